This design comes from an exercise in tuning for a short achievable clock period and few clock cycles per item on the open sky130 flow, not from production work. In this exercise RTL edits were held to simulation tests only and were not proved equivalent to the original. The runs stand in the order in which they began. Some may have run side by side, so a run need not build on the results above it, and the first need not be the original design. Not every run is shown, and edits may drop behaviour that the tests do not exercise. Power is estimated from default activity; no workload was simulated.

==> flow/design.v <==
package rv_pkg;
	typedef logic [32-1:0]   word_t;
	typedef logic [5-1:0] reg_idx_t;
	typedef enum logic [3:0] {
		ALU_ADD = 4'd0,
		ALU_SUB = 4'd1,
		ALU_AND = 4'd2,
		ALU_OR  = 4'd3,
		ALU_XOR = 4'd4,
		ALU_SLT = 4'd5,
		ALU_SLL = 4'd6,
		ALU_SRL = 4'd7,
		ALU_SRA = 4'd8
	} alu_op_e;
	typedef enum logic {
		WB_ALU = 1'b0,
		WB_MEM = 1'b1
	} wb_src_e;
	typedef struct packed {
		reg_idx_t rs1;
		reg_idx_t rs2;
		reg_idx_t rd;
		word_t    op_a;
		word_t    op_b;
		word_t    imm;
		logic     use_imm;
		alu_op_e  alu_op;
		logic     reg_write;
		logic     mem_read;
		logic     mem_write;
		wb_src_e  wb_src;
	} id_ex_t;
	typedef struct packed {
		reg_idx_t rd;
		word_t    alu;
		word_t    store_data;
		logic     reg_write;
		logic     mem_read;
		logic     mem_write;
		wb_src_e  wb_src;
	} ex_me_t;
	typedef struct packed {
		reg_idx_t rd;
		word_t    alu;
		word_t    load_data;
		logic     reg_write;
		wb_src_e  wb_src;
	} me_wb_t;
	typedef struct packed {
		logic     valid;
		reg_idx_t rd;
		word_t    data;
	} wb_t;
	typedef struct packed {
		logic                ren;
		logic                wen;
		logic [32-3:0] addr;
		word_t               wdata;
	} dmem_req_t;
endpackage
`timescale 1ns/100ps
module rv_stage_reg #(
	parameter int W = 1
) (
	input  logic         clk,
	input  logic         rst_n,
	input  logic         i_hold,
	input  logic         i_bubble,
	input  logic [W-1:0] i_d,
	output logic [W-1:0] o_q
);
	always_ff @(posedge clk or negedge rst_n) begin
		if (!rst_n) begin
			o_q <= '0;
		end else if (i_hold) begin
			o_q <= o_q;
		end else if (i_bubble) begin
			o_q <= '0;
		end else begin
			o_q <= i_d;
		end
	end
endmodule
`timescale 1ns/100ps
module rv_regfile (
	input  logic             clk,
	input  logic             rst_n,
	input  rv_pkg::wb_t      i_wb,
	input  rv_pkg::reg_idx_t i_rs1,
	input  rv_pkg::reg_idx_t i_rs2,
	output rv_pkg::word_t    o_rd1,
	output rv_pkg::word_t    o_rd2
);
	localparam int NREGS = 2 ** 5;
	logic [32-1:0] regs [1:NREGS-1];
	function automatic logic [32-1:0] read_port(input logic [5-1:0] idx);
		if (idx == '0) begin
			read_port = '0;
		end else if (i_wb.valid && i_wb.rd == idx) begin
			read_port = i_wb.data;
		end else begin
			read_port = regs[idx];
		end
	endfunction
	always_comb begin
		o_rd1 = read_port(i_rs1);
		o_rd2 = read_port(i_rs2);
	end
	always_ff @(posedge clk or negedge rst_n) begin
		if (!rst_n) begin
			for (int i = 1; i < NREGS; i++) begin
				regs[i] <= '0;
			end
		end else if (i_wb.valid && i_wb.rd != '0) begin
			regs[i_wb.rd] <= i_wb.data;
		end
	end
endmodule
`timescale 1ns/100ps
module rv_decode (
	input  logic           clk,
	input  logic           rst_n,
	input  logic           i_inst_valid,
	input  rv_pkg::word_t  i_inst,
	input  logic           i_hold,
	input  rv_pkg::id_ex_t i_ex,
	input  rv_pkg::wb_t    i_wb,
	output logic           o_inst_ready,
	output rv_pkg::id_ex_t o_id_ex,
	output logic           o_load_stall
);
	rv_pkg::word_t      inst_id;
	logic [6:0] opcode;
	logic [2:0] funct3;
	logic [6:0] funct7;
	rv_pkg::reg_idx_t   rs1;
	rv_pkg::reg_idx_t   rs2;
	rv_pkg::reg_idx_t   rd;
	rv_pkg::word_t      rs1_val;
	rv_pkg::word_t      rs2_val;
	rv_pkg::word_t      imm_i;
	rv_pkg::word_t      imm_s;
	logic       alt;
	logic       alu_ok;
	logic       supported;
	rv_pkg::alu_op_e    alu_op;
	rv_pkg::id_ex_t     ctrl;
	assign o_inst_ready = !i_hold && !o_load_stall;
	always_ff @(posedge clk or negedge rst_n) begin
		if (!rst_n) begin
			inst_id <= 32'h0000_0013;
		end else if (o_inst_ready) begin
			inst_id <= i_inst_valid ? i_inst : 32'h0000_0013;
		end
	end
	assign opcode = inst_id[6:0];
	assign rd     = inst_id[11:7];
	assign funct3 = inst_id[14:12];
	assign rs1    = inst_id[19:15];
	assign rs2    = inst_id[24:20];
	assign funct7 = inst_id[31:25];
	assign imm_i  = {{20{inst_id[31]}}, inst_id[31:20]};
	assign imm_s  = {{20{inst_id[31]}}, inst_id[31:25], inst_id[11:7]};
	assign alt    = (funct7 == 7'b0100000);
	rv_regfile regfile0 (
		.clk   (clk),
		.rst_n (rst_n),
		.i_wb  (i_wb),
		.i_rs1 (rs1),
		.i_rs2 (rs2),
		.o_rd1 (rs1_val),
		.o_rd2 (rs2_val)
	);
	always_comb begin
		alu_op = rv_pkg::ALU_ADD;
		alu_ok = 1'b1;
		case (funct3)
			3'b000: alu_op = (opcode == 7'b0110011 && alt) ? rv_pkg::ALU_SUB : rv_pkg::ALU_ADD;
			3'b001: alu_op = rv_pkg::ALU_SLL;
			3'b010: alu_op = rv_pkg::ALU_SLT;
			3'b100: alu_op = rv_pkg::ALU_XOR;
			3'b101: alu_op = alt ? rv_pkg::ALU_SRA : rv_pkg::ALU_SRL;
			3'b110:  alu_op = rv_pkg::ALU_OR;
			3'b111: alu_op = rv_pkg::ALU_AND;
			default:    alu_ok = 1'b0;
		endcase
	end
	always_comb begin
		ctrl         = '0;
		supported    = 1'b1;
		ctrl.rs1     = rs1;
		ctrl.rd      = rd;
		ctrl.op_a    = rs1_val;
		ctrl.op_b    = rs2_val;
		ctrl.imm     = imm_i;
		ctrl.use_imm = 1'b1;
		case (opcode)
			7'b0110011: begin
				ctrl.rs2       = rs2;
				ctrl.use_imm   = 1'b0;
				ctrl.alu_op    = alu_op;
				ctrl.reg_write = 1'b1;
				supported      = alu_ok;
			end
			7'b0010011: begin
				ctrl.alu_op    = alu_op;
				ctrl.reg_write = 1'b1;
				supported      = alu_ok;
			end
			7'b0000011: begin
				ctrl.reg_write = 1'b1;
				ctrl.mem_read  = 1'b1;
				ctrl.wb_src    = rv_pkg::WB_MEM;
				supported      = (funct3 == 3'b010);
			end
			7'b0100011: begin
				ctrl.rs2       = rs2;
				ctrl.rd        = '0;
				ctrl.imm       = imm_s;
				ctrl.mem_write = 1'b1;
				supported      = (funct3 == 3'b010);
			end
			default: supported = 1'b0;
		endcase
	end
	assign o_id_ex = supported ? ctrl : '0;
	assign o_load_stall = i_ex.mem_read && (i_ex.rd != '0) &&
		((i_ex.rd == o_id_ex.rs1) || (i_ex.rd == o_id_ex.rs2));
endmodule
`timescale 1ns/100ps
module rv_execute (
	input  rv_pkg::id_ex_t i_ex,
	input  rv_pkg::ex_me_t i_me,
	input  rv_pkg::wb_t    i_wb,
	output rv_pkg::ex_me_t o_ex_me
);
	rv_pkg::word_t src_a;
	rv_pkg::word_t src_b;
	rv_pkg::word_t opnd_b;
	rv_pkg::word_t alu_out;
	function automatic logic [31:0] forward(
		input logic [4:0]  rs,
		input logic [31:0] reg_val,
		input logic        me_write,
		input logic [4:0]  me_rd,
		input logic [31:0] me_alu,
		input logic        wb_valid,
		input logic [4:0]  wb_rd,
		input logic [31:0] wb_data
	);
		forward = reg_val;
		if (rs != '0 && me_write && me_rd == rs) begin
			forward = me_alu;
		end else if (wb_valid && wb_rd == rs) begin
			forward = wb_data;
		end
	endfunction
	assign src_a  = forward(i_ex.rs1, i_ex.op_a, i_me.reg_write, i_me.rd, i_me.alu,
		i_wb.valid, i_wb.rd, i_wb.data);
	assign src_b  = forward(i_ex.rs2, i_ex.op_b, i_me.reg_write, i_me.rd, i_me.alu,
		i_wb.valid, i_wb.rd, i_wb.data);
	assign opnd_b = i_ex.use_imm ? i_ex.imm : src_b;
	always_comb begin
		case (i_ex.alu_op)
			rv_pkg::ALU_ADD: alu_out = src_a + opnd_b;
			rv_pkg::ALU_SUB: alu_out = src_a - opnd_b;
			rv_pkg::ALU_AND: alu_out = src_a & opnd_b;
			rv_pkg::ALU_OR:  alu_out = src_a | opnd_b;
			rv_pkg::ALU_XOR: alu_out = src_a ^ opnd_b;
			rv_pkg::ALU_SLT: alu_out = ($signed(src_a) < $signed(opnd_b)) ? 32'd1 : '0;
			rv_pkg::ALU_SLL: alu_out = src_a << opnd_b[4:0];
			rv_pkg::ALU_SRL: alu_out = src_a >> opnd_b[4:0];
			rv_pkg::ALU_SRA: alu_out = $signed(src_a) >>> opnd_b[4:0];
			default: alu_out = '0;
		endcase
	end
	always_comb begin
		o_ex_me            = '0;
		o_ex_me.rd         = i_ex.rd;
		o_ex_me.alu        = alu_out;
		o_ex_me.store_data = src_b;
		o_ex_me.reg_write  = i_ex.reg_write;
		o_ex_me.mem_read   = i_ex.mem_read;
		o_ex_me.mem_write  = i_ex.mem_write;
		o_ex_me.wb_src     = i_ex.wb_src;
	end
endmodule
`timescale 1ns/100ps
module rv_result (
	input  rv_pkg::ex_me_t    i_me,
	input  rv_pkg::me_wb_t    i_wb_in,
	input  rv_pkg::word_t     i_dmem_rdata,
	input  logic              i_dmem_stall,
	output rv_pkg::dmem_req_t o_dmem,
	output rv_pkg::me_wb_t    o_me_wb,
	output rv_pkg::wb_t       o_wb
);
	always_comb begin
		o_dmem       = '0;
		o_dmem.ren   = i_me.mem_read;
		o_dmem.wen   = i_me.mem_write;
		o_dmem.addr  = i_me.alu[32-1:2];
		o_dmem.wdata = i_me.store_data;
	end
	always_comb begin
		o_me_wb           = '0;
		o_me_wb.rd        = i_me.rd;
		o_me_wb.alu       = i_me.alu;
		o_me_wb.load_data = i_dmem_rdata;
		o_me_wb.reg_write = i_me.reg_write;
		o_me_wb.wb_src    = i_me.wb_src;
	end
	always_comb begin
		o_wb       = '0;
		o_wb.valid = i_wb_in.reg_write && (i_wb_in.rd != '0) && !i_dmem_stall;
		o_wb.rd    = i_wb_in.rd;
		o_wb.data  = (i_wb_in.wb_src == rv_pkg::WB_MEM) ? i_wb_in.load_data : i_wb_in.alu;
	end
endmodule
`timescale 1ns/100ps
module rv_core (
	input  logic        clk,
	input  logic        rst_n,
	input  logic        i_inst_valid,
	input  logic [31:0] i_inst,
	output logic        o_inst_ready,
	output logic        o_dmem_ren,
	output logic        o_dmem_wen,
	output logic [29:0] o_dmem_addr,
	output logic [31:0] o_dmem_wdata,
	input  logic [31:0] i_dmem_rdata,
	input  logic        i_dmem_stall,
	output logic        o_wb_valid,
	output logic [4:0]  o_wb_rd,
	output logic [31:0] o_wb_data
);
	rv_pkg::dmem_req_t o_dmem;
	rv_pkg::wb_t       o_wb;
	assign o_dmem_ren   = o_dmem.ren;
	assign o_dmem_wen   = o_dmem.wen;
	assign o_dmem_addr  = o_dmem.addr;
	assign o_dmem_wdata = o_dmem.wdata;
	assign o_wb_valid   = o_wb.valid;
	assign o_wb_rd      = o_wb.rd;
	assign o_wb_data    = o_wb.data;
	rv_pkg::id_ex_t id_ex_d;
	rv_pkg::id_ex_t id_ex_q;
	rv_pkg::ex_me_t ex_me_d;
	rv_pkg::ex_me_t ex_me_q;
	rv_pkg::me_wb_t me_wb_d;
	rv_pkg::me_wb_t me_wb_q;
	logic   load_stall;
	rv_decode decode0 (
		.clk          (clk),
		.rst_n        (rst_n),
		.i_inst_valid (i_inst_valid),
		.i_inst       (i_inst),
		.i_hold       (i_dmem_stall),
		.i_ex         (id_ex_q),
		.i_wb         (o_wb),
		.o_inst_ready (o_inst_ready),
		.o_id_ex      (id_ex_d),
		.o_load_stall (load_stall)
	);
	rv_stage_reg #(.W($bits(id_ex_d))) id_ex_reg0 (
		.clk      (clk),
		.rst_n    (rst_n),
		.i_hold   (i_dmem_stall),
		.i_bubble (load_stall),
		.i_d      (id_ex_d),
		.o_q      (id_ex_q)
	);
	rv_execute execute0 (
		.i_ex    (id_ex_q),
		.i_me    (ex_me_q),
		.i_wb    (o_wb),
		.o_ex_me (ex_me_d)
	);
	rv_stage_reg #(.W($bits(ex_me_d))) ex_me_reg0 (
		.clk      (clk),
		.rst_n    (rst_n),
		.i_hold   (i_dmem_stall),
		.i_bubble (1'b0),
		.i_d      (ex_me_d),
		.o_q      (ex_me_q)
	);
	rv_result result0 (
		.i_me         (ex_me_q),
		.i_wb_in      (me_wb_q),
		.i_dmem_rdata (i_dmem_rdata),
		.i_dmem_stall (i_dmem_stall),
		.o_dmem       (o_dmem),
		.o_me_wb      (me_wb_d),
		.o_wb         (o_wb)
	);
	rv_stage_reg #(.W($bits(me_wb_d))) me_wb_reg0 (
		.clk      (clk),
		.rst_n    (rst_n),
		.i_hold   (i_dmem_stall),
		.i_bubble (1'b0),
		.i_d      (me_wb_d),
		.o_q      (me_wb_q)
	);
endmodule
==> flow/run.sh <==
#!/bin/bash
# synth_recipe.tcl (not shown) runs the flow's synth.tcl, then flattens the netlist and writes it again
# the make line also repeats each setting of config.mk as NAME=value (left out here)
make -C /OpenROAD-flow-scripts/flow DESIGN_CONFIG=/design/flow/config.mk WORK_HOME=/design/flow/orfs CLKGATE_MAP_FILE= SYNTH_SCRIPT=/design/flow/synth_recipe.tcl finish
==> flow/config.mk <==
export PLATFORM = sky130hd
export DESIGN_NAME = rv_core
export DESIGN_NICKNAME = rv_core
export VERILOG_FILES = /design/flow/design.v
export SDC_FILE = /design/flow/constraint.sdc
export NUM_CORES = 4
export LEC_CHECK = 0
export CAP_MARGIN = 40
export CORE_MARGIN = 2
export CORE_UTILIZATION = 30
export SLEW_MARGIN = 20
==> flow/constraint.sdc <==
create_clock -name core_clock -period 5.5 [get_ports {clk}]
set_input_delay 1.1000 -clock core_clock [delete_from_list [all_inputs] [get_ports {clk}]]
set_output_delay 1.1000 -clock core_clock [all_outputs]
set_load 0.01 [all_outputs]
==> results of run 1 <==
## report_power, final
group	internal [mW]	switching, mW
clock network	5.87	4.34
logic	1.30	2.81
registers	9.46	0.259
## state kept, by name, indices dropped and copies added, names as in the netlist
register,flops
decode0.regfile0.regs,992
id_ex_reg0.o_q,99
ex_me_reg0.o_q,72
me_wb_reg0.o_q,71
decode0.inst_id,32
## area by class of cell
cell class	instances	area (sq um)
Antenna cell	18	45.0
Clock buffer	198	4060
Clock inverter	59	877
Fill cell	22700	144000
Inverter	136	515
Multi-Input combinational cell	5509	34100
Sequential cell	1266	31700
Tap cell	3009	3760
Timing Repair Buffer	847	8100
## synth_stat cells, drive strengths merged, types with 8 or more instances
cell type / instances
and3: 8
a211oi: 25
nand4: 176
o21ai: 686
a221o: 10
mux2i: 77
or4: 25
nor2: 816
a22o: 202
a21oi: 850
o2111ai: 10
a31oi: 50
xor2: 20
a222oi: 64
buf: 159
nand3: 128
and2: 8
o22ai: 24
o21bai: 12
a211o: 9
a32oi: 12
nor2b: 17
o211ai: 60
or2: 12
o221ai: 13
a22oi: 579
nand2: 729
nor3: 151
a21o: 28
dfrtp: 1263
clkbuf: 622
mux2: 140
o21a: 25
a221oi: 169
or3: 30
o31ai: 40
nand2b: 23
xnor2: 27
nor4: 61
ha: 97
inv: 135
## final timing paths
check | to | slack, ns
hold / removal | decode0.regfile0.regs[24][28]$_DFFE_PN0P_ | 0.16
setup reg to reg | ex_me_reg0.o_q[67]$_DFFE_PN0N_ | 0.26
setup / recovery | ex_me_reg0.o_q[67]$_DFFE_PN0N_ | 0.26
hold reg to reg | decode0.inst_id[1]$_DFFE_PN1P_ | 0.49
min in group core_clock | decode0.inst_id[1]$_DFFE_PN1P_ | 0.49
max in group asynchronous | decode0.regfile0.regs[12][16]$_DFFE_PN0P_ | 3.75
## what timing repair did
item	CTS	global route
endpoints found under the setup margin	0	11
setup buffers	0	1
hold buffers	0	0
resized for setup	0	4
## metal layers
layer  global-route usage (%)  up-vias  routed length, um
li1                         -    28800                  -
met1                     40.7    34800             142000
met2                     44.7     6051             152000
met3                     13.1     1795              56300
met4                     17.2       32              27000
met5                    0.186        -                274
## stage by stage
step                      cell area (sq um)  worst slack [ns]  cells  total power [mW]  setup TNS (ns)
after floorplan                       68400           -0.0253   7692              11.5         -0.0253
after global placement                77000            -0.240  10700              13.7           -1.82
after detailed placement              77800            -0.261  10700              13.7           -1.93
after CTS                             82700             0.191  11000              23.8               0
after global routing                  83100            0.0314  11000              24.6               0
final                                 83100             0.260  11000              24.0               0
## worst max-delay path, cell delays in order (launching register included)
cell	delay [ns]
dfrtp_1	0.43
xnor2_1	0.18
nand3_1	0.18
nor3_4	0.60
nor2_2	0.22
a221oi_2	0.34
ha_1	0.33
a21o_1	0.20
and2_1	0.17
a2111oi_1	0.55
buf_4	0.21
o21ai_1	0.06
buf_4	0.17
a31o_2	0.30
a2111oi_2	0.51
o41ai_1	0.15
xnor2_1	0.14
a22oi_1	0.19
a31oi_1	0.10
## cells by family after synthesis
logic type / count (synthesis)
buffers and inverters: 917
xor gates and xnor gates: 47
muxes: 220
DFF: 1266
and+or+nand+nor: 2206
adders and majority gates: 99
AOI/OAI and AO/OA: 2937
==> run summary, run 1 <==
status timing/DRC/antenna clean; Clock Skew 0.0652 ns; Starting Density 30.1%; Mapped Area 68400 sq um; final core utilization 36.6%; die area 232000 sq um; cell count after synthesis 7692; Placer Congestion 1.04; Root Driver clkbuf_16; Site Rows 175; Post-DP HPWL 252000 um; I/O Pins 171; drt pass-1 iters 13; crit path DAT 5.90 ns; Crit path required time 6.16 ns; worst-margin pin slew 1.03 ns; Area contributors post-synth dfrtp_1, a22oi_1, a21oi_1, o21ai_0, nor2_1; largest net degree at the start of global routing 157; largest family of logic cells by synthesized area compound AO/OA/AOI/OAI gates; CTS Buffer Depth 3; relative slew slack 31.0%; RSZ-0062 raised after global routing no; Routed Antenna Nets 0; vias after detailed routing 71500; proportion of layout cells with a drive suffix above 1 15.6%; H-tree depth 4; fmax 0.191 GHz; final hold viol count 0; clk sinks 1266; die width 481 um; Detailed Route WL 378000 um; Die Y-Extent 481 um; vias in the first global route 66800; worst reg2reg path depth 18; startpoint class of the critical path flip-flop; GRT Overall Usage 31.6%; fin crit period 5.24 ns; Max FO, Critical Path 11; Seq/Total Area, Yosys 46.3%; Wirelength per Cell 34.2 um; commonest non-fill, non-tap cells in the layout dfrtp_1, a21oi_1, nor2_1; Congestion Overflow GR 0; Compound-Gate Fraction of Synth Area 27.9%; Main synth FF type dfrtp_1; crit path kind flip-flop to flip-flop; Yosys reg bits 1266; clock transition at the registers of the reported paths 0.06 ns; Tcrit/Tclk final 95.3%; multiplexer area fraction after synthesis 3.54%; drt initial violations 13100; EDFF count, synth 0; CTS tree built; FF-to-FF Start id_ex_reg0.o_q[110]$_DFFE_PN0N_; pwr dens 289 nW/um^2; Layout Nets 8068; Port Buffers 170; Netlist cell types 101; hold crit path type input pin to async pin; largest area contributor in the netlist dfrtp_1; Synth Area per Inst 8.89 sq um; leak pwr 35.2 nW; post-synthesis adder-cell area fraction 1.83%; DRC 0; global-route wire length before repair 526000 um; post-synth top area share 46.2%; Num CTS Buffers 141; Vias/cell 6.48; Setup violations, final 0; worst hold margin 0.160 ns; Synth Warn # 8; worst skew pair latency 0.84 ns; number of max-cap violations 0; worst vdd ir 0.364 mV; critical path endpoint category flip-flop; FFs w/ async S/R, synth 100%; simple-gate share of the synthesized area 14.2%; CP startpoint id_ex_reg0.o_q[110]$_DFFE_PN0N_; total core area 227000 sq um; max-slew violation count 0; Syn-to-layout area delta 21.6%; most common cell after layout, fill and taps aside dfrtp_1; initial antenna violation count 36; XOR/XNOR share of the synthesized area 0.602%
Testbench counts, summed over its fixed seeds: cycles 29,525, instrs 24,000.
==> run 2, diff against run 1 <==
==> flow/design.v (replaced) <==
package rv_pkg;
	typedef logic [32-1:0]   word_t;
	typedef logic [5-1:0] reg_idx_t;
	typedef enum logic [3:0] {
		ALU_ADD = 4'd0,
		ALU_SUB = 4'd1,
		ALU_AND = 4'd2,
		ALU_OR  = 4'd3,
		ALU_XOR = 4'd4,
		ALU_SLT = 4'd5,
		ALU_SLL = 4'd6,
		ALU_SRL = 4'd7,
		ALU_SRA = 4'd8
	} alu_op_e;
	typedef enum logic {
		WB_ALU = 1'b0,
		WB_MEM = 1'b1
	} wb_src_e;
	typedef struct packed {
		reg_idx_t rs1;
		reg_idx_t rs2;
		reg_idx_t rd;
		word_t    op_a;
		word_t    op_b;
		word_t    imm;
		logic     use_imm;
		alu_op_e  alu_op;
		logic     reg_write;
		logic     mem_read;
		logic     mem_write;
		wb_src_e  wb_src;
	} id_ex_t;
	typedef struct packed {
		reg_idx_t rd;
		word_t    alu;
		word_t    store_data;
		logic     reg_write;
		logic     mem_read;
		logic     mem_write;
		wb_src_e  wb_src;
	} ex_me_t;
	typedef struct packed {
		reg_idx_t rd;
		word_t    alu;
		word_t    load_data;
		logic     reg_write;
		wb_src_e  wb_src;
	} me_wb_t;
	typedef struct packed {
		logic     valid;
		reg_idx_t rd;
		word_t    data;
	} wb_t;
	typedef struct packed {
		logic                ren;
		logic                wen;
		logic [32-3:0] addr;
		word_t               wdata;
	} dmem_req_t;
endpackage
`timescale 1ns/100ps
module rv_core (
	input  logic        clk,
	input  logic        rst_n,
	input  logic        i_inst_valid,
	input  logic [31:0] i_inst,
	output logic        o_inst_ready,
	output logic        o_dmem_ren,
	output logic        o_dmem_wen,
	output logic [29:0] o_dmem_addr,
	output logic [31:0] o_dmem_wdata,
	input  logic [31:0] i_dmem_rdata,
	input  logic        i_dmem_stall,
	output logic        o_wb_valid,
	output logic [4:0]  o_wb_rd,
	output logic [31:0] o_wb_data
);
	logic        d_valid;
	logic [31:0] d_ir;
	logic        sk_valid;
	logic [31:0] sk_ir;
	logic        x_wr, x_ld, x_st;
	logic [4:0]  x_rd;
	logic [31:0] x_a, x_b, x_imm;
	logic        x_fa_r, x_fa_m, x_fa_w;        
	logic        x_fs_r, x_fs_m, x_fs_w;        
	logic        x_fb_i, x_fb_r, x_fb_m, x_fb_w;  
	logic        x_add, x_sub, x_slt, x_and, x_or, x_xor, x_sll, x_srl, x_sra;
	logic        m_wr, m_ld, m_st;
	logic [4:0]  m_rd;
	logic [31:0] m_res, m_sd;
	logic        w_wr;
	logic [4:0]  w_rd;
	logic [31:0] w_data;
	logic [31:0] regs [1:31];
	logic [6:0]  opcode;
	logic [2:0]  f3;
	logic [4:0]  rd, rs1, rs2;
	logic        alt;
	logic        is_op, is_imm, is_ld, is_st, alu_ok;
	logic        e_alu, e_ld, e_st, d_wr, use_rs2, use_imm;
	logic [31:0] imm;
	logic [31:0] rv1, rv2;
	assign opcode = d_ir[6:0];
	assign rd     = d_ir[11:7];
	assign f3     = d_ir[14:12];
	assign rs1    = d_ir[19:15];
	assign rs2    = d_ir[24:20];
	assign alt    = (d_ir[31:25] == 7'b0100000);
	assign is_op  = (opcode == 7'b0110011);
	assign is_imm = (opcode == 7'b0010011);
	assign is_ld  = (opcode == 7'b0000011)  && (f3 == 3'b010);
	assign is_st  = (opcode == 7'b0100011) && (f3 == 3'b010);
	assign alu_ok = (f3 != 3'b011);
	assign e_alu   = d_valid && (is_op || is_imm) && alu_ok && (rd != 5'd0);
	assign e_ld    = d_valid && is_ld && (rd != 5'd0);
	assign e_st    = d_valid && is_st;
	assign d_wr    = e_alu || e_ld;
	assign use_rs2 = (e_alu && is_op) || e_st;
	assign use_imm = !(is_op);
	assign imm     = is_st ? {{20{d_ir[31]}}, d_ir[31:25], d_ir[11:7]}
	                       : {{20{d_ir[31]}}, d_ir[31:20]};
	always_comb begin
		rv1 = (rs1 == 5'd0) ? 32'd0 : regs[rs1];
		rv2 = (rs2 == 5'd0) ? 32'd0 : regs[rs2];
		if (w_wr && w_rd == rs1) rv1 = w_data;
		if (w_wr && w_rd == rs2) rv2 = w_data;
	end
	logic fa_m, fa_w, fs_m, fs_w;
	assign fa_m = x_wr && (x_rd == rs1);
	assign fa_w = !fa_m && m_wr && (m_rd == rs1);
	assign fs_m = x_wr && (x_rd == rs2);
	assign fs_w = !fs_m && m_wr && (m_rd == rs2);
	logic lu;
	assign lu = x_ld && (((e_alu || e_ld || e_st) && x_rd == rs1) || (use_rs2 && x_rd == rs2));
	logic [31:0] a, rs2v, b, sum, res;
	logic        sub, lt;
	assign a    = ({32{x_fa_r}} & x_a) | ({32{x_fa_m}} & m_res) | ({32{x_fa_w}} & w_data);
	assign rs2v = ({32{x_fs_r}} & x_b) | ({32{x_fs_m}} & m_res) | ({32{x_fs_w}} & w_data);
	assign b    = ({32{x_fb_i}} & x_imm) | ({32{x_fb_r}} & x_b) | ({32{x_fb_m}} & m_res) |
	              ({32{x_fb_w}} & w_data);
	assign sub = x_sub || x_slt;
	assign sum = a + (b ^ {32{sub}}) + {31'd0, sub};
	assign lt  = (a[31] ^ b[31]) ? a[31] : sum[31];
	always_comb begin
		res = ({32{x_add | x_sub}} & sum) |
		      ({32{x_and}} & (a & b)) |
		      ({32{x_or}}  & (a | b)) |
		      ({32{x_xor}} & (a ^ b)) |
		      ({32{x_sll}} & (a << b[4:0])) |
		      ({32{x_srl}} & (a >> b[4:0])) |
		      ({32{x_sra}} & 32'($signed(a) >>> b[4:0]));
		res[0] = res[0] | (x_slt & lt);
	end
	logic hold, d_adv, ir_free, acc;
	assign hold    = i_dmem_stall && (m_ld || m_st);
	assign d_adv   = !hold && !lu;
	assign ir_free = !d_valid || d_adv;
	assign acc     = i_inst_valid && !sk_valid;
	assign o_inst_ready = !sk_valid;
	always_ff @(posedge clk or negedge rst_n) begin
		if (!rst_n) begin
			d_valid  <= 1'b0;
			sk_valid <= 1'b0;
		end else if (ir_free) begin
			d_valid  <= sk_valid || acc;
			sk_valid <= 1'b0;
		end else if (acc) begin
			sk_valid <= 1'b1;
		end
	end
	always_ff @(posedge clk) begin
		if (ir_free) begin
			d_ir <= sk_valid ? sk_ir : i_inst;
		end
		if (!ir_free && acc) begin
			sk_ir <= i_inst;
		end
	end
	always_ff @(posedge clk or negedge rst_n) begin
		if (!rst_n) begin
			x_wr <= 1'b0;
			x_ld <= 1'b0;
			x_st <= 1'b0;
		end else if (!hold) begin
			x_wr <= d_adv && d_wr;
			x_ld <= d_adv && e_ld;
			x_st <= d_adv && e_st;
		end
	end
	always_ff @(posedge clk) begin
		if (hold) begin
			x_a    <= a;
			x_b    <= rs2v;
			x_fa_r <= 1'b1;
			x_fa_m <= 1'b0;
			x_fa_w <= 1'b0;
			x_fs_r <= 1'b1;
			x_fs_m <= 1'b0;
			x_fs_w <= 1'b0;
			x_fb_r <= !x_fb_i;
			x_fb_m <= 1'b0;
			x_fb_w <= 1'b0;
		end else begin
			x_rd   <= rd;
			x_a    <= rv1;
			x_b    <= rv2;
			x_imm  <= imm;
			x_fa_m <= fa_m;
			x_fa_w <= fa_w;
			x_fa_r <= !fa_m && !fa_w;
			x_fs_m <= fs_m;
			x_fs_w <= fs_w;
			x_fs_r <= !fs_m && !fs_w;
			x_fb_i <= use_imm;
			x_fb_m <= !use_imm && fs_m;
			x_fb_w <= !use_imm && fs_w;
			x_fb_r <= !use_imm && !fs_m && !fs_w;
			x_add  <= (f3 == 3'b000 && !(is_op && alt)) || is_ld || is_st;
			x_sub  <= (f3 == 3'b000 && is_op && alt) && !is_ld && !is_st;
			x_slt  <= (f3 == 3'b010) && !is_ld && !is_st;
			x_xor  <= (f3 == 3'b100);
			x_or   <= (f3 == 3'b110);
			x_and  <= (f3 == 3'b111);
			x_sll  <= (f3 == 3'b001);
			x_srl  <= (f3 == 3'b101) && !alt;
			x_sra  <= (f3 == 3'b101) && alt;
		end
	end
	always_ff @(posedge clk or negedge rst_n) begin
		if (!rst_n) begin
			m_wr <= 1'b0;
			m_ld <= 1'b0;
			m_st <= 1'b0;
		end else if (!hold) begin
			m_wr <= x_wr;
			m_ld <= x_ld;
			m_st <= x_st;
		end
	end
	always_ff @(posedge clk) begin
		if (!hold) begin
			m_rd  <= x_rd;
			m_res <= res;
			m_sd  <= rs2v;
		end
	end
	assign o_dmem_ren   = m_ld;
	assign o_dmem_wen   = m_st;
	assign o_dmem_addr  = m_res[31:2];
	assign o_dmem_wdata = m_sd;
	always_ff @(posedge clk or negedge rst_n) begin
		if (!rst_n) begin
			w_wr <= 1'b0;
		end else begin
			w_wr <= m_wr && !hold;
		end
	end
	always_ff @(posedge clk) begin
		w_rd   <= m_rd;
		w_data <= m_ld ? i_dmem_rdata : m_res;
	end
	assign o_wb_valid = w_wr;
	assign o_wb_rd    = w_rd;
	assign o_wb_data  = w_data;
	always_ff @(posedge clk or negedge rst_n) begin
		if (!rst_n) begin
			for (int i = 1; i < 32; i++) begin
				regs[i] <= '0;
			end
		end else if (w_wr) begin
			regs[w_rd] <= w_data;
		end
	end
endmodule
==> run 2 against run 1 <==
Still clean. Via count decreased by 11%. Clock-buffer cell count increased by 3. Utilization down 0.83 points. Synthesized cell count is 18% lower. Fmax grew 8.7%. Register-to-register slack improved by 0.42 ns. Die area decreased by 0.66%. Critical endpoint is now m_res[28]$_DFFE_PN_. Largest power group unchanged.
==> run summary, run 2 <==
DRC 0 (unchanged); status timing/DRC/antenna clean; FFs w/ async S/R, synth 78.8% (-21 points); leak pwr 35.6 nW (+1.1%); Slowest Stage Delay on Critical Path 0.54 ns (-0.06 ns); Tcrit/Tclk final 87.6% (-7.6 points); Main synth FF type dfrtp_1; Synth Area per Inst 10.7 sq um (+21%); Crit path required time 6.08 ns (-0.08 ns); relative slew slack 29.1% (-1.8 points); Setup violations, final 0 (unchanged); commonest non-fill, non-tap cells in the layout mux2_2, dfrtp_1, a22oi_1; number of max-cap violations 0 (unchanged); RSZ-0062 raised after global routing no; CP max-delay cell a21boi_0; worst-path cell chain buf_4, a22oi_1, a21boi_0, a21oi_1, fa_1, a21o_1, a221o_1, a221o_1, a21bo_2, a41oi_1, o21ai_0, mux2i_1, a211o_1; I/O Pins 171 (unchanged); # resized after CTS 0 (unchanged); Wirelength per Cell 37.6 um (+10%); CTS Buffer Depth 3 (unchanged); Port Buffers 170 (unchanged); total core area 225000 sq um (-0.96%); power after layout 22.9 mW (-4.8%); Detailed Route WL 357000 um (-5.5%); largest area contributor in the netlist dfrtp_1; critical path endpoint category flip-flop; worst vdd ir 0.416 mV (+14%); Largest Register regs; Die Y-Extent 480 um (-0.33%); vias after detailed routing 63500 (-11%); Starting Density 30.2% (+0.089 points); die area 230000 sq um (-0.66%); hold bufs inserted after CTS 0 (unchanged); H-tree depth 4 (unchanged); Design Area, Final 80500 sq um (-3.2%); initial antenna violation count 27 (-25%); Placed Cells 9187 (-15%); largest net degree at the start of global routing 129 (-18%); pwr dens 284 nW/um^2 (-1.7%); clk sinks 1271 (+0.39%); top sig layer met5; worst skew pair latency 0.87 ns (+0.03 ns); Clock Skew 0.106 ns (+0.0404 ns); hold crit path type input pin to async pin; crit path DAT 5.40 ns (-0.50 ns); EDFF count, synth 160 (+160); Netlist cell types 93 (-7.9%); vias in the first global route 59400 (-11%); Metal-1 WL 131000 um (-7.5%); Yosys reg bits 1271 (+0.39%); most common cell after layout, fill and taps aside mux2_2; Post-DP HPWL 235000 um (-6.7%); die width 480 um (-0.33%); post-synth top area share 36.9% (-9.3 points); Area contributors post-synth dfrtp_1, mux2_2, a22oi_1, edfxtp_1, dfxtp_1; GRT Overall Usage 29.8% (-1.8 points); met3 routed WL 56100 um (-0.42%); proportion of layout cells with a drive suffix above 1 28.0% (+12 points); Placer Congestion 1.02 (-1.6%); synth cell count leaders mux2_2, dfrtp_1, a22oi_1, nand2_1, clkbuf_1; drt initial violations 13000 (-0.74%); CP delay by family, top compound AO/OA/AOI/OAI gates; Synth Warn # 2 (-6); Post-Place Cell Area 75000 sq um (-3.6%); fin crit period 4.82 ns (-0.419 ns); Routed Antenna Nets 0 (unchanged); most common cell in the netlist mux2_2; worst-margin pin slew 1.06 ns (+0.0276 ns); Seq/Total Area, Yosys 47.2% (+0.86 points); drt pass-1 iters 13 (unchanged); CTS tree built; Vias/cell 6.69 (+3.3%); Syn-to-layout area delta 18.4%; Num CTS Buffers 144 (+2.1%); Layout Nets 6526 (-19%); max-slew violation count 0 (unchanged); crit path kind flip-flop to flip-flop; max reg flops 992 (unchanged); final hold viol count 0 (unchanged); Congestion Overflow GR 0 (unchanged); setup bufs post-CTS 0 (unchanged); Root Driver clkbuf_16; Mapped Area 67900 sq um (-0.66%); Worst Path Buf+Inv 1 (-1); Fin Setup TNS 0 ns (unchanged); Finished Layout Cells 9486 (-14%); fmax 0.207 GHz (+8.7%); final core utilization 35.8% (-0.83 points); most used cell along the critical path a221o_1; met2 wire length 141000 um (-6.9%); cell count after synthesis 6323 (-18%); global-route wire length before repair 487000 um (-7.4%); clock transition at the registers of the reported paths 0.06 ns (about the same); Max FO, Critical Path 37 (+26); Site Rows 174 (-0.57%); startpoint class of the critical path flip-flop
## run 2: path summary, 6_finish.rpt
path	from	to	slack, ns	cells past startpoint
setup / recovery	w_data[0]$_DFF_P_	m_res[28]$_DFFE_PN_	0.68	13
hold / removal	rst_n	regs[6][4]$_DFFE_PN0P_	0.35	1
setup reg to reg	w_data[0]$_DFF_P_	m_res[28]$_DFFE_PN_	0.68	13
hold reg to reg	m_rd[2]$_DFFE_PN_	w_rd[2]$_DFF_P_	0.47	0
max in group asynchronous	rst_n	regs[16][24]$_DFFE_PN0P_	3.78	2
min in group core_clock	m_rd[2]$_DFFE_PN_	w_rd[2]$_DFF_P_	0.47	0
## run 2: through the flow
stage	hold slack, ns	setup WS (ns)
after CTS	0.337	0.741
final	0.345	0.680
after global routing	0.373	0.526
after global placement	0.434	0.809
after detailed placement	0.433	0.763
after floorplan	0.409	0.0971
## run 2: cell families (layout without fill, tap and decap cells)
family,count (synthesis),after routing,synth area share (%)
AOI/OAI and AO/OA,1857,1857,19.2
DFF,1271,1271,47.2
and+or+nand+nor,1181,1181,8.00
muxes,1112,1112,18.5
buffers and inverters,720,880,4.26
adders and majority gates,96,96,1.78
xor gates and xnor gates,86,86,1.13
other,0,11,0
## run 2: final cells by class
type | instances | area (sq um)
fillers | 22000 | 144000
multi-input cells | 4332 | 33700
flip-flops and latches | 1271 | 32100
repair buffers | 532 | 5510
clock buffers | 201 | 4110
well taps | 2992 | 3740
clock inverters | 66 | 1050
inverters | 81 | 307
diodes | 11 | 27.5
## run 2: where the power goes
group / internal, mW / leakage [nW] / switching, mW / total (mW)
clock network: 6.15 / 2.50 / 4.45 / 10.6
registers: 9.66 / 16.6 / 0.246 / 9.91
logic: 0.669 / 16.4 / 1.70 / 2.37
total: 16.5 / 35.6 / 6.40 / 22.9
## run 2: worst reg2reg max path, stage by stage (launching register included)
cell and delay (ns):
dfxtp_1 0.33, buf_4 0.39, a22oi_1 0.27, a21boi_0 0.54
a21oi_1 0.14, fa_1 0.49, a21o_1 0.24, a221o_1 0.41
a221o_1 0.46, a21bo_2 0.29, a41oi_1 0.39, o21ai_0 0.18
mux2i_1 0.15, a211o_1 0.30
## run 2: metal layers
| layer | vias to the layer above | GRT usage, % |
|---|---|---|
| met1 | 31500 | 37.6 |
| met3 | 1746 | 13.9 |
| li1 | 24100 | - |
| met4 | 34 | 17.8 |
| met5 | - | 0.725 |
| met2 | 6090 | 40.9 |
Testbench counts for the RTL of run 2, summed over its fixed seeds: cycles 27,154, instrs 24,000.
==> run 3, diff against run 2 <==
==> flow/design.v (replaced) <==
package rv_pkg;
	typedef logic [32-1:0]   word_t;
	typedef logic [5-1:0] reg_idx_t;
	typedef enum logic [3:0] {
		ALU_ADD = 4'd0,
		ALU_SUB = 4'd1,
		ALU_AND = 4'd2,
		ALU_OR  = 4'd3,
		ALU_XOR = 4'd4,
		ALU_SLT = 4'd5,
		ALU_SLL = 4'd6,
		ALU_SRL = 4'd7,
		ALU_SRA = 4'd8
	} alu_op_e;
	typedef enum logic {
		WB_ALU = 1'b0,
		WB_MEM = 1'b1
	} wb_src_e;
	typedef struct packed {
		reg_idx_t rs1;
		reg_idx_t rs2;
		reg_idx_t rd;
		word_t    op_a;
		word_t    op_b;
		word_t    imm;
		logic     use_imm;
		alu_op_e  alu_op;
		logic     reg_write;
		logic     mem_read;
		logic     mem_write;
		wb_src_e  wb_src;
	} id_ex_t;
	typedef struct packed {
		reg_idx_t rd;
		word_t    alu;
		word_t    store_data;
		logic     reg_write;
		logic     mem_read;
		logic     mem_write;
		wb_src_e  wb_src;
	} ex_me_t;
	typedef struct packed {
		reg_idx_t rd;
		word_t    alu;
		word_t    load_data;
		logic     reg_write;
		wb_src_e  wb_src;
	} me_wb_t;
	typedef struct packed {
		logic     valid;
		reg_idx_t rd;
		word_t    data;
	} wb_t;
	typedef struct packed {
		logic                ren;
		logic                wen;
		logic [32-3:0] addr;
		word_t               wdata;
	} dmem_req_t;
endpackage
`timescale 1ns/100ps
module rv_opg (
	input  logic sa_r, sa_m, sa_l,
	input  logic sb_r, sb_mp, sb_mn, sb_l,
	input  logic xa, xb, m, l,
	output logic gn, pn
);
	logic a, b;
	assign a  = (sa_r & xa) | (sa_m & m) | (sa_l & l);
	assign b  = (sb_r & xb) | (sb_mp & m) | (sb_mn & ~m) | (sb_l & l);
	assign gn = ~(a & b);
	assign pn = ~(a | b);
endmodule
module rv_opg0 (
	input  logic sa_r, sa_m, sa_l,
	input  logic sb_r, sb_mp, sb_mn, sb_l,
	input  logic xa, xb, m, l, ci,
	output logic gn
);
	logic a, b;
	assign a  = (sa_r & xa) | (sa_m & m) | (sa_l & l);
	assign b  = (sb_r & xb) | (sb_mp & m) | (sb_mn & ~m) | (sb_l & l);
	assign gn = ~((a & b) | (a & ci) | (b & ci));
endmodule
module rv_bc_n2p (
	input  logic gnh, pnh, gnl, pnl,
	output logic g, p
);
	assign g = ~(gnh & (pnh | gnl));
	assign p = ~(pnh | pnl);
endmodule
module rv_bc_p2n (
	input  logic gh, ph, gl, pl,
	output logic gn, pn
);
	assign gn = ~(gh | (ph & gl));
	assign pn = ~(ph & pl);
endmodule
module rv_gc_n2p (
	input  logic gnh, pnh, gnl,
	output logic g
);
	assign g = ~(gnh & (pnh | gnl));
endmodule
module rv_gc_p2n (
	input  logic gh, ph, gl,
	output logic gn
);
	assign gn = ~(gh | (ph & gl));
endmodule
module rv_inv (
	input  logic i,
	output logic o
);
	assign o = ~i;
endmodule
module rv_csel (
	input  logic c, r0n, r1n,
	output logic y
);
	assign y = ~(c ? r1n : r0n);
endmodule
module rv_adder (
	input  logic        sa_r, sa_m, sa_l,
	input  logic        sb_r, sb_mp, sb_mn, sb_l,
	input  logic [31:0] xa, xb, m, l,
	input  logic        ci,
	input  logic [31:0] r0n, r1n,
	output logic [31:0] res
);
	logic [31:0] g [0:5];
	logic [31:0] p [0:5];
	rv_opg0 opg0 (
		.sa_r(sa_r), .sa_m(sa_m), .sa_l(sa_l),
		.sb_r(sb_r), .sb_mp(sb_mp), .sb_mn(sb_mn), .sb_l(sb_l),
		.xa(xa[0]), .xb(xb[0]), .m(m[0]), .l(l[0]), .ci(ci),
		.gn(g[0][0])
	);
	assign p[0][0] = 1'b0;
	for (genvar i = 1; i < 32; i++) begin : g_opg
		rv_opg opg (
			.sa_r(sa_r), .sa_m(sa_m), .sa_l(sa_l),
			.sb_r(sb_r), .sb_mp(sb_mp), .sb_mn(sb_mn), .sb_l(sb_l),
			.xa(xa[i]), .xb(xb[i]), .m(m[i]), .l(l[i]),
			.gn(g[0][i]), .pn(p[0][i])
		);
	end
	for (genvar k = 1; k <= 5; k++) begin : g_lvl
		localparam int D = 1 << (k - 1);
		for (genvar i = 0; i < 32; i++) begin : g_bit
			if (i < D) begin : g_pass
				rv_inv inv (.i(g[k-1][i]), .o(g[k][i]));
				assign p[k][i] = 1'b0;
			end else if (i < 2 * D) begin : g_gray
				if (k % 2 == 1) begin : g_n2p
					rv_gc_n2p gc (.gnh(g[k-1][i]), .pnh(p[k-1][i]), .gnl(g[k-1][i-D]), .g(g[k][i]));
				end else begin : g_p2n
					rv_gc_p2n gc (.gh(g[k-1][i]), .ph(p[k-1][i]), .gl(g[k-1][i-D]), .gn(g[k][i]));
				end
				assign p[k][i] = 1'b0;
			end else begin : g_black
				if (k % 2 == 1) begin : g_n2p
					rv_bc_n2p bc (.gnh(g[k-1][i]), .pnh(p[k-1][i]), .gnl(g[k-1][i-D]),
						.pnl(p[k-1][i-D]), .g(g[k][i]), .p(p[k][i]));
				end else begin : g_p2n
					rv_bc_p2n bc (.gh(g[k-1][i]), .ph(p[k-1][i]), .gl(g[k-1][i-D]),
						.pl(p[k-1][i-D]), .gn(g[k][i]), .pn(p[k][i]));
				end
			end
		end
	end
	rv_csel csel0 (.c(g[5][30]), .r0n(r0n[0]), .r1n(r1n[0]), .y(res[0]));
	for (genvar i = 1; i < 32; i++) begin : g_csel
		rv_csel csel (.c(g[5][i-1]), .r0n(r0n[i]), .r1n(r1n[i]), .y(res[i]));
	end
endmodule
module rv_sel3n (
	input  logic sr, sm, sl,
	input  logic x, m, l,
	output logic y
);
	assign y = ~((sr & x) | (sm & m) | (sl & l));
endmodule
module rv_sel3n_r (
	input  logic sr, sm, sl,
	input  logic x, m, l,
	output logic y
);
	assign y = ~((sr & x) | (sm & m) | (sl & l));
endmodule
module rv_sel2 (
	input  logic sr, sm,
	input  logic x, m,
	output logic y
);
	assign y = (sr & x) | (sm & m);
endmodule
module rv_mxi (
	input  logic s, a0, a1,
	output logic y
);
	assign y = ~(s ? a1 : a0);
endmodule
module rv_shifter (
	input  logic        sr, sm, sl,
	input  logic [31:0] x, m, l,
	input  logic        hr, hm,
	input  logic [4:0]  xh,
	input  logic        sra,
	output logic [31:0] shl,
	output logic [31:0] shr
);
	logic [31:0] an, anr;
	logic [4:0]  shl_amt, shr_amt;
	logic [31:0] vl [0:5];
	logic [31:0] vr [0:5];
	logic        filln;
	for (genvar i = 0; i < 32; i++) begin : g_sel
		rv_sel3n sel (.sr(sr), .sm(sm), .sl(sl), .x(x[i]), .m(m[i]), .l(l[i]), .y(an[i]));
		rv_sel3n_r selr (.sr(sr), .sm(sm), .sl(sl), .x(x[i]), .m(m[i]), .l(l[i]), .y(anr[i]));
	end
	for (genvar k = 0; k < 5; k++) begin : g_amt
		rv_sel2 hl (.sr(hr), .sm(hm), .x(xh[k]), .m(m[k]), .y(shl_amt[k]));
		rv_sel2 hr_ (.sr(hr), .sm(hm), .x(xh[k]), .m(m[k]), .y(shr_amt[k]));
	end
	assign filln = ~(sra & ~anr[31]);
	assign vl[0] = an;
	assign vr[0] = anr;
	for (genvar k = 0; k < 5; k++) begin : g_lvl
		localparam int D = 1 << k;
		for (genvar i = 0; i < 32; i++) begin : g_bit
			if (i >= D) begin : g_l
				rv_mxi ml (.s(shl_amt[k]), .a0(vl[k][i]), .a1(vl[k][i-D]), .y(vl[k+1][i]));
			end else begin : g_l0
				rv_mxi ml (.s(shl_amt[k]), .a0(vl[k][i]), .a1(k % 2 == 0), .y(vl[k+1][i]));
			end
			if (i + D < 32) begin : g_r
				rv_mxi mr (.s(shr_amt[k]), .a0(vr[k][i]), .a1(vr[k][i+D]), .y(vr[k+1][i]));
			end else begin : g_r0
				rv_mxi mr (.s(shr_amt[k]), .a0(vr[k][i]), .a1((k % 2 == 0) ? filln : !filln), .y(vr[k+1][i]));
			end
		end
	end
	assign shl = vl[5];
	assign shr = vr[5];
endmodule
module rv_rlate (
	input  logic e0, e1, sll, shl, sr, shr,
	output logic r0n, r1n
);
	logic t;
	assign t   = (sll & shl) | (sr & shr);
	assign r0n = ~(e0 | t);
	assign r1n = ~(e1 | t);
endmodule
`timescale 1ns/100ps
module rv_core (
	input  logic        clk,
	input  logic        rst_n,
	input  logic        i_inst_valid,
	input  logic [31:0] i_inst,
	output logic        o_inst_ready,
	output logic        o_dmem_ren,
	output logic        o_dmem_wen,
	output logic [29:0] o_dmem_addr,
	output logic [31:0] o_dmem_wdata,
	input  logic [31:0] i_dmem_rdata,
	input  logic        i_dmem_stall,
	output logic        o_wb_valid,
	output logic [4:0]  o_wb_rd,
	output logic [31:0] o_wb_data
);
	logic        d_valid;
	logic [31:0] d_ir;
	logic [31:1] d_oh1, d_oh2;    
	logic        sk_valid;
	logic [31:0] sk_ir;
	logic        x_wr, x_ld, x_st;
	logic [4:0]  x_rd;
	logic [31:0] x_a, x_b, x_bx, x_sd;
	logic [4:0]  x_sh;
	logic        x_fa_r, x_fa_m, x_fa_l;    
	logic        x_fb_r, x_fb_m, x_fb_l;    
	logic        x_fs_r, x_fs_m, x_fs_l;    
	logic        x_fx_r, x_fx_mp, x_fx_mn, x_fx_l;
	logic        x_fh_r, x_fh_m;            
	logic        x_sub;                     
	logic        x_add, x_slt, x_log, x_sll, x_sr, x_sra;
	logic        x_lg1, x_lg2;              
	logic        m_wr, m_ld, m_st;
	logic        m_mem;    
	logic [4:0]  m_rd;
	logic [31:0] m_res, m_sd;
	logic        w_wr;
	logic [4:0]  w_rd;
	logic [31:0] w_data;
	logic [31:0] regs [1:31];
	logic [6:0]  opcode;
	logic [2:0]  f3;
	logic [4:0]  rd, rs1, rs2;
	logic        alt;
	logic        is_op, is_imm, is_ld, is_st, alu_ok;
	logic        e_alu, e_ld, e_st, d_wr;
	logic [31:0] imm;
	logic [31:0] rv1, rv2;
	assign opcode = d_ir[6:0];
	assign rd     = d_ir[11:7];
	assign f3     = d_ir[14:12];
	assign rs1    = d_ir[19:15];
	assign rs2    = d_ir[24:20];
	assign alt    = (d_ir[31:25] == 7'b0100000);
	assign is_op  = (opcode == 7'b0110011);
	assign is_imm = (opcode == 7'b0010011);
	assign is_ld  = (opcode == 7'b0000011)  && (f3 == 3'b010);
	assign is_st  = (opcode == 7'b0100011) && (f3 == 3'b010);
	assign alu_ok = (f3 != 3'b011);
	assign e_alu = d_valid && (is_op || is_imm) && alu_ok && (rd != 5'd0);
	assign e_ld  = d_valid && is_ld && (rd != 5'd0);
	assign e_st  = d_valid && is_st;
	assign d_wr  = e_alu || e_ld;
	assign imm   = is_st ? {{20{d_ir[31]}}, d_ir[31:25], d_ir[11:7]}
	                     : {{20{d_ir[31]}}, d_ir[31:20]};
	always_comb begin
		rv1 = '0;
		rv2 = '0;
		for (int j = 1; j < 32; j++) begin
			rv1 = rv1 | ({32{d_oh1[j]}} & regs[j]);
			rv2 = rv2 | ({32{d_oh2[j]}} & regs[j]);
		end
	end
	logic [31:0] m_val;
	assign m_val = m_mem ? i_dmem_rdata : m_res;    
	logic fa_x, fa_m, fs_x, fs_m;
	assign fa_x = x_wr && (x_rd == rs1);
	assign fa_m = m_wr && (m_rd == rs1);
	assign fs_x = x_wr && (x_rd == rs2);
	assign fs_m = m_wr && (m_rd == rs2);
	logic [31:0] d_a, d_sd;
	logic        d_sub, d_shift;
	assign d_sub   = (is_op && f3 == 3'b000 && alt) || (f3 == 3'b010 && !is_ld && !is_st);
	assign d_shift = (f3 == 3'b001 || f3 == 3'b101) && !is_ld && !is_st;
	assign d_a  = fa_m ? m_val : rv1;
	assign d_sd = fs_m ? m_val : rv2;
	logic [31:0] a, b, sd, hs, lg, shl, shr, e0, e1, r0n, r1n, res;
	logic        lt0, lt1, hold;
	assign a  = ({32{x_fa_r}} & x_a) | ({32{x_fa_m}} & m_res) | ({32{x_fa_l}} & i_dmem_rdata);
	assign b  = ({32{x_fb_r}} & x_b) | ({32{x_fb_m}} & m_res) | ({32{x_fb_l}} & i_dmem_rdata);
	assign sd = ({32{x_fs_r}} & x_sd) | ({32{x_fs_m}} & m_res) | ({32{x_fs_l}} & i_dmem_rdata);
	assign hs = a ^ b ^ {32{x_sub}};
	assign lt0 = (a[31] ^ b[31]) ? a[31] : hs[31];
	assign lt1 = (a[31] ^ b[31]) ? a[31] : !hs[31];
	always_comb begin
		for (int i = 0; i < 32; i++) begin
			lg[i] = a[i] ? (b[i] ? x_lg1 : x_lg2) : (b[i] & x_lg2);
		end
	end
	rv_shifter shifter0 (
		.sr    (x_fa_r),
		.sm    (x_fa_m),
		.sl    (x_fa_l),
		.x     (x_a),
		.m     (m_res),
		.l     (i_dmem_rdata),
		.hr    (x_fh_r),
		.hm    (x_fh_m),
		.xh    (x_sh),
		.sra   (x_sra),
		.shl   (shl),
		.shr   (shr)
	);
	assign hold = i_dmem_stall && m_mem;
	always_comb begin
		e0 = ({32{x_add & !hold}} & hs) | ({32{x_log & !hold}} & lg) | ({32{hold}} & m_res);
		e1 = ({32{x_add & !hold}} & ~hs) | ({32{x_log & !hold}} & lg) | ({32{hold}} & m_res);
		e0[0] = (x_add & !hold & (hs[0] ^ x_sub)) | (x_log & !hold & lg[0]) | (hold & m_res[0]) |
		        (x_slt & !hold & lt0);
		e1[0] = (x_add & !hold & (hs[0] ^ x_sub)) | (x_log & !hold & lg[0]) | (hold & m_res[0]) |
		        (x_slt & !hold & lt1);
	end
	for (genvar i = 0; i < 32; i++) begin : g_rl
		rv_rlate rl (.e0(e0[i]), .e1(e1[i]), .sll(x_sll & !hold), .shl(shl[i]),
			.sr(x_sr & !hold), .shr(shr[i]), .r0n(r0n[i]), .r1n(r1n[i]));
	end
	rv_adder adder0 (
		.sa_r  (x_fa_r),
		.sa_m  (x_fa_m),
		.sa_l  (x_fa_l),
		.sb_r  (x_fx_r),
		.sb_mp (x_fx_mp),
		.sb_mn (x_fx_mn),
		.sb_l  (x_fx_l),
		.xa    (x_a),
		.xb    (x_bx),
		.m     (m_res),
		.l     (i_dmem_rdata),
		.ci    (x_sub),
		.r0n   (r0n),
		.r1n   (r1n),
		.res   (res)
	);
	logic ir_free, acc;
	logic lu;
	assign lu      = x_ld && e_alu && is_op && (d_sub || d_shift) && (x_rd == rs2);
	assign ir_free = !d_valid || (!hold && !lu);
	assign acc     = i_inst_valid && !sk_valid;
	assign o_inst_ready = !sk_valid;
	always_ff @(posedge clk or negedge rst_n) begin
		if (!rst_n) begin
			d_valid  <= 1'b0;
			sk_valid <= 1'b0;
		end else if (ir_free) begin
			d_valid  <= sk_valid || acc;
			sk_valid <= 1'b0;
		end else if (acc) begin
			sk_valid <= 1'b1;
		end
	end
	logic [31:0] ir_next;
	assign ir_next = sk_valid ? sk_ir : i_inst;
	always_ff @(posedge clk) begin
		if (ir_free) begin
			d_ir <= ir_next;
			for (int j = 1; j < 32; j++) begin
				d_oh1[j] <= (ir_next[19:15] == 5'(j));
				d_oh2[j] <= (ir_next[24:20] == 5'(j));
			end
		end
		if (!ir_free && acc) begin
			sk_ir <= i_inst;
		end
	end
	always_ff @(posedge clk or negedge rst_n) begin
		if (!rst_n) begin
			x_wr <= 1'b0;
			x_ld <= 1'b0;
			x_st <= 1'b0;
		end else if (!hold) begin
			x_wr <= d_wr && !lu;
			x_ld <= e_ld && !lu;
			x_st <= e_st && !lu;
		end
	end
	always_ff @(posedge clk) begin
		if (!hold) begin
			x_rd   <= rd;
			x_a    <= d_a;
			x_b    <= is_op ? d_sd : imm;
			x_bx   <= (is_op ? d_sd : imm) ^ {32{d_sub}};
			x_sh   <= (is_op ? d_sd[4:0] : imm[4:0]) & {5{d_shift}};
			x_fx_r  <= !(is_op && fs_x);
			x_fx_mp <= is_op && fs_x && !x_ld && !d_sub;
			x_fx_mn <= is_op && fs_x && !x_ld && d_sub;
			x_fx_l  <= is_op && fs_x && x_ld;
			x_fh_r  <= !(is_op && fs_x && d_shift);
			x_fh_m  <= is_op && fs_x && !x_ld && d_shift;
			x_sd   <= d_sd;
			x_fa_m <= fa_x && !x_ld;
			x_fa_l <= fa_x && x_ld;
			x_fa_r <= !fa_x;
			x_fs_m <= fs_x && !x_ld;
			x_fs_l <= fs_x && x_ld;
			x_fs_r <= !fs_x;
			x_fb_m <= is_op && fs_x && !x_ld;
			x_fb_l <= is_op && fs_x && x_ld;
			x_fb_r <= !(is_op && fs_x);
			x_sub  <= d_sub;
			x_add  <= (f3 == 3'b000) || is_ld || is_st;
			x_slt  <= (f3 == 3'b010) && !is_ld && !is_st;
			x_log  <= f3[2] && f3 != 3'b101;
			x_lg1  <= f3[1];
			x_lg2  <= !f3[0];
			x_sll  <= (f3 == 3'b001);
			x_sr   <= (f3 == 3'b101);
			x_sra  <= alt;
		end
	end
	always_ff @(posedge clk or negedge rst_n) begin
		if (!rst_n) begin
			m_wr <= 1'b0;
			m_ld  <= 1'b0;
			m_st  <= 1'b0;
			m_mem <= 1'b0;
		end else if (!hold) begin
			m_wr <= x_wr;
			m_ld  <= x_ld;
			m_st  <= x_st;
			m_mem <= x_ld || x_st;
		end
	end
	always_ff @(posedge clk) begin
		m_res <= res;
		if (!hold) begin
			m_rd <= x_rd;
			m_sd <= sd;
		end
	end
	assign o_dmem_ren   = m_ld;
	assign o_dmem_wen   = m_st;
	assign o_dmem_addr  = m_res[31:2];
	assign o_dmem_wdata = m_sd;
	always_ff @(posedge clk or negedge rst_n) begin
		if (!rst_n) begin
			w_wr <= 1'b0;
		end else begin
			w_wr <= m_wr && !hold;
		end
	end
	always_ff @(posedge clk) begin
		w_rd   <= m_rd;
		w_data <= m_val;
	end
	assign o_wb_valid = w_wr;
	assign o_wb_rd    = w_rd;
	assign o_wb_data  = w_data;
	always_ff @(posedge clk or negedge rst_n) begin
		if (!rst_n) begin
			for (int i = 1; i < 32; i++) begin
				regs[i] <= '0;
			end
		end else if (m_wr && !hold) begin
			regs[m_rd] <= m_val;
		end
	end
endmodule
==> flow/flow/run.sh (new file) <==
#!/bin/bash
# Standard synthesis, then the standard layout with the ports buffered by
# buf_4 cells instead of the flow's default buffer choice.
set -euo pipefail
bash standard.sh synth > synth.log 2>&1
bash standard.sh BUFFER_PORTS_ARGS="-buffer_cell sky130_fd_sc_hd__buf_4" finish > layout.log 2>&1
==> flow/standard.sh (new file) <==
#!/bin/bash
# synth_recipe.tcl (not shown) runs the flow's synth.tcl, then flattens the netlist and writes it again
# the make line also repeats each setting of config.mk as NAME=value (left out here)
make -C /OpenROAD-flow-scripts/flow DESIGN_CONFIG=/design/flow/config.mk WORK_HOME=/design/flow/orfs CLKGATE_MAP_FILE= SYNTH_SCRIPT=/design/flow/synth_recipe.tcl "${@:-finish}"
--- a/flow/config.mk
+++ b/flow/config.mk
@@ -8,4 +8,6 @@
 export CAP_MARGIN = 40
 export CORE_MARGIN = 2
-export CORE_UTILIZATION = 30
+export CORE_UTILIZATION = 25
+export SETUP_SLACK_MARGIN = 3.3
 export SLEW_MARGIN = 20
+export SYNTH_HIERARCHICAL = 1
removed: flow/run.sh
==> run 3 against run 2 <==
The flow now stops in global routing (5_1_grt). Synthesized cell count increased by 13%. Area after synthesis increased by 4.0%.
==> run summary, run 3 <==
Root Driver clkbuf_16; CTS Buffer Depth 3 (unchanged); H-tree depth 4 (unchanged); Synth Warn # 17 (+15); Post-DP HPWL 216000 um (-7.9%); cell count after synthesis 7151 (+13%); Placer Congestion 1.01 (-1.7%); Port Buffers 170 (unchanged); hold bufs inserted after CTS 0 (unchanged); Mapped Area 70600 sq um (+4.0%); Tool Error [ERROR RSZ-0074] Failed to build tree from global routes for pin 'rebuffer2886/X' and net 'net2897' at grid (258750, 196650): found route to 7 pins, expected 8; status stopped before the end; die width 536 um (+12%); Starting Density 25.1% (-5.1 points); largest net degree at the start of global routing 123; Synth Area per Inst 9.88 sq um (-8.0%); Placed Cells 10800 (+17%); Die Y-Extent 536 um (+12%); failing step global routing (5_1_grt); Num CTS Buffers 156 (+8.3%); I/O Pins 171 (unchanged); Site Rows 195 (+12%); Post-Place Cell Area 78400 sq um (+4.5%)
run 3: metrics by stage:
| stage | worst slack [ns] | hold WS [ns] |
|---|---|---|
| 3_5_place_dp | 1.60 | 0.494 |
| 2_1_floorplan | 1.80 | 0.343 |
| 3_3_place_gp | 1.53 | 0.487 |
| 4_1_cts | 2.64 | 0.402 |
run 3: what timing repair did:
item | in CTS
hold endpoints to repair | 0
endpoints found under the setup margin | 1587
gates cloned | 209
gates resized for setup | 1867
setup buffers | 597
pin swaps | 357
run 3: how the worst min path moves through the flow:
stage                                     endpoint  slack [ns]  depth (start not counted)
after floorplan                    w_rd[4]$_DFF_P_        0.34                          0
after global placement    regs[24][10]$_DFFE_PN0P_        0.49                          2
after detailed placement   regs[3][16]$_DFFE_PN0P_        0.49                          2
after CTS                   regs[8][1]$_DFFE_PN0P_        0.40                          1
run 3: power by group through the flow:
| stage | combinational, mW | sequential, mW | clock (mW) |
|---|---|---|---|
| after CTS | 2.35 | 11.0 | 11.1 |
| after detailed placement | 1.79 | 11.2 | 0 |
| after global placement | 1.71 | 11.2 | 0 |
| after floorplan | 0.910 | 11.1 | 0 |
Testbench counts for the RTL of run 3, summed over its fixed seeds: cycles 25,266, instrs 24,000.
==> run 4, diff against run 3 <==
==> flow/run.sh (new file) <==
#!/bin/bash
# synth_recipe.tcl (not shown) runs the flow's synth.tcl, then flattens the netlist and writes it again
# the make line also repeats each setting of config.mk as NAME=value (left out here)
make -C /OpenROAD-flow-scripts/flow DESIGN_CONFIG=/design/flow/config.mk WORK_HOME=/design/flow/orfs CLKGATE_MAP_FILE= SYNTH_SCRIPT=/design/flow/synth_recipe.tcl finish
--- a/flow/config.mk
+++ b/flow/config.mk
@@ -8,5 +8,5 @@
 export CAP_MARGIN = 40
 export CORE_MARGIN = 2
-export CORE_UTILIZATION = 25
+export CORE_UTILIZATION = 30
 export SETUP_SLACK_MARGIN = 3.3
 export SLEW_MARGIN = 20
removed: flow/flow/run.sh
removed: flow/standard.sh
==> run 4 against run 3 <==
The flow again stops in global routing (5_1_grt). Synthesized cell count unchanged. Area after synthesis unchanged.
==> run summary, run 4 <==
Num CTS Buffers 150 (-3.8%); GRT Overall Usage 41.2%; Mapped Area 70600 sq um (unchanged); Synth Area per Inst 9.88 sq um (unchanged); Die Y-Extent 489 um (-8.6%); failing step global routing (5_1_grt); largest net degree at the start of global routing 119; Root Driver clkbuf_16; CTS Buffer Depth 3 (unchanged); Post-DP HPWL 220000 um (+1.6%); Site Rows 178 (-8.7%); cell count after synthesis 7151 (unchanged); Synth Warn # 17 (unchanged); hold bufs inserted after CTS 0 (unchanged); Congestion Overflow GR 1; Port Buffers 170 (unchanged); Placer Congestion 1.04 (+3.5%); Tool Error [ERROR GRT-0232] Routing congestion too high. Check the congestion heatmap in the GUI.; status stopped before the end; Starting Density 30.1% (+5.0 points); die width 489 um (-8.6%); I/O Pins 171 (unchanged); H-tree depth 4 (unchanged)
[run 4: how the worst max path moves through the flow]
stage | start | slack, ns | cells after the start | end
global placement | i_dmem_rdata[12] | 0.83 | 9 | m_res[12]$_DFF_P_
CTS | x_fa_r$_DFFE_PN_ | 2.50 | 12 | m_res[30]$_DFF_P_
detailed placement | i_dmem_rdata[12] | 0.93 | 9 | m_res[28]$_DFF_P_
floorplan | x_fa_l$_DFFE_PN_ | 1.80 | 8 | m_res[2]$_DFF_P_
[run 4: what timing repair did]
action                                   CTS
cloned                                   135
endpoints found under the setup margin  1446
pin swaps                                315
resized for setup                       1885
setup buffers                            476
[run 4: power by group through the flow]
stage	Clock, mW	Sequential (mW)	Combinational [mW]
3_5_place_dp	0	11.2	1.85
2_1_floorplan	0	11.1	0.910
3_3_place_gp	0	11.2	1.78
4_1_cts	11.0	11.0	2.27
[run 4: layer usage]
metal	GRT usage, %	overflow
met4	38.9	0
met5	24.6	0
met2	51.2	0
met1	40.6	0
met3	32.8	1
[run 4: through the flow]
| step | hold slack [ns] | setup WS, ns | area (sq um) | std cells | total power, mW |
|---|---|---|---|---|---|
| after floorplan | 0.343 | 1.80 | 71800 | 7180 | 12.0 |
| after global placement | 0.486 | 0.826 | 77800 | 10200 | 13.0 |
| after detailed placement | 0.497 | 0.927 | 78600 | 10200 | 13.1 |
| after CTS | 0.368 | 2.50 | 97000 | 11100 | 24.2 |
==> run 5, diff against run 4 <==
--- a/flow/design.v
+++ b/flow/design.v
@@ -182,11 +182,4 @@
 	assign y = ~((sr & x) | (sm & m) | (sl & l));
 endmodule
-module rv_sel3n_r (
-	input  logic sr, sm, sl,
-	input  logic x, m, l,
-	output logic y
-);
-	assign y = ~((sr & x) | (sm & m) | (sl & l));
-endmodule
 module rv_sel2 (
 	input  logic sr, sm,
@@ -211,5 +204,5 @@
 	output logic [31:0] shr
 );
-	logic [31:0] an, anr;
+	logic [31:0] an;
 	logic [4:0]  shl_amt, shr_amt;
 	logic [31:0] vl [0:5];
@@ -218,5 +211,4 @@
 	for (genvar i = 0; i < 32; i++) begin : g_sel
 		rv_sel3n sel (.sr(sr), .sm(sm), .sl(sl), .x(x[i]), .m(m[i]), .l(l[i]), .y(an[i]));
-		rv_sel3n_r selr (.sr(sr), .sm(sm), .sl(sl), .x(x[i]), .m(m[i]), .l(l[i]), .y(anr[i]));
 	end
 	for (genvar k = 0; k < 5; k++) begin : g_amt
@@ -224,7 +216,7 @@
 		rv_sel2 hr_ (.sr(hr), .sm(hm), .x(xh[k]), .m(m[k]), .y(shr_amt[k]));
 	end
-	assign filln = ~(sra & ~anr[31]);
+	assign filln = ~(sra & ~an[31]);
 	assign vl[0] = an;
-	assign vr[0] = anr;
+	assign vr[0] = an;
 	for (genvar k = 0; k < 5; k++) begin : g_lvl
 		localparam int D = 1 << k;
@@ -289,5 +281,4 @@
 	logic        x_lg1, x_lg2;              
 	logic        m_wr, m_ld, m_st;
-	logic        m_mem;    
 	logic [4:0]  m_rd;
 	logic [31:0] m_res, m_sd;
@@ -328,7 +319,9 @@
 			rv2 = rv2 | ({32{d_oh2[j]}} & regs[j]);
 		end
+		if (w_wr && w_rd == rs1) rv1 = w_data;
+		if (w_wr && w_rd == rs2) rv2 = w_data;
 	end
 	logic [31:0] m_val;
-	assign m_val = m_mem ? i_dmem_rdata : m_res;    
+	assign m_val = m_ld ? i_dmem_rdata : m_res;
 	logic fa_x, fa_m, fs_x, fs_m;
 	assign fa_x = x_wr && (x_rd == rs1);
@@ -369,5 +362,5 @@
 		.shr   (shr)
 	);
-	assign hold = i_dmem_stall && m_mem;
+	assign hold = i_dmem_stall && (m_ld || m_st);
 	always_comb begin
 		e0 = ({32{x_add & !hold}} & hs) | ({32{x_log & !hold}} & lg) | ({32{hold}} & m_res);
@@ -478,12 +471,10 @@
 		if (!rst_n) begin
 			m_wr <= 1'b0;
-			m_ld  <= 1'b0;
-			m_st  <= 1'b0;
-			m_mem <= 1'b0;
+			m_ld <= 1'b0;
+			m_st <= 1'b0;
 		end else if (!hold) begin
 			m_wr <= x_wr;
-			m_ld  <= x_ld;
-			m_st  <= x_st;
-			m_mem <= x_ld || x_st;
+			m_ld <= x_ld;
+			m_st <= x_st;
 		end
 	end
@@ -518,6 +509,6 @@
 				regs[i] <= '0;
 			end
-		end else if (m_wr && !hold) begin
-			regs[m_rd] <= m_val;
+		end else if (w_wr) begin
+			regs[w_rd] <= w_data;
 		end
 	end
==> flow/flow/run.sh (new file) <==
#!/bin/bash
# Standard synthesis, then the standard layout with the ports buffered by
# buf_4 cells instead of the flow's default buffer choice.
set -euo pipefail
bash standard.sh synth > synth.log 2>&1
bash standard.sh BUFFER_PORTS_ARGS="-buffer_cell sky130_fd_sc_hd__buf_4" finish > layout.log 2>&1
==> flow/standard.sh (new file) <==
#!/bin/bash
# synth_recipe.tcl (not shown) runs the flow's synth.tcl, then flattens the netlist and writes it again
# the make line also repeats each setting of config.mk as NAME=value (left out here)
make -C /OpenROAD-flow-scripts/flow DESIGN_CONFIG=/design/flow/config.mk WORK_HOME=/design/flow/orfs CLKGATE_MAP_FILE= SYNTH_SCRIPT=/design/flow/synth_recipe.tcl "${@:-finish}"
--- a/flow/config.mk
+++ b/flow/config.mk
@@ -8,5 +8,5 @@
 export CAP_MARGIN = 40
 export CORE_MARGIN = 2
-export CORE_UTILIZATION = 30
+export CORE_UTILIZATION = 25
 export SETUP_SLACK_MARGIN = 3.3
 export SLEW_MARGIN = 20
removed: flow/run.sh
==> run 5 against run 4 <==
Now clean on timing, DRC and antenna. Synthesized cell count down 15%. Area after synthesis grew 3.5%.
==> run summary, run 5 <==
status timing/DRC/antenna clean; pwr dens 238 nW/um^2; hold bufs inserted after CTS 0 (unchanged); Root Driver clkbuf_16; die area 297000 sq um; Die Y-Extent 545 um (+11%); leak pwr 43.7 nW; Post-DP HPWL 220000 um (+0.27%); Port Buffers 170 (unchanged); total core area 291000 sq um; drt pass-1 iters 17; RSZ-0062 raised after global routing yes; drt initial violations 15900; DRC 0; worst hold margin 0.342 ns; worst-margin pin slew 1.05 ns; CTS tree built; worst vdd ir 0.266 mV; clock transition at the registers of the reported paths 0.06 ns; clk sinks 1392; Wirelength per Cell 38.0 um; Syn-to-layout area delta 39.6%; Tcrit/Tclk final 55.1%; Routed Antenna Nets 0; max reg flops 992; Site Rows 198 (+11%); GRT Overall Usage 26.5%; number of max-cap violations 0; I/O Pins 171 (unchanged); CTS Buffer Depth 3 (unchanged); most common cell after layout, fill and taps aside dfrtp_1; Max FO, Critical Path 7; max-slew violation count 0; initial antenna violation count 40; relative slew slack 30.0%; global-route wire length before repair 552000 um; Placer Congestion 1.05 (+0.99%); vias after detailed routing 72100; H-tree depth 4 (unchanged); hold crit path type input pin to async pin; die width 545 um (+11%); proportion of layout cells with a drive suffix above 1 46.9%; worst reg2reg path depth 13; fmax 0.330 GHz; startpoint class of the critical path flip-flop; crit path DAT 3.71 ns; commonest non-fill, non-tap cells in the layout dfrtp_1, mux2_2, buf_4; final hold viol count 0; Num CTS Buffers 152 (+1.3%); crit path kind flip-flop to flip-flop; Congestion Overflow GR 0; Setup violations, final 0; Fin Setup TNS 0 ns; Largest Register regs; worst skew pair latency 0.85 ns; Starting Density 25.1% (-5.0 points); Synth Warn # 17 (unchanged); Synth Area per Inst 12.1 sq um (+22%); Mapped Area 73100 sq um (+3.5%); cell count after synthesis 6049 (-15%); Clock Skew 0.0476 ns; Vias/cell 6.52; largest net degree at the start of global routing 128; Detailed Route WL 420000 um; fin crit period 3.03 ns; vias in the first global route 67500; Crit path required time 6.18 ns; Layout Nets 7081; critical path endpoint category flip-flop
-- run 5: stage by stage --
step                      cells  util [%]  power (mW)  instance area, sq um  worst slack, ns
after floorplan            6078         -        11.8                 73300             1.78
after global placement     9885      27.3        12.6                 79600             1.41
after detailed placement   9935      27.7        12.6                 80500             1.55
after CTS                 10900      33.8        23.9                 98300             2.63
after global routing      11000      35.1        24.7                102000             2.42
final                     11100      35.1        24.3                102000             2.47
-- run 5: final timing paths --
| path | start | end | slack (ns) |
|---|---|---|---|
| worst min register to register | d_ir[7]$_DFFE_PN_ | x_rd[0]$_DFFE_PN_ | 0.52 |
| worst min-delay path | rst_n | regs[23][8]$_DFFE_PN0P_ | 0.34 |
| max in group asynchronous | rst_n | regs[8][25]$_DFFE_PN0P_ | 3.75 |
| min in group core_clock | i_inst[16] | sk_ir[16]$_DFFE_PP_ | 0.46 |
| worst max register to register | x_fa_r$_DFFE_PN_ | m_res[29]$_DFF_P_ | 2.47 |
| worst max-delay path | x_fa_r$_DFFE_PN_ | m_res[29]$_DFF_P_ | 2.47 |
-- run 5: where the power goes --
| group | switching (mW) | internal (mW) |
|---|---|---|
| Sequential | 0.175 | 10.7 |
| Clock | 4.68 | 6.16 |
| Combinational | 1.62 | 0.952 |
-- run 5: critical path, cell delays in order, from the launching register on --
cell,delay (ns)
edfxtp_1,0.44
buf_12,0.19
buf_12,0.14
a222oi_1,0.38
buf_4,0.21
buf_4,0.13
mux2i_4,0.07
mux2i_2,0.25
mux2i_2,0.15
buf_4,0.18
mux2i_4,0.20
mux2i_1,0.15
a221oi_1,0.28
mux2i_1,0.11
-- run 5: layer usage --
metal | track usage [%] | vias up | routed length, um
li1 | - | 26000 | -
met1 | 29.6 | 35500 | 136000
met2 | 36.2 | 7598 | 160000
met3 | 15.2 | 2853 | 73600
met4 | 21.3 | 77 | 47600
met5 | 2.05 | - | 2390
-- run 5: repair_timing --
item / 4_1_cts / 5_1_grt
setup endpoints to repair: 1353 / 1054
setup buffers: 565 / 133
resized for setup: 1294 / 442
cloned: 97 / 28
pin swaps: 335 / 260
-- run 5: final cells by class --
type	instances	area, sq um
fill	27500	189000
multi-input combinational	4078	38700
sequential	1392	36400
timing repair buffer	1270	16500
tap	3900	4880
clock buffer	227	4470
clock inverter	48	667
inverter	118	455
antenna	23	57.6
Testbench counts for the RTL of run 5, summed over its fixed seeds: cycles 25,266, instrs 24,000.
==> run 6, diff against run 5 <==
--- a/flow/design.v
+++ b/flow/design.v
@@ -175,75 +175,4 @@
 	end
 endmodule
-module rv_sel3n (
-	input  logic sr, sm, sl,
-	input  logic x, m, l,
-	output logic y
-);
-	assign y = ~((sr & x) | (sm & m) | (sl & l));
-endmodule
-module rv_sel2 (
-	input  logic sr, sm,
-	input  logic x, m,
-	output logic y
-);
-	assign y = (sr & x) | (sm & m);
-endmodule
-module rv_mxi (
-	input  logic s, a0, a1,
-	output logic y
-);
-	assign y = ~(s ? a1 : a0);
-endmodule
-module rv_shifter (
-	input  logic        sr, sm, sl,
-	input  logic [31:0] x, m, l,
-	input  logic        hr, hm,
-	input  logic [4:0]  xh,
-	input  logic        sra,
-	output logic [31:0] shl,
-	output logic [31:0] shr
-);
-	logic [31:0] an;
-	logic [4:0]  shl_amt, shr_amt;
-	logic [31:0] vl [0:5];
-	logic [31:0] vr [0:5];
-	logic        filln;
-	for (genvar i = 0; i < 32; i++) begin : g_sel
-		rv_sel3n sel (.sr(sr), .sm(sm), .sl(sl), .x(x[i]), .m(m[i]), .l(l[i]), .y(an[i]));
-	end
-	for (genvar k = 0; k < 5; k++) begin : g_amt
-		rv_sel2 hl (.sr(hr), .sm(hm), .x(xh[k]), .m(m[k]), .y(shl_amt[k]));
-		rv_sel2 hr_ (.sr(hr), .sm(hm), .x(xh[k]), .m(m[k]), .y(shr_amt[k]));
-	end
-	assign filln = ~(sra & ~an[31]);
-	assign vl[0] = an;
-	assign vr[0] = an;
-	for (genvar k = 0; k < 5; k++) begin : g_lvl
-		localparam int D = 1 << k;
-		for (genvar i = 0; i < 32; i++) begin : g_bit
-			if (i >= D) begin : g_l
-				rv_mxi ml (.s(shl_amt[k]), .a0(vl[k][i]), .a1(vl[k][i-D]), .y(vl[k+1][i]));
-			end else begin : g_l0
-				rv_mxi ml (.s(shl_amt[k]), .a0(vl[k][i]), .a1(k % 2 == 0), .y(vl[k+1][i]));
-			end
-			if (i + D < 32) begin : g_r
-				rv_mxi mr (.s(shr_amt[k]), .a0(vr[k][i]), .a1(vr[k][i+D]), .y(vr[k+1][i]));
-			end else begin : g_r0
-				rv_mxi mr (.s(shr_amt[k]), .a0(vr[k][i]), .a1((k % 2 == 0) ? filln : !filln), .y(vr[k+1][i]));
-			end
-		end
-	end
-	assign shl = vl[5];
-	assign shr = vr[5];
-endmodule
-module rv_rlate (
-	input  logic e0, e1, sll, shl, sr, shr,
-	output logic r0n, r1n
-);
-	logic t;
-	assign t   = (sll & shl) | (sr & shr);
-	assign r0n = ~(e0 | t);
-	assign r1n = ~(e1 | t);
-endmodule
 `timescale 1ns/100ps
 module rv_core (
@@ -276,5 +205,5 @@
 	logic        x_fs_r, x_fs_m, x_fs_l;    
 	logic        x_fx_r, x_fx_mp, x_fx_mn, x_fx_l;
-	logic        x_fh_r, x_fh_m;            
+	logic        x_fh_r, x_fh_m, x_fh_l;    
 	logic        x_sub;                     
 	logic        x_add, x_slt, x_log, x_sll, x_sr, x_sra;
@@ -335,9 +264,11 @@
 	assign d_a  = fa_m ? m_val : rv1;
 	assign d_sd = fs_m ? m_val : rv2;
-	logic [31:0] a, b, sd, hs, lg, shl, shr, e0, e1, r0n, r1n, res;
-	logic        lt0, lt1, hold;
+	logic [31:0] a, b, sd, hs, lg, shl, shr, oth, r0n, r1n, res;
+	logic [4:0]  sh;
+	logic        lt0, lt1, hold, r0b;
 	assign a  = ({32{x_fa_r}} & x_a) | ({32{x_fa_m}} & m_res) | ({32{x_fa_l}} & i_dmem_rdata);
 	assign b  = ({32{x_fb_r}} & x_b) | ({32{x_fb_m}} & m_res) | ({32{x_fb_l}} & i_dmem_rdata);
 	assign sd = ({32{x_fs_r}} & x_sd) | ({32{x_fs_m}} & m_res) | ({32{x_fs_l}} & i_dmem_rdata);
+	assign sh = ({5{x_fh_r}} & x_sh) | ({5{x_fh_m}} & m_res[4:0]) | ({5{x_fh_l}} & i_dmem_rdata[4:0]);
 	assign hs = a ^ b ^ {32{x_sub}};
 	assign lt0 = (a[31] ^ b[31]) ? a[31] : hs[31];
@@ -348,30 +279,17 @@
 		end
 	end
-	rv_shifter shifter0 (
-		.sr    (x_fa_r),
-		.sm    (x_fa_m),
-		.sl    (x_fa_l),
-		.x     (x_a),
-		.m     (m_res),
-		.l     (i_dmem_rdata),
-		.hr    (x_fh_r),
-		.hm    (x_fh_m),
-		.xh    (x_sh),
-		.sra   (x_sra),
-		.shl   (shl),
-		.shr   (shr)
-	);
+	assign shl = a << sh;
+	assign shr = 32'($signed({x_sra & a[31], a}) >>> sh);
 	assign hold = i_dmem_stall && (m_ld || m_st);
 	always_comb begin
-		e0 = ({32{x_add & !hold}} & hs) | ({32{x_log & !hold}} & lg) | ({32{hold}} & m_res);
-		e1 = ({32{x_add & !hold}} & ~hs) | ({32{x_log & !hold}} & lg) | ({32{hold}} & m_res);
-		e0[0] = (x_add & !hold & (hs[0] ^ x_sub)) | (x_log & !hold & lg[0]) | (hold & m_res[0]) |
-		        (x_slt & !hold & lt0);
-		e1[0] = (x_add & !hold & (hs[0] ^ x_sub)) | (x_log & !hold & lg[0]) | (hold & m_res[0]) |
-		        (x_slt & !hold & lt1);
-	end
-	for (genvar i = 0; i < 32; i++) begin : g_rl
-		rv_rlate rl (.e0(e0[i]), .e1(e1[i]), .sll(x_sll & !hold), .shl(shl[i]),
-			.sr(x_sr & !hold), .shr(shr[i]), .r0n(r0n[i]), .r1n(r1n[i]));
+		oth = ({32{x_log & !hold}} & lg) |
+		      ({32{x_sll & !hold}} & shl) |
+		      ({32{x_sr  & !hold}} & shr) |
+		      ({32{hold}} & m_res);
+		r0n = ~(({32{x_add & !hold}} & hs) | oth);
+		r1n = ~(({32{x_add & !hold}} & ~hs) | oth);
+		r0b = (x_add & !hold & (hs[0] ^ x_sub)) | oth[0];
+		r0n[0] = !(r0b | (x_slt & !hold & lt0));
+		r1n[0] = !(r0b | (x_slt & !hold & lt1));
 	end
 	rv_adder adder0 (
@@ -394,5 +312,5 @@
 	logic ir_free, acc;
 	logic lu;
-	assign lu      = x_ld && e_alu && is_op && (d_sub || d_shift) && (x_rd == rs2);
+	assign lu      = x_ld && e_alu && is_op && d_sub && (x_rd == rs2);
 	assign ir_free = !d_valid || (!hold && !lu);
 	assign acc     = i_inst_valid && !sk_valid;
@@ -447,4 +365,5 @@
 			x_fh_r  <= !(is_op && fs_x && d_shift);
 			x_fh_m  <= is_op && fs_x && !x_ld && d_shift;
+			x_fh_l  <= is_op && fs_x && x_ld && d_shift;
 			x_sd   <= d_sd;
 			x_fa_m <= fa_x && !x_ld;
==> flow/run.sh (new file) <==
#!/bin/bash
# synth_recipe.tcl (not shown) runs the flow's synth.tcl, then flattens the netlist and writes it again
# the make line also repeats each setting of config.mk as NAME=value (left out here)
make -C /OpenROAD-flow-scripts/flow DESIGN_CONFIG=/design/flow/config.mk WORK_HOME=/design/flow/orfs CLKGATE_MAP_FILE= SYNTH_SCRIPT=/design/flow/synth_recipe.tcl finish
removed: flow/flow/run.sh
removed: flow/standard.sh
==> run 6 against run 5 <==
Still clean. First-iteration DRC count increased by 3.8%. Clock power barely moved. Final cell count grew 0.60%. Sequential power hardly changed. Synthesized cell count is 2.9% higher. Clock skew increased by 0.044 ns. Global-route usage is 1.0 points higher. Critical endpoint is now d_oh1[13]$_DFFE_PN_. Highest routed layer unchanged.
==> run summary, run 6 <==
worst hold margin 0.276 ns (-0.0657 ns); Placer Congestion 0.998 (-5.1%); worst skew pair latency 0.89 ns (+0.04 ns); fill count 27300 (-0.56%); total core area 288000 sq um (-0.93%); Synth Warn # 12 (-5); hold crit path type input pin to async pin; CP max-delay cell or4_4; Tcrit/Tclk final 59.0% (+3.9 points); Crit path required time 6.11 ns (-0.07 ns); max reg flops 992 (unchanged); fin crit period 3.25 ns (+0.213 ns); most common cell after layout, fill and taps aside mux2_2; Post-DP HPWL 229000 um (+3.8%); Placed Cells 9946 (+0.11%); vias after detailed routing 73300 (+1.6%); Slowest Stage Delay on Critical Path 0.53 ns (+0.09 ns); largest net degree at the start of global routing 139 (+8.6%); vias in the first global route 68400 (+1.3%); commonest non-fill, non-tap cells in the layout mux2_2, dfrtp_1, a22oi_1; Num CTS Buffers 151 (-0.66%); Synth Area per Inst 11.7 sq um (-3.6%); die area 295000 sq um (-0.79%); cell count after synthesis 6223 (+2.9%); Finished Layout Cells 11100 (+0.60%); initial antenna violation count 31 (-23%); DRC 0 (unchanged); crit path DAT 3.86 ns (+0.15 ns); CP startpoint d_ir[4]$_DFFE_PN_; Root Driver clkbuf_16; most used cell along the critical path buf_12; Wirelength per Cell 39.1 um (+2.9%); GRT Overall Usage 27.5% (+1.0 points); RSZ-0062 raised after global routing yes; drt initial violations 16500 (+3.8%); pwr dens 250 nW/um^2 (+5.1%); clk sinks 1393 (+0.072%); CTS tree built; Detailed Route WL 435000 um (+3.5%); global-route wire length before repair 569000 um (+3.0%); crit path kind flip-flop to flip-flop; Worst Slack Setup Final 2.25 ns (-0.213 ns); I/O Pins 171 (unchanged); H-tree depth 4 (unchanged); worst-path cell chain inv_1, or4_4, or3_4, a211o_4, buf_12, clkinv_8, a31oi_4, nand2b_4, buf_6, buf_8, buf_12, buf_12, buf_16; Port Buffers 170 (unchanged); pre-CTS WS 0.967 ns (-0.581 ns); worst-margin pin slew 1.04 ns (-0.0123 ns); Mapped Area 72500 sq um (-0.79%); Max FO, Critical Path 8 (+1); max-slew violation count 0 (unchanged); Vias/cell 6.59 (+1.0%); CTS Buffer Depth 3 (unchanged); leak pwr 44.7 nW (+2.3%); Fin Setup TNS 0 ns (unchanged); relative slew slack 30.8% (+0.82 points); Routed Antenna Nets 0 (unchanged); number of max-cap violations 0 (unchanged); final core utilization 35.7% (+0.66 points); clock transition at the registers of the reported paths 0.06 ns (about the same); status timing/DRC/antenna clean; final hold viol count 0 (unchanged); critical path endpoint category flip-flop; worst reg2reg path depth 13 (unchanged); Site Rows 197 (-0.51%); Setup violations, final 0 (unchanged); Largest Register regs; proportion of layout cells with a drive suffix above 1 47.8% (+0.90 points); FF-to-FF Start d_ir[4]$_DFFE_PN_; Syn-to-layout area delta 42.0%; Layout Nets 7258 (+2.5%); Congestion Overflow GR 0 (unchanged); die width 543 um (-0.39%); worst vdd ir 0.380 mV (+43%); fmax 0.308 GHz (-6.6%); startpoint class of the critical path flip-flop; Starting Density 25.2% (+0.034 points); Die Y-Extent 543 um (-0.39%); Clock Skew 0.0920 ns (+0.0444 ns); drt pass-1 iters 17 (unchanged)
-- run 6: through the flow --
step / instance area, sq um / power (mW)
global route: 103000 / 26.1
global placement: 79600 / 13.5
CTS: 99000 / 25.3
detailed placement: 80700 / 13.6
finish: 103000 / 25.8
floorplan: 72900 / 12.4
-- run 6: worst max-delay path, delay by kind of cell (launching register included) --
kind,cells,cell delay (ns)
simple gates,3,1.11
compound gates,2,0.43
flops,1,0.43
buf+inv,8,0.99
-- run 6: repair_timing --
action	CTS	global route
gates cloned	107	21
hold buffers	0	0
setup buffers	559	184
pin swaps	317	243
setup endpoints to repair	1540	859
resized for setup	1836	389
-- run 6: worst paths after layout --
check | endpoint | slack, ns
worst min-delay path | regs[21][6]$_DFFE_PN0P_ | 0.28
max in group asynchronous | regs[2][31]$_DFFE_PN0P_ | 3.62
worst max register to register | d_oh1[13]$_DFFE_PN_ | 2.25
worst max-delay path | d_oh1[13]$_DFFE_PN_ | 2.25
min in group core_clock | w_rd[4]$_DFF_P_ | 0.46
worst min register to register | w_rd[4]$_DFF_P_ | 0.46
-- run 6: cell type report --
type	instances	area [sq um]	area share [%]
clock buffers	204	4340	4.21
multi-input cells	4169	38400	37.2
repair buffers	1384	17900	17.4
diodes	29	72.6	0.0704
clock inverters	72	862	0.837
flip-flops and latches	1393	36400	35.3
inverters	89	359	0.348
repair inverters	1	8.76	0.00850
well taps	3781	4730	4.59
-- run 6: routing by layer --
| metal | track usage, % | routed length [um] | vias to the layer above |
|---|---|---|---|
| met1 | 31.3 | 143000 | 36000 |
| met4 | 21.8 | 47000 | 58 |
| met3 | 16.2 | 79400 | 2914 |
| li1 | - | - | 26300 |
| met5 | 2.52 | 1860 | - |
| met2 | 36.7 | 164000 | 7991 |
-- run 6: where the power goes --
part,internal (mW),switching [mW]
clock network,6.19,4.79
logic,1.43,2.17
registers,10.9,0.319
total,18.5,7.28
Testbench counts for the RTL of run 6, summed over its fixed seeds: cycles 25,060, instrs 24,000.

-- port drivers added, routing unchanged --
How much do the figures lean on ideal ports? The routed layouts below were timed once more, with nothing changed but the port constraints.
Step 1, drivers: a clkbuf_16 drives clk and a buf_2 each remaining input, both assumed.
Step 2 times the ports against the registers' clock, not the clock port: input delays grow and output delays shrink by t, the midpoint of the rising clock arrivals with the driver on.
Slacks: ideal ports / drivers / drivers and shift; pairs: ideal ports / drivers.
run	t, ns	slack for setup (ns)	hold slack, ns	worst setup path after step 2	worst register clock-pin slew, ns
run 1	0.907	0.260 / 0.260 / -0.306	0.160 / 0.153 / 0.487	input to register	0.08 / 0.08
run 2	0.905	0.680 / 0.680 / 0.680	0.345 / 0.303 / 0.471	register to register	0.07 / 0.07
run 5	0.905	2.468 / 2.468 / 1.873	0.342 / 0.352 / 0.517	input to register	0.07 / 0.07
run 6	0.944	2.255 / 2.255 / 1.561	0.276 / 0.256 / 0.460	input to register	0.07 / 0.07
Met with ideal ports but missed after step 2: setup timing in run 1. For run 6, which loses most, drivers alone change the setup slack by 0.000 ns; drivers and shift together by -0.694 ns.
